Context: an optimization exercise on an open-source flow, tuned for small area. The choices shown serve that exercise and are no tape-out recipe.
In this exercise RTL edits were held to simulation tests only and were not proved equivalent to the original.
The runs stand in the order in which they began. Some may have run side by side, so a run need not build on the results above it, and the first need not be the original design.
Some runs may be left out. An edit can pass the tests and still lose a function that they never use.
Power is estimated from default activity; no workload was simulated.

### design/flow/constraint.sdc
create_clock -name core_clock -period 8.0 [get_ports {clk}]
set_input_delay 1.6000 -clock core_clock [delete_from_list [all_inputs] [get_ports {clk}]]
set_output_delay 1.6000 -clock core_clock [all_outputs]
set_load 0.01 [all_outputs]
### design/flow/run.sh
#!/bin/bash
# synth_recipe.tcl (not shown) runs the flow's synth.tcl, then flattens the netlist and writes it again
# the make line also repeats each setting of config.mk as NAME=value (left out here)
make -C /OpenROAD-flow-scripts/flow DESIGN_CONFIG=/design/flow/config.mk WORK_HOME=/design/flow/orfs CLKGATE_MAP_FILE= SYNTH_SCRIPT=/design/flow/synth_recipe.tcl finish
### design/flow/config.mk
export PLATFORM = sky130hd
export DESIGN_NAME = regfile_wr_demux32
export DESIGN_NICKNAME = regfile_wr_demux32
export VERILOG_FILES = /design/flow/design.v
export SDC_FILE = /design/flow/constraint.sdc
export NUM_CORES = 4
export LEC_CHECK = 0
export CAP_MARGIN = 20
export CORE_MARGIN = 2
export CORE_UTILIZATION = 30
export SLEW_MARGIN = 20
### design/flow/design.v
module regfile_wr_demux32 #(
    parameter int N_BITS   = 32,
    parameter int BYPASS   = 1,
    parameter int ZERO_REG = 1
) (
    input  logic              clk,
    input  logic              rst_n,
    input  logic              wr_en,
    input  logic [4:0]        wr_addr,
    input  logic [N_BITS-1:0] wr_data,
    input  logic [4:0]        rd_addr_a,
    input  logic [4:0]        rd_addr_b,
    output logic [N_BITS-1:0] rd_data_a,
    output logic [N_BITS-1:0] rd_data_b,
    output logic [31:0]       wr_strobe
);
    logic [N_BITS-1:0] regs_q [32];
    logic [N_BITS-1:0] regs_d [32];
    always_comb begin
        wr_strobe = '0;
        for (int i = 0; i < 32; i++) begin
            wr_strobe[i] = wr_en && (wr_addr == 5'(i));
        end
        if (ZERO_REG != 0) begin
            wr_strobe[0] = 1'b0;
        end
    end
    always_comb begin
        for (int i = 0; i < 32; i++) begin
            regs_d[i] = regs_q[i];
            if (wr_strobe[i]) begin
                regs_d[i] = wr_data;
            end
        end
    end
    always_ff @(posedge clk) begin
        if (!rst_n) begin
            for (int i = 0; i < 32; i++) begin
                regs_q[i] <= '0;
            end
        end else begin
            for (int i = 0; i < 32; i++) begin
                regs_q[i] <= regs_d[i];
            end
        end
    end
    always_comb begin
        rd_data_a = regs_q[rd_addr_a];
        if ((BYPASS != 0) && wr_strobe[rd_addr_a]) begin
            rd_data_a = wr_data;
        end else if ((ZERO_REG != 0) && (rd_addr_a == 5'd0)) begin
            rd_data_a = '0;
        end
    end
    always_comb begin
        rd_data_b = regs_q[rd_addr_b];
        if ((BYPASS != 0) && wr_strobe[rd_addr_b]) begin
            rd_data_b = wr_data;
        end else if ((ZERO_REG != 0) && (rd_addr_b == 5'd0)) begin
            rd_data_b = '0;
        end
    end
endmodule
==> results of run 1 <==
==> Yosys cell counts, types with 33 or more instances <==
cell and instances:
a2111oi_0 63, a21boi_0 995, a21oi_1 89, a221oi_1 35, a22o_1 68, a22oi_1 304, a31oi_1 53, and3_1 187
and4_1 33, buf_1 69, buf_2 113, clkbuf_1 517, dfxtp_1 992, inv_1 51, mux2_4 48, mux2i_1 113
nand2_1 2111, nand3_1 432, nand4_1 152, nor2_1 88, nor3_1 50, nor4_1 50, o21ai_0 33
==> metrics by stage <==
stage	total power, µW	std cells
6_report	12300	9545
5_1_grt	12400	9479
4_1_cts	12100	9472
3_5_place_dp	6370	9253
3_3_place_gp	6370	9252
2_1_floorplan	5660	7073
==> routing by layer <==
| metal | part of all wire | up-vias | routed length (µm) |
|---|---|---|---|
| met3 | 0.16 | 2507 | 69200 |
| met5 | 0.00085 | - | 359 |
| li1 | - | 24900 | - |
| met2 | 0.38 | 7485 | 160000 |
| met4 | 0.11 | 31 | 45000 |
| met1 | 0.35 | 32000 | 147000 |
==> critical path, stage by stage <==
cell	delay, ns
buf_2	0.63
nand3b_1	0.83
nor2_4	0.86
buf_16	0.27
buf_4	0.27
a22oi_1	0.12
and4_1	0.21
a31oi_2	0.58
mux2_4	0.27
clkdlybuf4s50_1	0.53
==> worst paths after layout <==
kind | from | endpoint | slack [ns] | cells after the start
worst max-delay path | rd_addr_b[3] | rd_data_b[13] | 0.17 | 10
worst min-delay path | regs_q[8][21]$_SDFFE_PN0P_ | regs_q[8][21]$_SDFFE_PN0P_ | 0.48 | 2
worst max register to register | regs_q[4][26]$_SDFFE_PN0P_ | regs_q[4][26]$_SDFFE_PN0P_ | 7.09 | 2
worst min register to register | regs_q[8][21]$_SDFFE_PN0P_ | regs_q[8][21]$_SDFFE_PN0P_ | 0.48 | 2
==> power by group <==
part           total, µW  leakage (µW)  internal [µW]  switching [µW]
Clock               5920       0.00200           3380            2530
Sequential          5020       0.00800           4970            44.2
Combinational       1390        0.0109            345            1040
==> cells by family after synthesis <==
kind of cell	synth area share
and+or+nand+nor	0.271
DFF	0.369
other	0.0000696
AOI/OAI and AO/OA	0.255
muxes	0.0451
buffers and inverters	0.0590
xor gates and xnor gates	0.00114
==> layout make-up <==
class                           instances  share of cell area
Inverter                               59             0.00349
Tap cell                             2355              0.0464
Clock buffer                          149              0.0510
Clock inverter                         70              0.0137
Sequential cell                       992               0.313
Timing Repair Buffer                  549              0.0765
Antenna cell                           69             0.00272
Multi-Input combinational cell       5302               0.493
==> impl_metrics.py, run 1 <==
metrics = {
    "synth": {
        "synthesis.nets": 7123,
        "ys_types": 93,
        "synth_top_area_share": 0.369,
        "synthCells": 7073,
        "syn_area_mm2": 0.0538,
        "ys_seq_area_frac": 0.369,
        "synth-edff-count": 0,
        "synthTopCellsByArea": "dfxtp_1, nand2_1, a21boi_0",
        "ys_warn_count": 3,
        "ys_ff_latch": 992,
        "syn_avg_cell_area_um2": 7.61,
        "async_reset_ff_frac": 0,
        "synth_top_cell_by_area": "dfxtp_1",
        "synth_top_flop_cell": "dfxtp_1",
    },
    "drt": {
        "vias": 67000,
        "routed_wl_um": 421000,
        "drc_errors": 0,
        "firstDrtPassIters": 13,
        "vias_per_cell": 7.02,
        "postRouteAntennaNets": 0,
        "routedWlPerCell_um": 44.1,
        "drtIter0Drc": 14600,
    },
    "finish": {
        "seq_area_mm2": 0.0199,
        "nFillCells": 18400,
        "final_cell_area_mm2": 0.0635,
        "areaGrowthSynthToFinish_pct": 17.9,
        "final_cell_mix": "nand2_1, a21boi_0, dfxtp_1",
        "top_register": "regs_q",
        "post-route-util": 0.356,
        "largest_reg_flops": 992,
        "largest_registers": "regs_q (992)",
        "final_nets": 7070,
        "drive_gt1_frac": 0.123,
        "multi_input_area_mm2": 0.0313,
        "layout_commonest_cell": "nand2_1",
    },
    "cts": {
        "cts.repair.resized": 0,
        "cts_sinks": 992,
        "cts-root-buf": "clkbuf_16",
        "cts_setup_buffers": 0,
        "clock_latency_ns": 0.83,
        "cts_buffers": 116,
        "clk_pin_slew_ns": 0.06,
        "cts_buffer_depth": 3,
        "cts_tree": "done",
        "cts.htree.levels": 3,
        "cts_hold_buf": 0,
    },
    "global_route": {
        "grt_max_degree": 275,
        "overflow": 0,
        "track_usage": 0.442,
        "grt_pass1_wl_um": 545000,
        "grt_pass1_vias": 57500,
        "grt.busiest_layer": "met2",
        "gr-usage-met2": 0.582,
        "gr-usage-met1": 0.524,
        "antenna_found_initial": 63,
        "use_met3": 0.224,
    },
    "critical_path": {
        "worstSetupPathType": "input pin to primary output",
        "worst_ep_arrival_time_ns": 6.23,
        "worstPathRequired_ns": 6.40,
        "crit_fanout": 25,
        "cp-end-kind": "primary output",
        "startpoint_type": "input pin",
    },
    "floorplan": {
        "pin_count": 146,
        "start_util": 0.302,
        "die_h_um": 428,
        "row_count": 155,
        "die_w_um": 428,
        "core_area_mm2": 0.178,
        "dieArea_mm2": 0.183,
    },
    "sta": {
        "timing.setup.tns_ns": 0,
        "timing.final.crit_share": 0.978,
        "fmax_mhz": 128,
        "rsz0062_at_grt": "no",
        "hold_ws_ns": 0.481,
        "drv_slew": 0,
        "slew_headroom": 0.0668,
        "period_needed_ns": 7.83,
        "worst-slew-pin-transition_ns": 1.40,
        "skew_ns": 0,
        "hold_violations": 0,
        "setup_viol": 0,
        "worst_slack_ns": 0.173,
    },
    "place": {
        "place_area_mm2": 0.0591,
        "place_ws_ns": 0.303,
        "dp_hpwl_um": 253000,
        "gp_congestion": 1.09,
        "numPortBuffers": 144,
    },
    "outcome": {
        "status": "finished clean",
    },
    "worst_hold_path": {
        "min_path_type": "flip-flop to flip-flop",
    },
    "power_and_ir_drop": {
        "power_density_mw_per_mm2": 194,
        "max-vdd-ir-drop_uv": 207,
        "leakage_uw": 0.0209,
    },
    "run": {
        "maxCapViolCount": 0,
    },
}
==> run 2, diff against run 1 <==
==> design/flow/design.v (replaced) <==
module regfile_wr_demux32 #(
    parameter int N_BITS   = 32,
    parameter int BYPASS   = 1,
    parameter int ZERO_REG = 1
) (
    input  logic              clk,
    input  logic              rst_n,
    input  logic              wr_en,
    input  logic [4:0]        wr_addr,
    input  logic [N_BITS-1:0] wr_data,
    input  logic [4:0]        rd_addr_a,
    input  logic [4:0]        rd_addr_b,
    output logic [N_BITS-1:0] rd_data_a,
    output logic [N_BITS-1:0] rd_data_b,
    output logic [31:0]       wr_strobe
);
    localparam int FIRST = (ZERO_REG != 0) ? 1 : 0;
    logic [N_BITS-1:0] regs_q [32];
    always_comb begin
        for (int i = 0; i < 32; i++) begin
            wr_strobe[i] = wr_en && (wr_addr == 5'(i));
        end
        if (ZERO_REG != 0) begin
            wr_strobe[0] = 1'b0;
        end
    end
    logic [31:0] row_we, row_hold;
    assign row_we   =  wr_strobe & {32{rst_n}};
    assign row_hold = ~wr_strobe & {32{rst_n}};
    always_ff @(posedge clk) begin
        for (int i = FIRST; i < 32; i++) begin
            regs_q[i] <= ({N_BITS{row_we[i]}} & wr_data)
                       | ({N_BITS{row_hold[i]}} & regs_q[i]);
        end
    end
    logic [31:0] dec_a, dec_b, sel_a, sel_b;
    always_comb begin
        for (int i = 0; i < 32; i++) begin
            dec_a[i] = (rd_addr_a == 5'(i));
            dec_b[i] = (rd_addr_b == 5'(i));
        end
    end
    assign sel_a[0] = (BYPASS != 0) && |(dec_a & wr_strobe);
    assign sel_b[0] = (BYPASS != 0) && |(dec_b & wr_strobe);
    assign sel_a[31:1] = (BYPASS != 0) ? (dec_a[31:1] & ~wr_strobe[31:1]) : dec_a[31:1];
    assign sel_b[31:1] = (BYPASS != 0) ? (dec_b[31:1] & ~wr_strobe[31:1]) : dec_b[31:1];
    for (genvar j = 0; j < N_BITS; j++) begin : g_col
        logic [31:0] col;
        assign col[0] = wr_data[j];
        for (genvar i = 1; i < 32; i++) begin : g_row
            assign col[i] = (i >= FIRST) ? regs_q[i][j] : 1'b0;
        end
        assign rd_data_a[j] = |(sel_a & col);
        assign rd_data_b[j] = |(sel_b & col);
    end
endmodule
==> design/flow/flow/run.sh (new file) <==
#!/bin/bash
# Own flow: the standard synthesis fixes the flip-flops (names and cells);
# gen_netlist.py then rewrites the combinational logic by hand, and the
# standard ORFS steps lay the result out, with a leaner clock tree and
# minimum-size port buffers.
set -euo pipefail
R=orfs/results/sky130hd/regfile_wr_demux32/base
bash standard.sh synth > 1_std_synth.log 2>&1
cp $R/1_2_yosys.v std_1_2_yosys.v
python3 flow/gen_netlist.py std_1_2_yosys.v > gen_1_2_yosys.v 2> gen_netlist.log
cp gen_1_2_yosys.v $R/1_2_yosys.v
rm -f $R/1_synth.odb $R/1_synth.sdc
bash standard.sh synth > 1_gen_synth_odb.log 2>&1
bash standard.sh \
  "CTS_ARGS=-sink_clustering_enable -repair_clock_nets -dont_use_dummy_load -buf_list {sky130_fd_sc_hd__clkbuf_4 sky130_fd_sc_hd__clkbuf_8}" \
  "BUFFER_PORTS_ARGS=-buffer_cell sky130_fd_sc_hd__buf_1" \
  finish > 2_standard_finish.log 2>&1
==> design/flow/flow/gen_netlist.py (new file) <==
#!/usr/bin/env python3
"""Hand-mapped gate netlist for regfile_wr_demux32 (sky130hd).

usage: gen_netlist.py STD_NETLIST > NETLIST

STD_NETLIST is the standard synthesis of the RTL; only its flip-flop instances
are taken from it (names and cell type are kept), all combinational logic is
written here:
  storage bit   d = a22o(we[i], wr_data[j], hold[i], q)
  read bit      32-term AND-OR: 10 x a222oi + a22oi, nand4/nand4/nand3, or3
"""
import re
import sys

P = "sky130_fd_sc_hd__"
std = open(sys.argv[1]).read()
ffs = re.findall(r"(sky130_fd_sc_hd__\w+)\s+(\\regs_q\[(\d+)\]\[(\d+)\]\$_DFF_P_)\s*\(", std)
assert len(ffs) == 31 * 32, len(ffs)
ff_cell = {}
for cell, name, i, j in ffs:
    ff_cell[(int(i), int(j))] = (cell, name)
assert set(ff_cell) == {(i, j) for i in range(1, 32) for j in range(32)}

out = []
wires = set()
cnt = [0]


def w(name):
    wires.add(name)
    return name


def g(cell, **pins):
    cnt[0] += 1
    conns = ", ".join(f".{p}({n})" for p, n in pins.items())
    out.append(f"  {P}{cell} g{cnt[0]} ({conns});")


def q(i, j):
    return f"\\regs_q[{i}][{j}] "


# Address literals.
def lits(prefix, bus, nbits):
    for k in range(nbits):
        g("inv_1", A=f"{bus}[{k}]", Y=w(f"{prefix}_n{k}"))


def lit(prefix, bus, k, v):
    return f"{bus}[{k}]" if v else f"{prefix}_n{k}"


lits("wa", "wr_addr", 5)
lits("ra", "rd_addr_a", 5)
lits("rb", "rd_addr_b", 5)
g("inv_1", A="rst_n", Y=w("rst"))

# Write predecode (active low).
for m in range(4):
    g("nand2_1", A=lit("wa", "wr_addr", 0, m & 1), B=lit("wa", "wr_addr", 1, m >> 1 & 1),
      Y=w(f"wlo_n{m}"))
for m in range(8):
    g("nand4_1", A="wr_en", B=lit("wa", "wr_addr", 2, m & 1),
      C=lit("wa", "wr_addr", 3, m >> 1 & 1), D=lit("wa", "wr_addr", 4, m >> 2 & 1),
      Y=w(f"whi_n{m}"))

g("conb_1", LO="wr_strobe[0]", HI=w("unused_hi"))
for i in range(1, 32):
    g("nor2_1", A=f"wlo_n{i & 3}", B=f"whi_n{i >> 2}", Y=f"wr_strobe[{i}]")
    g("nor3_1", A=f"wlo_n{i & 3}", B=f"whi_n{i >> 2}", C="rst", Y=w(f"we{i}"))
    g("nor2_1", A=f"wr_strobe[{i}]", B="rst", Y=w(f"hold{i}"))

# Storage.
for i in range(1, 32):
    for j in range(32):
        cell, name = ff_cell[(i, j)]
        g("a22o_1", A1=f"we{i}", A2=f"wr_data[{j}]", B1=f"hold{i}", B2=q(i, j),
          X=w(f"d_{i}_{j}"))
        out.append(f"  {cell} {name} (.CLK(clk), .D(d_{i}_{j}), .Q({q(i, j)}));")
        wires.add(q(i, j))

# Read ports.
for p, pre, bus in (("a", "ra", "rd_addr_a"), ("b", "rb", "rd_addr_b")):
    for m in range(4):
        g("nand2_1", A=lit(pre, bus, 0, m & 1), B=lit(pre, bus, 1, m >> 1 & 1),
          Y=w(f"{p}lo_n{m}"))
    for m in range(8):
        g("nand3_1", A=lit(pre, bus, 2, m & 1), B=lit(pre, bus, 3, m >> 1 & 1),
          C=lit(pre, bus, 4, m >> 2 & 1), Y=w(f"{p}hi_n{m}"))
    for i in range(1, 32):
        g("nor3_1", A=f"{p}lo_n{i & 3}", B=f"{p}hi_n{i >> 2}", C=f"wr_strobe[{i}]",
          Y=w(f"{p}sel{i}"))
    # Bypass: wr_en & wr_addr == rd_addr & rd_addr != 0.
    for k in range(5):
        g("xnor2_1", A=f"wr_addr[{k}]", B=f"{bus}[{k}]", Y=w(f"{p}eq{k}"))
    g("or2_1", A=f"{p}lo_n0", B=f"{p}hi_n0", X=w(f"{p}nz"))
    g("nand4_1", A=f"{p}eq0", B=f"{p}eq1", C=f"{p}eq2", D=f"{p}eq3", Y=w(f"{p}t1"))
    g("nand3_1", A=f"{p}eq4", B="wr_en", C=f"{p}nz", Y=w(f"{p}t2"))
    g("nor2_1", A=f"{p}t1", B=f"{p}t2", Y=w(f"{p}byp"))
    for j in range(32):
        terms = [(f"{p}sel{i}", q(i, j)) for i in range(1, 32)]
        terms.append((f"{p}byp", f"wr_data[{j}]"))
        ys = []
        k = 0
        while terms:
            y = w(f"{p}y_{j}_{k}")
            if len(terms) >= 3 and len(terms) != 4:
                (a1, a2), (b1, b2), (c1, c2) = terms[:3]
                terms = terms[3:]
                g("a222oi_1", A1=a1, A2=a2, B1=b1, B2=b2, C1=c1, C2=c2, Y=y)
            else:
                (a1, a2), (b1, b2) = terms[:2]
                terms = terms[2:]
                g("a22oi_1", A1=a1, A2=a2, B1=b1, B2=b2, Y=y)
            ys.append(y)
            k += 1
        assert len(ys) == 11
        zs = []
        for n, grp in enumerate((ys[0:4], ys[4:8], ys[8:11])):
            z = w(f"{p}z_{j}_{n}")
            if len(grp) == 4:
                g("nand4_1", A=grp[0], B=grp[1], C=grp[2], D=grp[3], Y=z)
            else:
                g("nand3_1", A=grp[0], B=grp[1], C=grp[2], Y=z)
            zs.append(z)
        g("or3_1", A=zs[0], B=zs[1], C=zs[2], X=f"rd_data_{p}[{j}]")

print("module regfile_wr_demux32 (clk, rst_n, wr_en, wr_addr, wr_data, rd_addr_a, rd_addr_b,")
print("  rd_data_a, rd_data_b, wr_strobe);")
print("  input clk;\n  input rst_n;\n  input wr_en;\n  input [4:0] wr_addr;\n  input [31:0] wr_data;")
print("  input [4:0] rd_addr_a;\n  input [4:0] rd_addr_b;")
print("  output [31:0] rd_data_a;\n  output [31:0] rd_data_b;\n  output [31:0] wr_strobe;")
for x in sorted(wires):
    print(f"  wire {x};")
print("\n".join(out))
print("endmodule")
==> design/flow/standard.sh (new file) <==
#!/bin/bash
# synth_recipe.tcl (not shown) runs the flow's synth.tcl, then flattens the netlist and writes it again
# the make line also repeats each setting of config.mk as NAME=value (left out here)
make -C /OpenROAD-flow-scripts/flow DESIGN_CONFIG=/design/flow/config.mk WORK_HOME=/design/flow/orfs CLKGATE_MAP_FILE= SYNTH_SCRIPT=/design/flow/synth_recipe.tcl "${@:-finish}"
==> design/flow/config.mk (replaced) <==
export PLATFORM = sky130hd
export DESIGN_NAME = regfile_wr_demux32
export DESIGN_NICKNAME = regfile_wr_demux32
export VERILOG_FILES = /design/flow/design.v
export SDC_FILE = /design/flow/constraint.sdc
export NUM_CORES = 4
export LEC_CHECK = 0
export CAP_MARGIN = 5
export CORE_MARGIN = 2
export CORE_UTILIZATION = 55
export SLEW_MARGIN = 5
removed: design/flow/run.sh
==> run 2 against run 1 <==
Cell count down 52%. Core utilization up 29 points. Fmax up 11%. Hold slack better by 0.022 ns. Via count down 36%. Flip-flop and latch count unchanged. Global-route usage up 11 points. Area after synthesis down 29%. Routed wire length down 51%. Critical endpoint is now rd_data_a[30]. Largest power group is now registers. Highest routed layer unchanged.
==> impl_metrics.py, run 2 <==
metrics = {
    "outcome": {
        "status": "finished clean",
    },
    "floorplan": {
        "dieArea_mm2": 0.0713,
        "pin_count": 146,
        "die_h_um": 267,
        "die_w_um": 267,
        "row_count": 96,
        "start_util": 0.555,
        "core_area_mm2": 0.0685,
    },
    "global_route": {
        "antenna_found_initial": 18,
        "gr-usage-met2": 0.724,
        "overflow": 0,
        "grt.busiest_layer": "met2",
        "use_met3": 0.310,
        "gr-usage-met1": 0.658,
        "grt_pass1_wl_um": 286000,
        "grt_max_degree": 38,
        "track_usage": 0.555,
        "grt_pass1_vias": 40700,
    },
    "finish": {
        "seq_area_mm2": 0.0199,
        "largest_reg_flops": 992,
        "drive_gt1_frac": 0.130,
        "largest_registers": "regs_q (992)",
        "final_cell_mix": "a22o_1, dfxtp_1, a222oi_1",
        "multi_input_area_mm2": 0.0188,
        "top_register": "regs_q",
        "nFillCells": 5346,
        "final_cell_area_mm2": 0.0439,
        "areaGrowthSynthToFinish_pct": 15.4,
        "final_nets": 3693,
    },
    "sta": {
        "slew_headroom": 0.247,
        "hold_violations": 0,
        "rsz0062_at_grt": "no",
        "period_needed_ns": 7.08,
        "setup_viol": 0,
        "timing.setup.tns_ns": 0,
        "drv_slew": 0,
        "skew_ns": 0,
        "worst-slew-pin-transition_ns": 1.13,
        "timing.final.crit_share": 0.885,
        "fmax_mhz": 141,
    },
    "power_and_ir_drop": {
        "leakage_uw": 0.0158,
        "power_density_mw_per_mm2": 210,
        "max-vdd-ir-drop_uv": 134,
    },
    "cts": {
        "cts_hold_buf": 0,
        "cts_setup_buffers": 0,
        "cts-root-buf": "clkbuf_8",
        "cts_buffers": 157,
        "cts_sinks": 992,
        "cts_buffer_depth": 3,
        "cts_tree": "done",
        "clk_pin_slew_ns": 0.06,
        "cts.htree.levels": 4,
        "cts.repair.resized": 0,
        "clock_latency_ns": 0.80,
    },
    "synth": {
        "syn_area_mm2": 0.0380,
        "synthesis.nets": 3220,
        "synthCells": 3170,
        "syn_avg_cell_area_um2": 12.0,
        "ys_warn_count": 2,
    },
    "run": {
        "maxCapViolCount": 0,
    },
    "critical_path": {
        "cpLargestDelayFamily": "simple AND/OR/NAND/NOR gates",
        "startpoint_type": "input pin",
        "worst_ep_arrival_time_ns": 5.48,
        "critPathMaxStageDelay_ns": 0.74,
        "cp_cell_sequence": "buf_1, nand4_1, nor2_1, nor3_2, buf_4, a222oi_1, nand4_1, or3_1, buf_1",
        "worstPathRequired_ns": 6.40,
        "critPathBufInv": 3,
        "worstSetupPathType": "input pin to primary output",
        "cp-end-kind": "primary output",
        "slowest_stage": "nor2_1",
        "crit_fanout": 21,
    },
    "drt": {
        "routed_wl_um": 206000,
        "drtIter0Drc": 14000,
        "routedWlPerCell_um": 45.5,
        "vias": 42900,
        "drc_errors": 0,
        "vias_per_cell": 9.47,
        "postRouteAntennaNets": 0,
        "firstDrtPassIters": 15,
    },
    "place": {
        "place_area_mm2": 0.0417,
        "gp_congestion": 0.994,
        "numPortBuffers": 144,
        "dp_hpwl_um": 110000,
    },
    "worst_hold_path": {
        "min_path_type": "flip-flop to flip-flop",
    },
}
## run 2: cell count changes in the layout (fill, tap and decap cells not counted), sizes merged, moves of 57 or more
cell           change
a22oi            -240
clkdlybuf4s50    -132
a222oi           +619
buf              -123
nand2           -2101
and3             -187
a21boi           -995
a22o             +924
or3               +57
a2111oi           -63
nand3            -350
mux2              -85
a21oi             -89
mux2i            -113
## run 2: final timing paths
path,end,slack (ns),depth (start not counted),startpoint
min reg2reg,regs_q[25][16]$_DFF_P_,0.50,1,regs_q[25][16]$_DFF_P_
max reg2reg,regs_q[19][30]$_DFF_P_,7.30,1,regs_q[19][30]$_DFF_P_
max,rd_data_a[30],0.92,9,wr_en
min,regs_q[25][16]$_DFF_P_,0.50,1,regs_q[25][16]$_DFF_P_
## run 2: stage by stage
step	setup WS (ns)	utilization	cells	power [µW]	hold slack [ns]
final	0.923	0.641	4536	9210	0.502
after global routing	1.06	0.641	4527	9350	0.512
after CTS	1.16	0.640	4523	9090	0.497
after detailed placement	1.18	0.609	4366	5660	0.476
after global placement	1.14	0.609	4366	5650	0.477
after floorplan	2.11	-	3170	5280	0.463
## run 2: layout make-up
type / instances / area share
sequential: 992 / 0.453
multi-input combinational: 2162 / 0.429
clock buffer: 157 / 0.0492
timing repair buffer: 314 / 0.0420
tap: 882 / 0.0252
inverter: 16 / 0.00143
antenna: 13 / 0.000741
## run 2: per-layer routing
metal / wire length (µm) / vias up
met5: 201 / -
met4: 20300 / 18
met3: 39800 / 1462
met2: 78100 / 5365
met1: 68000 / 20400
li1: - / 15700
## run 2: power breakdown
part / switching [µW] / internal, µW / total, µW
combinational: 507 / 95.6 / 603
sequential: 32.2 / 4980 / 5010
clock: 1870 / 1730 / 3600
total: 2410 / 6800 / 9210
==> run 3, diff against run 2 <==
==> design/flow/flow/run.sh (replaced) <==
#!/bin/bash
# Own flow: the standard synthesis fixes the flip-flops (names and cells);
# gen_netlist.py then rewrites the combinational logic by hand, and the
# standard ORFS steps lay the result out.
set -euo pipefail
R=orfs/results/sky130hd/regfile_wr_demux32/base
bash standard.sh synth > 1_std_synth.log 2>&1
cp $R/1_2_yosys.v std_1_2_yosys.v
python3 flow/gen_netlist.py std_1_2_yosys.v > gen_1_2_yosys.v 2> gen_netlist.log
cp gen_1_2_yosys.v $R/1_2_yosys.v
rm -f $R/1_synth.odb $R/1_synth.sdc
bash standard.sh synth > 1_gen_synth_odb.log 2>&1
bash standard.sh > 2_standard_finish.log 2>&1
==> design/flow/config.mk (replaced) <==
export PLATFORM = sky130hd
export DESIGN_NAME = regfile_wr_demux32
export DESIGN_NICKNAME = regfile_wr_demux32
export VERILOG_FILES = /design/flow/design.v
export SDC_FILE = /design/flow/constraint.sdc
export NUM_CORES = 4
export LEC_CHECK = 0
export CAP_MARGIN = 20
export CORE_MARGIN = 2
export CORE_UTILIZATION = 30
export SLEW_MARGIN = 20
==> run 3 against run 2 <==
Highest routed layer unchanged. Combinational power is 2% higher. Via count is 6.5% lower. First-iteration DRC count is 22% lower. Cell count is 17% higher. Sequential share of layout area is 3.1 points lower. Still clean. Core utilization is 27 points lower. Critical path type unchanged. Synthesized cell count stayed put.
==> impl_metrics.py, run 3 <==
metrics = {
    "sta": {
        "worst_slack_ns": 0.575,
        "fmax_mhz": 135,
        "hold_violations": 0,
        "worst-slew-pin-transition_ns": 1.21,
        "skew_ns": 0,
        "period_needed_ns": 7.42,
        "rsz0062_at_grt": "no",
        "timing.final.crit_share": 0.928,
        "setup_viol": 0,
        "timing.setup.tns_ns": 0,
        "slew_headroom": 0.194,
        "drv_slew": 0,
    },
    "cts": {
        "cts.repair.resized": 0,
        "cts_setup_buffers": 0,
        "cts-root-buf": "clkbuf_16",
        "clock_latency_ns": 0.68,
        "cts_buffer_depth": 3,
        "cts_buffers": 97,
        "cts_tree": "done",
        "cts.htree.levels": 3,
        "cts_hold_buf": 0,
        "clk_pin_slew_ns": 0.06,
        "cts_sinks": 992,
    },
    "critical_path": {
        "slowest_stage": "nor2_1",
        "reg2regPathDepth": 1,
        "path_depth": 10,
        "worst_ep_arrival_time_ns": 5.82,
        "cp-end-kind": "primary output",
        "worstPathRequired_ns": 6.40,
        "r2r_start": "regs_q[8][18]$_DFF_P_",
        "critPathMaxStageDelay_ns": 0.61,
        "regToRegSetupSlack_ns": 7.33,
        "worstSetupPathType": "input pin to primary output",
        "crit_fanout": 32,
        "cp_cell_sequence": "clkdlybuf4s50_1, inv_1, nand4_1, nor2_1, nor3_2, buf_4, a222oi_1, nand4_1, or3_1, clkdlybuf4s50_1",
        "cpLargestDelayFamily": "simple AND/OR/NAND/NOR gates",
        "critPathBufInv": 4,
        "startpoint_type": "input pin",
        "worstReg2RegEnd": "regs_q[8][18]$_DFF_P_",
        "crit_path_end": "rd_data_b[14]",
        "crit_start": "wr_addr[4]",
    },
    "finish": {
        "areaGrowthSynthToFinish_pct": 23.9,
        "largest_registers": "regs_q (992)",
        "post-route-util": 0.375,
        "largest_reg_flops": 992,
        "nFillCells": 12100,
        "drive_gt1_frac": 0.123,
        "final_cell_area_mm2": 0.0471,
        "stdcell_count": 5318,
        "top_register": "regs_q",
        "final_cell_mix": "a22o_1, dfxtp_1, a222oi_1",
        "final_nets": 3631,
    },
    "drt": {
        "routedWlPerCell_um": 36.8,
        "firstDrtPassIters": 14,
        "postRouteAntennaNets": 0,
        "routed_wl_um": 196000,
        "vias_per_cell": 7.55,
        "vias": 40100,
        "drc_errors": 0,
        "drtIter0Drc": 11000,
    },
    "place": {
        "place_area_mm2": 0.0436,
        "gp_congestion": 0.883,
        "numPortBuffers": 144,
        "dp.cells": 5129,
        "dp_hpwl_um": 109000,
        "place_ws_ns": 0.770,
    },
    "floorplan": {
        "die_h_um": 360,
        "die_w_um": 360,
        "dieArea_mm2": 0.130,
        "core_area_mm2": 0.126,
        "row_count": 130,
        "pin_count": 146,
        "start_util": 0.302,
    },
    "power_and_ir_drop": {
        "leakage_uw": 0.0166,
        "power_density_mw_per_mm2": 224,
        "max-vdd-ir-drop_uv": 163,
    },
    "synth": {
        "syn_avg_cell_area_um2": 12.0,
        "ys_warn_count": 2,
        "synthCells": 3170,
        "syn_area_mm2": 0.0380,
        "synthesis.nets": 3220,
    },
    "global_route": {
        "grt_max_degree": 47,
        "antenna_found_initial": 11,
        "track_usage": 0.285,
        "grt_pass1_vias": 36900,
        "overflow": 0,
        "grt_pass1_wl_um": 275000,
    },
    "run": {
        "maxCapViolCount": 0,
    },
    "outcome": {
        "status": "finished clean",
    },
    "worst_hold_path": {
        "min_path_type": "flip-flop to flip-flop",
    },
}
[run 3: routing by layer]
| metal | vias to the layer above | GRT usage | share of wire |
|---|---|---|---|
| li1 | 15700 | - | - |
| met4 | 8 | 0.155 | 0.061 |
| met1 | 19500 | 0.381 | 0.38 |
| met3 | 696 | 0.115 | 0.17 |
| met2 | 4179 | 0.385 | 0.39 |
| met5 | - | 0.0163 | 0.00092 |
[run 3: report_power, final]
part | switching, µW | leakage, µW | total (µW) | internal, µW
combinational | 483 | 0.00696 | 614 | 131
sequential | 30.6 | 0.00800 | 5010 | 4970
clock | 2040 | 0.00168 | 4940 | 2890
total | 2550 | 0.0166 | 10600 | 8000
[run 3: layout make-up]
cell class / count / area, µm² / area share
sequential: 992 / 19900 / 0.422
multi-input combinational: 2162 / 18800 / 0.399
clock buffer: 142 / 2900 / 0.0616
timing repair buffer: 312 / 2900 / 0.0616
tap: 1650 / 2060 / 0.0438
clock inverter: 33 / 482 / 0.0102
inverter: 16 / 62.6 / 0.00133
antenna: 11 / 27.5 / 0.000584
[run 3: how the worst min path moves through the flow]
stage,slack (ns),startpoint,cells past startpoint,endpoint
6_report,0.50,regs_q[19][1]$_DFF_P_,1,regs_q[19][1]$_DFF_P_
5_1_grt,0.51,regs_q[27][7]$_DFF_P_,1,regs_q[27][7]$_DFF_P_
3_3_place_gp,0.48,regs_q[4][6]$_DFF_P_,1,regs_q[4][6]$_DFF_P_
2_1_floorplan,0.46,regs_q[10][0]$_DFF_P_,1,regs_q[10][0]$_DFF_P_
4_1_cts,0.50,regs_q[1][14]$_DFF_P_,1,regs_q[1][14]$_DFF_P_
3_5_place_dp,0.48,regs_q[10][3]$_DFF_P_,1,regs_q[10][3]$_DFF_P_
[run 3: through the flow]
| stage | hold slack, ns | power [µW] |
|---|---|---|
| after floorplan | 0.463 | 5280 |
| after global placement | 0.477 | 5680 |
| after detailed placement | 0.476 | 5690 |
| after CTS | 0.500 | 10500 |
| after global routing | 0.511 | 10700 |
| final | 0.495 | 10600 |
==> run 4, diff against run 3 <==
==> design/flow/flow/run.sh (replaced) <==
#!/bin/bash
# Own flow: the standard synthesis fixes the flip-flops (names and cells);
# gen_netlist.py then rewrites the combinational logic by hand, and the
# standard ORFS steps lay the result out, with a leaner clock tree and
# minimum-size port buffers.
set -euo pipefail
R=orfs/results/sky130hd/regfile_wr_demux32/base
bash standard.sh synth > 1_std_synth.log 2>&1
cp $R/1_2_yosys.v std_1_2_yosys.v
python3 flow/gen_netlist.py std_1_2_yosys.v > gen_1_2_yosys.v 2> gen_netlist.log
cp gen_1_2_yosys.v $R/1_2_yosys.v
rm -f $R/1_synth.odb $R/1_synth.sdc
bash standard.sh synth > 1_gen_synth_odb.log 2>&1
bash standard.sh \
  "CTS_ARGS=-sink_clustering_enable -repair_clock_nets -dont_use_dummy_load -buf_list {sky130_fd_sc_hd__clkbuf_8 sky130_fd_sc_hd__clkbuf_16} -sink_clustering_size 24 -sink_clustering_max_diameter 80" \
  "BUFFER_PORTS_ARGS=-buffer_cell sky130_fd_sc_hd__buf_1" \
  finish > 2_standard_finish.log 2>&1
==> design/flow/config.mk (replaced) <==
export PLATFORM = sky130hd
export DESIGN_NAME = regfile_wr_demux32
export DESIGN_NICKNAME = regfile_wr_demux32
export VERILOG_FILES = /design/flow/design.v
export SDC_FILE = /design/flow/constraint.sdc
export NUM_CORES = 4
export LEC_CHECK = 0
export CAP_MARGIN = 5
export CORE_MARGIN = 2
export CORE_UTILIZATION = 55
export SLEW_MARGIN = 5
==> run 4 against run 3 <==
Total power down 21%. Count of clock-buffer cells in the layout down 93. Critical endpoint is now rd_data_b[4]. Die area down 45%. Clock skew unchanged. Sequential share of layout area up 4.1 points. Hold slack better by 0.014 ns. Routed wire length up 4.5%. Sequential power about the same. Non-clock buffer count up 2. Via count up 5.2%. Combinational power down 2%.
==> impl_metrics.py, run 4 <==
metrics = {
    "outcome": {
        "status": "finished clean",
    },
    "critical_path": {
        "cp_cell_sequence": "buf_1, inv_1, nand4_1, nor2_1, nor3_2, buf_4, a222oi_1, nand4_1, or3_1, buf_1",
        "cp-end-kind": "primary output",
        "worstSetupPathType": "input pin to primary output",
        "crit_fanout": 20,
        "worst_ep_arrival_time_ns": 5.47,
        "startpoint_type": "input pin",
        "worstPathRequired_ns": 6.40,
        "slowest_stage": "nor2_1",
        "critPathMaxStageDelay_ns": 0.89,
    },
    "cts": {
        "cts_buffer_depth": 3,
        "cts.htree.levels": 2,
        "cts_tree": "done",
        "cts.repair.resized": 0,
        "cts-root-buf": "clkbuf_16",
        "cts_hold_buf": 0,
        "cts_buffers": 49,
        "cts_setup_buffers": 0,
        "clk_pin_slew_ns": 0.08,
        "clock_latency_ns": 0.66,
        "cts_sinks": 992,
    },
    "sta": {
        "rsz0062_at_grt": "no",
        "worst-slew-pin-transition_ns": 1.13,
        "setup_viol": 0,
        "fmax_mhz": 141,
        "slew_headroom": 0.247,
        "drv_slew": 0,
        "period_needed_ns": 7.07,
        "skew_ns": 0,
        "hold_violations": 0,
        "timing.final.crit_share": 0.884,
        "timing.setup.tns_ns": 0,
    },
    "place": {
        "dp_hpwl_um": 110000,
        "numPortBuffers": 144,
        "gp_congestion": 0.994,
    },
    "synth": {
        "synthesis.nets": 3220,
        "syn_area_mm2": 0.0380,
        "syn_avg_cell_area_um2": 12.0,
        "synthCells": 3170,
        "ys_warn_count": 2,
    },
    "finish": {
        "largest_reg_flops": 992,
        "drive_gt1_frac": 0.104,
        "areaGrowthSynthToFinish_pct": 12.9,
        "top_register": "regs_q",
        "post-route-util": 0.627,
        "final_nets": 3585,
        "final_cell_mix": "a22o_1, dfxtp_1, a222oi_1",
        "nFillCells": 5380,
        "largest_registers": "regs_q (992)",
    },
    "drt": {
        "routed_wl_um": 205000,
        "vias": 42200,
        "firstDrtPassIters": 22,
        "routedWlPerCell_um": 46.3,
        "vias_per_cell": 9.55,
        "postRouteAntennaNets": 0,
        "drtIter0Drc": 14100,
        "drc_errors": 0,
    },
    "floorplan": {
        "dieArea_mm2": 0.0713,
        "row_count": 96,
        "die_w_um": 267,
        "die_h_um": 267,
        "pin_count": 146,
        "core_area_mm2": 0.0685,
        "start_util": 0.555,
    },
    "worst_hold_path": {
        "min_path_type": "flip-flop to flip-flop",
    },
    "run": {
        "maxCapViolCount": 0,
    },
    "global_route": {
        "antenna_found_initial": 10,
        "track_usage": 0.546,
        "grt_pass1_vias": 39800,
        "grt_max_degree": 38,
        "overflow": 0,
        "grt_pass1_wl_um": 282000,
    },
    "power_and_ir_drop": {
        "leakage_uw": 0.0152,
        "max-vdd-ir-drop_uv": 173,
        "power_density_mw_per_mm2": 195,
    },
}
[run 4: path summary, 6_finish.rpt]
kind | start | end | slack, ns | cells past startpoint
hold / removal | regs_q[28][16]$_DFF_P_ | regs_q[28][16]$_DFF_P_ | 0.51 | 1
setup / recovery | wr_addr[2] | rd_data_b[4] | 0.93 | 10
hold reg to reg | regs_q[28][16]$_DFF_P_ | regs_q[28][16]$_DFF_P_ | 0.51 | 1
setup reg to reg | regs_q[19][30]$_DFF_P_ | regs_q[19][30]$_DFF_P_ | 7.30 | 1
[run 4: cell type report]
class	count	area, µm²	area share
well taps	882	1100	0.0257
inverters	16	62.6	0.00146
multi-input cells	2162	18800	0.438
repair buffers	314	1840	0.0429
clock buffers	49	1230	0.0286
diodes	5	12.5	0.000292
flip-flops and latches	992	19900	0.463
[run 4: worst max-delay path: cells and delay by family]
kind	cells	cell delay [ns]
buffers and inverters	4	0.86
AND/OR/NAND/NOR	5	2.50
AO/OA/AOI/OAI	1	0.51
[run 4: metal layers]
| metal | global-route usage | up-vias | wire length [µm] |
|---|---|---|---|
| met5 | 0.00554 | - | 54 |
| met4 | 0.420 | 8 | 20000 |
| met3 | 0.267 | 1382 | 39200 |
| met2 | 0.725 | 5281 | 78200 |
| met1 | 0.668 | 20000 | 67200 |
| li1 | - | 15500 | - |
[run 4: power by group]
part	switching [µW]	leakage (µW)	total (µW)	internal, µW
clock	1650	0.000604	2750	1090
sequential	32.1	0.00800	5000	4970
combinational	506	0.00663	602	95.6
[run 4: stage by stage]
stage / std cells / cell area (µm²) / worst slack [ns] / hold slack (ns) / power [µW]
final: 4420 / 42900 / 0.925 / 0.509 / 8350
after global routing: 4415 / 42900 / 1.03 / 0.522 / 8450
after CTS: 4415 / 42900 / 1.17 / 0.505 / 8220
after detailed placement: 4366 / 41700 / 1.18 / 0.476 / 5660
after global placement: 4366 / 41700 / 1.14 / 0.477 / 5650
after floorplan: 3170 / 38000 / 2.11 / 0.463 / 5280
==> run 5, diff against run 4 <==
--- a/design/flow/flow/gen_netlist.py
+++ b/design/flow/flow/gen_netlist.py
@@ -8,6 +8,7 @@
 written here:
   storage bit   d = a22o(we[i], wr_data[j], hold[i], q)
   read bit      32-term AND-OR: 10 x a222oi + a22oi, nand4/nand4/nand3, or3
+Row and select nets with 32 loads are driven by one small gate per half row.
 """
 import re
 import sys
@@ -37,6 +38,13 @@
     out.append(f"  {P}{cell} g{cnt[0]} ({conns});")
 
 
+HALVES = 2
+
+
+def half(j):
+    return j * HALVES // 32
+
+
 def q(i, j):
     return f"\\regs_q[{i}][{j}] "
 
@@ -56,50 +64,59 @@
 lits("rb", "rd_addr_b", 5)
 g("inv_1", A="rst_n", Y=w("rst"))
 
-# Write predecode (active low).
+# Write predecode, both polarities.
 for m in range(4):
     g("nand2_1", A=lit("wa", "wr_addr", 0, m & 1), B=lit("wa", "wr_addr", 1, m >> 1 & 1),
       Y=w(f"wlo_n{m}"))
+    g("inv_1", A=f"wlo_n{m}", Y=w(f"wlo{m}"))
 for m in range(8):
     g("nand4_1", A="wr_en", B=lit("wa", "wr_addr", 2, m & 1),
       C=lit("wa", "wr_addr", 3, m >> 1 & 1), D=lit("wa", "wr_addr", 4, m >> 2 & 1),
       Y=w(f"whi_n{m}"))
+    g("inv_1", A=f"whi_n{m}", Y=w(f"whi{m}"))
 
+# Row controls. Each high-fanout row net is driven by two gates, one per
+# half of the row, so that no buffer tree is needed.
 g("conb_1", LO="wr_strobe[0]", HI=w("unused_hi"))
 for i in range(1, 32):
     g("nor2_1", A=f"wlo_n{i & 3}", B=f"whi_n{i >> 2}", Y=f"wr_strobe[{i}]")
-    g("nor3_1", A=f"wlo_n{i & 3}", B=f"whi_n{i >> 2}", C="rst", Y=w(f"we{i}"))
-    g("nor2_1", A=f"wr_strobe[{i}]", B="rst", Y=w(f"hold{i}"))
+    g("nand2_1", A=f"wlo{i & 3}", B=f"whi{i >> 2}", Y=w(f"stb_n{i}"))
+    for h in range(HALVES):
+        g("nor2_1", A=f"stb_n{i}", B="rst", Y=w(f"we{i}_{h}"))
+        g("nor2_1", A=f"wr_strobe[{i}]", B="rst", Y=w(f"hold{i}_{h}"))
 
 # Storage.
 for i in range(1, 32):
     for j in range(32):
         cell, name = ff_cell[(i, j)]
-        g("a22o_1", A1=f"we{i}", A2=f"wr_data[{j}]", B1=f"hold{i}", B2=q(i, j),
+        h = half(j)
+        g("a22o_1", A1=f"we{i}_{h}", A2=f"wr_data[{j}]", B1=f"hold{i}_{h}", B2=q(i, j),
           X=w(f"d_{i}_{j}"))
         out.append(f"  {cell} {name} (.CLK(clk), .D(d_{i}_{j}), .Q({q(i, j)}));")
         wires.add(q(i, j))
 
 # Read ports.
 for p, pre, bus in (("a", "ra", "rd_addr_a"), ("b", "rb", "rd_addr_b")):
+    # Predecode (active high) from the complemented literals.
     for m in range(4):
-        g("nand2_1", A=lit(pre, bus, 0, m & 1), B=lit(pre, bus, 1, m >> 1 & 1),
-          Y=w(f"{p}lo_n{m}"))
+        g("nor2_1", A=lit(pre, bus, 0, 1 - (m & 1)), B=lit(pre, bus, 1, 1 - (m >> 1 & 1)),
+          Y=w(f"{p}lo{m}"))
     for m in range(8):
-        g("nand3_1", A=lit(pre, bus, 2, m & 1), B=lit(pre, bus, 3, m >> 1 & 1),
-          C=lit(pre, bus, 4, m >> 2 & 1), Y=w(f"{p}hi_n{m}"))
+        g("nor3_1", A=lit(pre, bus, 2, 1 - (m & 1)), B=lit(pre, bus, 3, 1 - (m >> 1 & 1)),
+          C=lit(pre, bus, 4, 1 - (m >> 2 & 1)), Y=w(f"{p}hi{m}"))
+    for i in range(0, 32):
+        g("nand2_1", A=f"{p}lo{i & 3}", B=f"{p}hi{i >> 2}", Y=w(f"{p}dec_n{i}"))
     for i in range(1, 32):
-        g("nor3_1", A=f"{p}lo_n{i & 3}", B=f"{p}hi_n{i >> 2}", C=f"wr_strobe[{i}]",
-          Y=w(f"{p}sel{i}"))
+        for h in range(HALVES):
+            g("nor2_1", A=f"{p}dec_n{i}", B=f"wr_strobe[{i}]", Y=w(f"{p}sel{i}_{h}"))
     # Bypass: wr_en & wr_addr == rd_addr & rd_addr != 0.
     for k in range(5):
         g("xnor2_1", A=f"wr_addr[{k}]", B=f"{bus}[{k}]", Y=w(f"{p}eq{k}"))
-    g("or2_1", A=f"{p}lo_n0", B=f"{p}hi_n0", X=w(f"{p}nz"))
     g("nand4_1", A=f"{p}eq0", B=f"{p}eq1", C=f"{p}eq2", D=f"{p}eq3", Y=w(f"{p}t1"))
-    g("nand3_1", A=f"{p}eq4", B="wr_en", C=f"{p}nz", Y=w(f"{p}t2"))
+    g("nand3_1", A=f"{p}eq4", B="wr_en", C=f"{p}dec_n0", Y=w(f"{p}t2"))
     g("nor2_1", A=f"{p}t1", B=f"{p}t2", Y=w(f"{p}byp"))
     for j in range(32):
-        terms = [(f"{p}sel{i}", q(i, j)) for i in range(1, 32)]
+        terms = [(f"{p}sel{i}_{half(j)}", q(i, j)) for i in range(1, 32)]
         terms.append((f"{p}byp", f"wr_data[{j}]"))
         ys = []
         k = 0
--- a/design/flow/config.mk
+++ b/design/flow/config.mk
@@ -5,7 +5,8 @@
 export SDC_FILE = /design/flow/constraint.sdc
 export NUM_CORES = 4
 export LEC_CHECK = 0
-export CAP_MARGIN = 5
+export CAP_MARGIN = 35
 export CORE_MARGIN = 2
 export CORE_UTILIZATION = 55
-export SLEW_MARGIN = 5
+export GPL_TIMING_DRIVEN = 0
+export SLEW_MARGIN = 35
==> run 5 against run 4 <==
Critical path depth is 2 lower. Clock skew stayed put. Still clean. Count of clock-buffer cells in the layout stayed put. Fmax is 0.81% lower. Area after synthesis rose by 1.9%. Largest cell class unchanged. First-iteration DRC count is 40% lower. Global-route usage is 16 points lower. Sequential share of layout area down 0.11 points. Routed wire length fell by 26%. Hold slack worse by 0.0037 ns.
==> impl_metrics.py, run 5 <==
metrics = {
    "outcome": {
        "status": "finished clean",
    },
    "cts": {
        "cts_sinks": 992,
        "cts-root-buf": "clkbuf_16",
        "cts_hold_buf": 0,
        "cts_buffer_depth": 3,
        "cts_setup_buffers": 0,
        "clk_pin_slew_ns": 0.08,
        "cts.htree.levels": 2,
        "cts_buffers": 49,
        "clock_latency_ns": 0.59,
        "cts_tree": "done",
        "cts.repair.resized": 0,
    },
    "finish": {
        "stdcell_count": 4565,
        "largest_reg_flops": 992,
        "final_cell_mix": "a22o_1, dfxtp_1, a222oi_1",
        "areaGrowthSynthToFinish_pct": 11.0,
        "nFillCells": 5696,
        "drive_gt1_frac": 0.102,
        "final_nets": 3673,
        "largest_registers": "regs_q (992)",
        "top_register": "regs_q",
    },
    "sta": {
        "timing.setup.tns_ns": 0,
        "worst-slew-pin-transition_ns": 1.10,
        "timing.final.crit_share": 0.892,
        "drv_slew": 0,
        "skew_ns": 0,
        "fmax_mhz": 140,
        "setup_viol": 0,
        "hold_violations": 0,
        "period_needed_ns": 7.13,
        "rsz0062_at_grt": "no",
        "slew_headroom": 0.259,
    },
    "critical_path": {
        "regToRegSetupSlack_ns": 7.31,
        "worst_ep_arrival_time_ns": 5.53,
        "crit_fanout": 16,
        "startpoint_type": "input pin",
        "cp-end-kind": "primary output",
        "worstPathRequired_ns": 6.40,
        "reg2regPathDepth": 1,
        "worstSetupPathType": "input pin to primary output",
    },
    "floorplan": {
        "pin_count": 146,
        "start_util": 0.554,
        "core_area_mm2": 0.0699,
        "row_count": 97,
        "dieArea_mm2": 0.0726,
        "die_w_um": 269,
        "die_h_um": 269,
    },
    "global_route": {
        "gr-usage-met2": 0.567,
        "grt_max_degree": 73,
        "grt_pass1_wl_um": 225000,
        "grt.busiest_layer": "met1",
        "use_met3": 0.117,
        "antenna_found_initial": 17,
        "overflow": 0,
        "grt_pass1_vias": 35200,
        "gr-usage-met1": 0.571,
        "track_usage": 0.389,
    },
    "place": {
        "dp.cells": 4512,
        "dp_hpwl_um": 107000,
        "numPortBuffers": 144,
        "gp_congestion": 0.969,
    },
    "worst_hold_path": {
        "min_path_cells": 1,
        "min_path_type": "flip-flop to flip-flop",
    },
    "power_and_ir_drop": {
        "power_density_mw_per_mm2": 190,
        "max-vdd-ir-drop_uv": 188,
        "leakage_uw": 0.0151,
    },
    "drt": {
        "routedWlPerCell_um": 33.1,
        "firstDrtPassIters": 16,
        "vias_per_cell": 8.40,
        "drtIter0Drc": 8472,
        "drc_errors": 0,
        "routed_wl_um": 151000,
        "vias": 38400,
        "postRouteAntennaNets": 0,
    },
    "synth": {
        "ys_warn_count": 2,
        "syn_area_mm2": 0.0388,
        "synthCells": 3399,
        "syn_avg_cell_area_um2": 11.4,
        "synthesis.nets": 3449,
    },
    "run": {
        "maxCapViolCount": 0,
    },
}
## run 5: worst paths after layout
kind / endpoint / startpoint
worst min register to register: regs_q[4][2]$_DFF_P_ / regs_q[4][2]$_DFF_P_
worst max register to register: regs_q[18][7]$_DFF_P_ / regs_q[18][7]$_DFF_P_
worst min-delay path: regs_q[4][2]$_DFF_P_ / regs_q[4][2]$_DFF_P_
worst max-delay path: rd_data_a[22] / wr_en
## run 5: layout make-up
cell class                 instances  area (µm²)  area share
antenna                            4        10.0    0.000233
clock buffer                      49        1230      0.0285
timing repair buffer             173        1170      0.0273
multi-input combinational       2379       19500       0.452
sequential                       992       19900       0.462
inverter                          28         113     0.00262
tap                              940        1180      0.0273
## run 5: metal layers
metal  share of wire  vias up
met4           0.020        8
met5         0.00031        -
li1                -    15800
met3            0.16      264
met2            0.42     3348
met1            0.40    18900
## run 5: power by group
part / switching [µW] / total, µW / internal [µW] / leakage [µW]
logic: 389 / 490 / 101 / 0.00649
clock network: 1580 / 2670 / 1100 / 0.000604
registers: 31.2 / 5000 / 4970 / 0.00800
## run 5: worst max-delay path: stages
cell	delay, ns
buf_1	0.38
nand4_1	0.61
nor2_1	0.80
nor2_2	0.33
a222oi_1	0.66
nand4_1	0.40
or3_1	0.55
buf_1	0.17
## run 5: metrics by stage
| stage | cell area, µm² | power (µW) | utilization | hold slack [ns] | setup slack (ns) |
|---|---|---|---|---|---|
| 2_1_floorplan | 38800 | 5290 | - | 0.463 | 3.00 |
| 3_3_place_gp | 40500 | 5520 | 0.579 | 0.477 | 0.825 |
| 3_5_place_dp | 41800 | 5580 | 0.598 | 0.479 | 1.22 |
| 4_1_cts | 43000 | 8140 | 0.615 | 0.503 | 1.20 |
| 5_1_grt | 43000 | 8370 | 0.615 | 0.521 | 0.756 |
| 6_report | 43000 | 8170 | 0.615 | 0.505 | 0.867 |
==> run 6, diff against run 5 <==
--- a/design/flow/config.mk
+++ b/design/flow/config.mk
@@ -5,8 +5,8 @@
 export SDC_FILE = /design/flow/constraint.sdc
 export NUM_CORES = 4
 export LEC_CHECK = 0
-export CAP_MARGIN = 35
+export CAP_MARGIN = 20
 export CORE_MARGIN = 2
 export CORE_UTILIZATION = 55
 export GPL_TIMING_DRIVEN = 0
-export SLEW_MARGIN = 35
+export SLEW_MARGIN = 20
==> run 6 against run 5 <==
Still clean on timing, DRC and antenna. Critical path depth did not move. Area after synthesis did not move. Synthesized cell count did not move. Clock skew did not move. Flip-flop and latch count did not move. Routed wire length fell by 0.44%. Via count fell by 0.25%. Non-clock buffer count fell by 17. Largest cell class unchanged. Highest routed layer unchanged.
==> impl_metrics.py, run 6 <==
metrics = {
    "outcome": {
        "status": "finished clean",
    },
    "synth": {
        "ys_warn_count": 2,
        "synthesis.nets": 3449,
        "syn_area_mm2": 0.0388,
        "syn_avg_cell_area_um2": 11.4,
        "synthCells": 3399,
    },
    "sta": {
        "period_needed_ns": 7.18,
        "timing.final.crit_share": 0.897,
        "drv_slew": 0,
        "setup_viol": 0,
        "slew_headroom": 0.173,
        "worst-slew-pin-transition_ns": 1.24,
        "hold_ws_ns": 0.508,
        "timing.setup.tns_ns": 0,
        "hold_violations": 0,
        "worst_slack_ns": 0.824,
        "fmax_mhz": 139,
        "skew_ns": 0,
        "rsz0062_at_grt": "no",
    },
    "worst_hold_path": {
        "min_to": "regs_q[25][18]$_DFF_P_",
        "min_path_type": "flip-flop to flip-flop",
        "min_from": "regs_q[25][18]$_DFF_P_",
        "min_path_cells": 1,
    },
    "finish": {
        "largest_registers": "regs_q (992)",
        "largest_reg_flops": 992,
        "areaGrowthSynthToFinish_pct": 9.67,
        "drive_gt1_frac": 0.0910,
        "nFillCells": 5785,
        "top_register": "regs_q",
        "final_cell_mix": "a22o_1, dfxtp_1, a222oi_1",
        "final_nets": 3656,
        "post-route-util": 0.608,
    },
    "critical_path": {
        "cp-end-kind": "primary output",
        "worstSetupPathType": "input pin to primary output",
        "critPathMaxStageDelay_ns": 0.78,
        "r2r_start": "regs_q[18][1]$_DFF_P_",
        "regToRegSetupSlack_ns": 7.34,
        "worstPathRequired_ns": 6.40,
        "worstReg2RegEnd": "regs_q[18][1]$_DFF_P_",
        "reg2regPathDepth": 1,
        "startpoint_type": "input pin",
        "cpLargestDelayFamily": "simple AND/OR/NAND/NOR gates",
        "cp_cell_sequence": "buf_1, nand4_1, nor2_1, nor2_2, a222oi_1, nand4_1, or3_1, buf_1",
        "crit_fanout": 16,
        "slowest_stage": "nor2_1",
        "worst_ep_arrival_time_ns": 5.58,
        "critPathBufInv": 2,
    },
    "power_and_ir_drop": {
        "max-vdd-ir-drop_uv": 196,
        "power_density_mw_per_mm2": 191,
        "leakage_uw": 0.0149,
    },
    "cts": {
        "cts_buffer_depth": 3,
        "cts_sinks": 992,
        "cts_buffers": 49,
        "cts_hold_buf": 0,
        "clock_latency_ns": 0.63,
        "cts.repair.resized": 0,
        "cts.htree.levels": 2,
        "cts_setup_buffers": 0,
        "clk_pin_slew_ns": 0.09,
        "cts_tree": "done",
        "cts-root-buf": "clkbuf_16",
    },
    "global_route": {
        "track_usage": 0.388,
        "grt_pass1_vias": 34700,
        "grt.busiest_layer": "met1",
        "use_met3": 0.110,
        "antenna_found_initial": 12,
        "overflow": 0,
        "grt_max_degree": 82,
        "grt_pass1_wl_um": 225000,
        "gr-usage-met1": 0.576,
        "gr-usage-met2": 0.565,
    },
    "floorplan": {
        "core_area_mm2": 0.0699,
        "die_h_um": 269,
        "pin_count": 146,
        "dieArea_mm2": 0.0726,
        "die_w_um": 269,
        "row_count": 97,
        "start_util": 0.554,
    },
    "drt": {
        "postRouteAntennaNets": 0,
        "routed_wl_um": 150000,
        "firstDrtPassIters": 14,
        "vias_per_cell": 8.42,
        "routedWlPerCell_um": 33.1,
        "drtIter0Drc": 8549,
        "vias": 38300,
        "drc_errors": 0,
    },
    "place": {
        "gp_congestion": 0.969,
        "place_ws_ns": 1.12,
        "numPortBuffers": 144,
        "dp_hpwl_um": 106000,
    },
    "run": {
        "maxCapViolCount": 0,
    },
}
-- run 6: power by group --
| group | switching, µW | internal (µW) | total (µW) |
|---|---|---|---|
| logic | 383 | 76.9 | 460 |
| registers | 31.0 | 4970 | 5000 |
| clock network | 1560 | 1090 | 2660 |
-- run 6: worst max-delay path by stage --
| stage | startpoint | end | cells past startpoint |
|---|---|---|---|
| after floorplan | wr_addr[4] | rd_data_a[0] | 7 |
| after global placement | rd_addr_b[2] | rd_data_b[22] | 9 |
| after detailed placement | wr_en | rd_data_b[22] | 8 |
| after CTS | wr_en | rd_data_b[22] | 8 |
| after global routing | wr_en | rd_data_a[22] | 8 |
| final | wr_en | rd_data_a[22] | 8 |
-- run 6: per-layer routing --
layer,part of all wire,vias to the layer above
li1,-,15800
met1,0.41,19000
met2,0.42,3239
met3,0.15,233
met4,0.021,8
met5,0.00031,-
-- run 6: cell type report --
cell class	count	area, µm²	area share
multi-input combinational	2379	19400	0.456
timing repair buffer	156	734	0.0173
tap	940	1180	0.0277
antenna	3	7.51	0.000177
clock buffer	49	1230	0.0288
inverter	28	113	0.00265
sequential	992	19900	0.467
-- run 6: through the flow --
step	instances	cell area, µm²	total power (µW)
finish	4547	42500	8120
global route	4544	42500	8320
CTS	4540	42300	8100
detailed placement	4491	41100	5550
global placement	4483	40500	5520
floorplan	3399	38800	5290
==> run 7, diff against run 6 <==
--- a/design/flow/flow/gen_netlist.py
+++ b/design/flow/flow/gen_netlist.py
@@ -8,7 +8,7 @@
 written here:
   storage bit   d = a22o(we[i], wr_data[j], hold[i], q)
   read bit      32-term AND-OR: 10 x a222oi + a22oi, nand4/nand4/nand3, or3
-Row and select nets with 32 loads are driven by one small gate per half row.
+Row and select nets with 32 loads are each driven by one nor2_4.
 """
 import re
 import sys
@@ -38,7 +38,8 @@
     out.append(f"  {P}{cell} g{cnt[0]} ({conns});")
 
 
-HALVES = 2
+HALVES = 1
+DRV = "nor2_4"  # driver of a row / select net with 32 loads
 
 
 def half(j):
@@ -75,15 +76,15 @@
       Y=w(f"whi_n{m}"))
     g("inv_1", A=f"whi_n{m}", Y=w(f"whi{m}"))
 
-# Row controls. Each high-fanout row net is driven by two gates, one per
-# half of the row, so that no buffer tree is needed.
+# Row controls. Each high-fanout row net is driven by one strong gate, so
+# that no buffer tree is needed.
 g("conb_1", LO="wr_strobe[0]", HI=w("unused_hi"))
 for i in range(1, 32):
     g("nor2_1", A=f"wlo_n{i & 3}", B=f"whi_n{i >> 2}", Y=f"wr_strobe[{i}]")
     g("nand2_1", A=f"wlo{i & 3}", B=f"whi{i >> 2}", Y=w(f"stb_n{i}"))
     for h in range(HALVES):
-        g("nor2_1", A=f"stb_n{i}", B="rst", Y=w(f"we{i}_{h}"))
-        g("nor2_1", A=f"wr_strobe[{i}]", B="rst", Y=w(f"hold{i}_{h}"))
+        g(DRV, A=f"stb_n{i}", B="rst", Y=w(f"we{i}_{h}"))
+        g(DRV, A=f"wr_strobe[{i}]", B="rst", Y=w(f"hold{i}_{h}"))
 
 # Storage.
 for i in range(1, 32):
@@ -108,7 +109,7 @@
         g("nand2_1", A=f"{p}lo{i & 3}", B=f"{p}hi{i >> 2}", Y=w(f"{p}dec_n{i}"))
     for i in range(1, 32):
         for h in range(HALVES):
-            g("nor2_1", A=f"{p}dec_n{i}", B=f"wr_strobe[{i}]", Y=w(f"{p}sel{i}_{h}"))
+            g(DRV, A=f"{p}dec_n{i}", B=f"wr_strobe[{i}]", Y=w(f"{p}sel{i}_{h}"))
     # Bypass: wr_en & wr_addr == rd_addr & rd_addr != 0.
     for k in range(5):
         g("xnor2_1", A=f"wr_addr[{k}]", B=f"{bus}[{k}]", Y=w(f"{p}eq{k}"))
==> run 7 against run 6 <==
Still clean on timing, DRC and antenna. Die area rose by 1.2%. Global-route usage rose by 7.0 points. Routed wire length rose by 19%. Cell area rose by 4.7%. Total power rose by 2.4%. Clock power rose by 3%. Core utilization rose by 2.6 points. Synthesized cell count fell by 3.6%. Flip-flop and latch count did not move. Largest power group unchanged.
==> impl_metrics.py, run 7 <==
metrics = {
    "floorplan": {
        "core_area_mm2": 0.0703,
        "row_count": 97,
        "pin_count": 146,
        "die_h_um": 271,
        "die_w_um": 271,
        "start_util": 0.558,
        "dieArea_mm2": 0.0735,
    },
    "cts": {
        "cts_tree": "done",
        "cts_buffers": 50,
        "cts_setup_buffers": 0,
        "cts.repair.resized": 0,
        "cts_hold_buf": 0,
        "cts.htree.levels": 2,
        "clock_latency_ns": 0.63,
        "cts_sinks": 992,
        "cts_buffer_depth": 3,
        "cts-root-buf": "clkbuf_16",
        "clk_pin_slew_ns": 0.03,
    },
    "critical_path": {
        "cp_common_cell": "buf_1",
        "cp_cell_sequence": "buf_1, nand2_1, nor2_1, nor2_4, a222oi_1, nand4_1, or3_1, buf_1",
        "worstSetupPathType": "input pin to primary output",
        "crit_fanout": 32,
        "worstReg2RegEnd": "regs_q[14][15]$_DFF_P_",
        "slowest_stage": "nor2_1",
        "worstPathRequired_ns": 6.40,
        "startpoint_type": "input pin",
        "regToRegSetupSlack_ns": 7.29,
        "cp-end-kind": "primary output",
        "reg2regPathDepth": 1,
        "r2r_start": "regs_q[14][15]$_DFF_P_",
        "worst_ep_arrival_time_ns": 5.27,
        "critPathMaxStageDelay_ns": 0.89,
    },
    "drt": {
        "routed_wl_um": 179000,
        "drtIter0Drc": 11800,
        "vias_per_cell": 8.91,
        "routedWlPerCell_um": 39.8,
        "drc_errors": 0,
        "postRouteAntennaNets": 0,
        "firstDrtPassIters": 15,
        "vias": 40100,
    },
    "finish": {
        "largest_reg_flops": 992,
        "drive_gt1_frac": 0.0840,
        "largest_registers": "regs_q (992)",
        "top_register": "regs_q",
        "seq_area_mm2": 0.0199,
        "stdcell_count": 4502,
        "areaGrowthSynthToFinish_pct": 13.5,
        "final_cell_mix": "a22o_1, dfxtp_1, a222oi_1",
        "nFillCells": 5399,
        "multi_input_area_mm2": 0.0193,
        "final_nets": 3611,
        "post-route-util": 0.634,
        "final_cell_area_mm2": 0.0445,
    },
    "worst_hold_path": {
        "min_path_type": "flip-flop to flip-flop",
        "min_path_cells": 1,
        "min_from": "regs_q[31][21]$_DFF_P_",
        "min_to": "regs_q[31][21]$_DFF_P_",
    },
    "sta": {
        "period_needed_ns": 6.87,
        "hold_violations": 0,
        "slew_headroom": 0.115,
        "worst_slack_ns": 1.13,
        "fmax_mhz": 146,
        "rsz0062_at_grt": "no",
        "worst-slew-pin-transition_ns": 1.32,
        "timing.setup.tns_ns": 0,
        "drv_slew": 0,
        "skew_ns": 0,
        "setup_viol": 0,
        "timing.final.crit_share": 0.858,
    },
    "power_and_ir_drop": {
        "p_int_uw": 6210,
        "p_comb_frac": 0.070,
        "power_density_mw_per_mm2": 187,
        "power_switching_uw": 2100,
        "swShare": 0.253,
        "share_seq_of_total_power": 0.602,
        "pwr-share-clk": 0.328,
        "max-vdd-ir-drop_uv": 214,
        "leakage_uw": 0.0156,
    },
    "place": {
        "dp_hpwl_um": 104000,
        "numPortBuffers": 144,
        "dp.cells": 4412,
        "gp_congestion": 1.00,
        "place_area_mm2": 0.0424,
        "place_ws_ns": 1.37,
    },
    "global_route": {
        "grt_max_degree": 41,
        "overflow": 0,
        "grt_pass1_vias": 38200,
        "grt_pass1_wl_um": 254000,
        "antenna_found_initial": 3,
        "track_usage": 0.458,
    },
    "synth": {
        "syn_area_mm2": 0.0392,
        "synthesis.nets": 3325,
        "syn_avg_cell_area_um2": 12.0,
        "synthCells": 3275,
        "ys_warn_count": 2,
    },
    "outcome": {
        "status": "finished clean",
    },
    "run": {
        "maxCapViolCount": 0,
    },
}
run 7: per-stage QoR:
step,power [µW],hold WS [ns]
finish,8310,0.502
global placement,5580,0.477
detailed placement,5640,0.478
global route,8450,0.519
floorplan,5310,0.463
CTS,8240,0.499
run 7: how the worst max path moves through the flow:
stage / cells past startpoint / start / endpoint / slack, ns
finish: 8 / wr_addr[1] / rd_data_a[20] / 1.13
CTS: 8 / wr_en / rd_data_a[20] / 1.36
floorplan: 3 / rst_n / regs_q[10][0]$_DFF_P_ / 2.12
detailed placement: 8 / wr_en / rd_data_a[20] / 1.37
global route: 9 / wr_en / rd_data_b[1] / 1.23
global placement: 4 / rst_n / regs_q[15][13]$_DFF_P_ / 0.71
run 7: per-layer routing:
| metal | track usage | part of all wire | routed length (µm) | vias to the layer above |
|---|---|---|---|---|
| li1 | - | - | - | 15600 |
| met1 | 0.596 | 0.35 | 63000 | 19400 |
| met3 | 0.151 | 0.17 | 29700 | 743 |
| met5 | 0.00855 | 0.00022 | 40 | - |
| met2 | 0.651 | 0.41 | 74300 | 4387 |
| met4 | 0.290 | 0.069 | 12300 | 4 |
run 7: cell type report:
type	count	share of cell area
antenna	3	0.000169
tap	940	0.0264
sequential	992	0.446
timing repair buffer	234	0.0638
multi-input combinational	2255	0.433
inverter	28	0.00253
clock buffer	50	0.0281
run 7: power groups by stage:
stage	sequential (µW)	combinational [µW]	clock [µW]
CTS	5000	527	2710
global placement	5110	465	0
finish	5000	583	2730
floorplan	5110	204	0
detailed placement	5110	527	0
global route	5010	577	2870
run 7: worst max-delay path: cells and delay by family:
family,cells,cell delay [ns]
and+or+nand+nor,5,2.79
AOI/OAI and AO/OA,1,0.50
buffers and inverters,2,0.34
==> run 8, diff against run 7 <==
--- a/design/flow/flow/run.sh
+++ b/design/flow/flow/run.sh
@@ -12,6 +12,6 @@
 rm -f $R/1_synth.odb $R/1_synth.sdc
 bash standard.sh synth > 1_gen_synth_odb.log 2>&1
 bash standard.sh \
-  "CTS_ARGS=-sink_clustering_enable -repair_clock_nets -dont_use_dummy_load -buf_list {sky130_fd_sc_hd__clkbuf_8 sky130_fd_sc_hd__clkbuf_16} -sink_clustering_size 24 -sink_clustering_max_diameter 80" \
+  "CTS_ARGS=-sink_clustering_enable -repair_clock_nets -dont_use_dummy_load -buf_list {sky130_fd_sc_hd__clkbuf_8 sky130_fd_sc_hd__clkbuf_16} -sink_clustering_size 28 -sink_clustering_max_diameter 90" \
   "BUFFER_PORTS_ARGS=-buffer_cell sky130_fd_sc_hd__buf_1" \
   finish > 2_standard_finish.log 2>&1
==> run 8 against run 7 <==
Still clean on timing, DRC and antenna. Synthesized cell count did not move. Count of clock-buffer cells in the layout shrank 7. Core utilization fell by 0.27 points.
==> impl_metrics.py, run 8 <==
metrics = {
    "cts": {
        "cts_tree": "done",
        "cts_setup_buffers": 0,
        "cts.htree.levels": 2,
        "cts_hold_buf": 0,
        "cts_buffer_depth": 3,
        "cts_buffers": 43,
        "clk_pin_slew_ns": 0.06,
        "cts.repair.resized": 0,
        "cts-root-buf": "clkbuf_16",
        "cts_sinks": 992,
        "clock_latency_ns": 0.65,
    },
    "drt": {
        "drc_errors": 0,
        "firstDrtPassIters": 15,
        "vias": 39900,
        "routed_wl_um": 179000,
        "drtIter0Drc": 11900,
        "postRouteAntennaNets": 0,
        "routedWlPerCell_um": 39.7,
        "vias_per_cell": 8.88,
    },
    "critical_path": {
        "critPathBufInv": 2,
        "worst_ep_arrival_time_ns": 5.23,
        "startpoint_type": "input pin",
        "cpLargestDelayFamily": "simple AND/OR/NAND/NOR gates",
        "cp_cell_sequence": "buf_1, nand2_1, nor2_1, nor2_4, a222oi_1, nand4_1, or3_1, buf_1",
        "slowest_stage": "nor2_1",
        "r2r_start": "regs_q[3][26]$_DFF_P_",
        "worstSetupPathType": "input pin to primary output",
        "cp_common_cell": "buf_1",
        "regToRegSetupSlack_ns": 7.31,
        "crit_fanout": 32,
        "worstReg2RegEnd": "regs_q[3][26]$_DFF_P_",
        "critPathMaxStageDelay_ns": 0.91,
        "cp-end-kind": "primary output",
        "worstPathRequired_ns": 6.40,
        "reg2regPathDepth": 1,
    },
    "worst_hold_path": {
        "min_path_type": "flip-flop to flip-flop",
        "min_to": "regs_q[13][21]$_DFF_P_",
        "min_path_cells": 1,
        "min_from": "regs_q[13][21]$_DFF_P_",
    },
    "global_route": {
        "track_usage": 0.457,
        "antenna_found_initial": 4,
        "grt_pass1_wl_um": 253000,
        "grt_max_degree": 41,
        "grt_pass1_vias": 38000,
        "overflow": 0,
    },
    "sta": {
        "fmax_mhz": 146,
        "period_needed_ns": 6.83,
        "skew_ns": 0,
        "setup_viol": 0,
        "worst-slew-pin-transition_ns": 1.32,
        "slew_headroom": 0.120,
        "hold_violations": 0,
        "hold_ws_ns": 0.508,
        "timing.final.crit_share": 0.853,
        "rsz0062_at_grt": "no",
        "timing.setup.tns_ns": 0,
        "drv_slew": 0,
    },
    "power_and_ir_drop": {
        "share_seq_of_total_power": 0.615,
        "power_density_mw_per_mm2": 183,
        "power_switching_uw": 2060,
        "max-vdd-ir-drop_uv": 215,
        "swShare": 0.253,
        "pwr-share-clk": 0.313,
        "p_int_uw": 6070,
        "leakage_uw": 0.0155,
        "p_comb_frac": 0.072,
    },
    "finish": {
        "largest_reg_flops": 992,
        "final_nets": 3603,
        "final_cell_mix": "a22o_1, dfxtp_1, a222oi_1",
        "nFillCells": 5414,
        "post-route-util": 0.631,
        "drive_gt1_frac": 0.0819,
        "largest_registers": "regs_q (992)",
        "seq_area_mm2": 0.0199,
        "areaGrowthSynthToFinish_pct": 13.0,
        "top_register": "regs_q",
        "multi_input_area_mm2": 0.0193,
    },
    "synth": {
        "syn_area_mm2": 0.0392,
        "syn_avg_cell_area_um2": 12.0,
        "synthCells": 3275,
        "ys_warn_count": 2,
        "synthesis.nets": 3325,
    },
    "run": {
        "maxCapViolCount": 0,
    },
    "outcome": {
        "status": "finished clean",
    },
    "floorplan": {
        "die_w_um": 271,
        "row_count": 97,
        "die_h_um": 271,
        "dieArea_mm2": 0.0735,
        "core_area_mm2": 0.0703,
        "pin_count": 146,
        "start_util": 0.558,
    },
    "place": {
        "dp_hpwl_um": 104000,
        "gp_congestion": 1.00,
        "numPortBuffers": 144,
    },
}
## run 8: through the flow
step                      setup WS, ns  cells  power, µW  area, µm²
after floorplan                   2.12   3275       5310      39200
after global placement           0.711   4359       5580      40900
after detailed placement          1.37   4412       5640      42400
after CTS                         1.36   4455       8050      43400
after global routing              1.23   4491       8280      44300
final                             1.17   4497       8130      44300
## run 8: per-layer routing
layer,track usage,share of wire
met1,0.594,0.35
met2,0.647,0.41
met3,0.150,0.17
met4,0.294,0.075
met5,0.00855,0.000073
## run 8: worst max-delay path by stage
stage	endpoint	slack [ns]	cells past startpoint	from
finish	rd_data_a[20]	1.17	8	wr_addr[1]
global route	rd_data_b[1]	1.23	9	wr_en
CTS	rd_data_a[20]	1.36	8	wr_en
detailed placement	rd_data_a[20]	1.37	8	wr_en
global placement	regs_q[15][13]$_DFF_P_	0.71	4	rst_n
floorplan	regs_q[10][0]$_DFF_P_	2.12	3	rst_n
## run 8: final cells by class
cell class,instances,area share
sequential,992,0.448
multi-input combinational,2255,0.435
timing repair buffer,233,0.0636
tap,940,0.0265
clock buffer,43,0.0243
inverter,28,0.00254
antenna,6,0.000339
## run 8: power by group through the flow
stage | Sequential, µW | Clock, µW | Combinational [µW]
6_report | 5000 | 2540 | 584
5_1_grt | 5010 | 2690 | 579
2_1_floorplan | 5110 | 0 | 204
4_1_cts | 5000 | 2520 | 527
3_3_place_gp | 5110 | 0 | 465
3_5_place_dp | 5110 | 0 | 527
==> run 9, diff against run 8 <==
--- a/design/flow/flow/gen_netlist.py
+++ b/design/flow/flow/gen_netlist.py
@@ -8,7 +8,7 @@
 written here:
   storage bit   d = a22o(we[i], wr_data[j], hold[i], q)
   read bit      32-term AND-OR: 10 x a222oi + a22oi, nand4/nand4/nand3, or3
-Row and select nets with 32 loads are each driven by one nor2_4.
+Row and select nets with 32 loads are driven by one small gate per half row.
 """
 import re
 import sys
@@ -38,8 +38,7 @@
     out.append(f"  {P}{cell} g{cnt[0]} ({conns});")
 
 
-HALVES = 1
-DRV = "nor2_4"  # driver of a row / select net with 32 loads
+HALVES = 2
 
 
 def half(j):
@@ -76,15 +75,15 @@
       Y=w(f"whi_n{m}"))
     g("inv_1", A=f"whi_n{m}", Y=w(f"whi{m}"))
 
-# Row controls. Each high-fanout row net is driven by one strong gate, so
-# that no buffer tree is needed.
+# Row controls. Each high-fanout row net is driven by two gates, one per
+# half of the row, so that no buffer tree is needed.
 g("conb_1", LO="wr_strobe[0]", HI=w("unused_hi"))
 for i in range(1, 32):
     g("nor2_1", A=f"wlo_n{i & 3}", B=f"whi_n{i >> 2}", Y=f"wr_strobe[{i}]")
     g("nand2_1", A=f"wlo{i & 3}", B=f"whi{i >> 2}", Y=w(f"stb_n{i}"))
     for h in range(HALVES):
-        g(DRV, A=f"stb_n{i}", B="rst", Y=w(f"we{i}_{h}"))
-        g(DRV, A=f"wr_strobe[{i}]", B="rst", Y=w(f"hold{i}_{h}"))
+        g("nor2_1", A=f"stb_n{i}", B="rst", Y=w(f"we{i}_{h}"))
+        g("nor2_1", A=f"wr_strobe[{i}]", B="rst", Y=w(f"hold{i}_{h}"))
 
 # Storage.
 for i in range(1, 32):
@@ -109,7 +108,7 @@
         g("nand2_1", A=f"{p}lo{i & 3}", B=f"{p}hi{i >> 2}", Y=w(f"{p}dec_n{i}"))
     for i in range(1, 32):
         for h in range(HALVES):
-            g(DRV, A=f"{p}dec_n{i}", B=f"wr_strobe[{i}]", Y=w(f"{p}sel{i}_{h}"))
+            g("nor2_1", A=f"{p}dec_n{i}", B=f"wr_strobe[{i}]", Y=w(f"{p}sel{i}_{h}"))
     # Bypass: wr_en & wr_addr == rd_addr & rd_addr != 0.
     for k in range(5):
         g("xnor2_1", A=f"wr_addr[{k}]", B=f"{bus}[{k}]", Y=w(f"{p}eq{k}"))
==> run 9 against run 8 <==
Critical path depth unchanged. Fmax decreased by 4.6%. Total power decreased by 2.1%. Largest power group unchanged.
==> impl_metrics.py, run 9 <==
metrics = {
    "sta": {
        "period_needed_ns": 7.16,
        "timing.final.crit_share": 0.894,
        "drv_slew": 0,
        "rsz0062_at_grt": "no",
        "hold_ws_ns": 0.509,
        "setup_viol": 0,
        "fmax_mhz": 140,
        "slew_headroom": 0.145,
        "skew_ns": 0,
        "worst-slew-pin-transition_ns": 1.28,
        "worst_slack_ns": 0.845,
        "hold_violations": 0,
        "timing.setup.tns_ns": 0,
    },
    "critical_path": {
        "worstSetupPathType": "input pin to primary output",
        "worstPathRequired_ns": 6.40,
        "reg2regPathDepth": 1,
        "critPathBufInv": 2,
        "cpLargestDelayFamily": "simple AND/OR/NAND/NOR gates",
        "cp-end-kind": "primary output",
        "crit_fanout": 16,
        "critPathMaxStageDelay_ns": 0.76,
        "startpoint_type": "input pin",
        "worst_ep_arrival_time_ns": 5.56,
        "path_depth": 8,
        "slowest_stage": "nor2_1",
        "cp_cell_sequence": "buf_1, nand4_1, nor2_1, nor2_2, a222oi_1, nand4_1, or3_1, buf_1",
    },
    "synth": {
        "ys_warn_count": 2,
        "syn_area_mm2": 0.0388,
        "syn_avg_cell_area_um2": 11.4,
        "synthCells": 3399,
        "synthesis.nets": 3449,
    },
    "run": {
        "maxCapViolCount": 0,
    },
    "drt": {
        "routedWlPerCell_um": 33.1,
        "postRouteAntennaNets": 0,
        "vias_per_cell": 8.42,
        "firstDrtPassIters": 17,
        "drc_errors": 0,
        "vias": 38200,
        "routed_wl_um": 150000,
        "drtIter0Drc": 8295,
    },
    "global_route": {
        "antenna_found_initial": 12,
        "grt_pass1_wl_um": 225000,
        "track_usage": 0.388,
        "grt_pass1_vias": 34600,
        "overflow": 0,
        "grt_max_degree": 82,
    },
    "cts": {
        "cts_buffers": 43,
        "cts_hold_buf": 0,
        "cts.repair.resized": 0,
        "cts_sinks": 992,
        "cts_setup_buffers": 0,
        "cts-root-buf": "clkbuf_16",
        "cts_buffer_depth": 3,
        "clock_latency_ns": 0.61,
        "clk_pin_slew_ns": 0.11,
        "cts.htree.levels": 2,
        "cts_tree": "done",
    },
    "power_and_ir_drop": {
        "leakage_uw": 0.0148,
        "max-vdd-ir-drop_uv": 204,
        "power_density_mw_per_mm2": 188,
    },
    "floorplan": {
        "pin_count": 146,
        "dieArea_mm2": 0.0726,
        "die_w_um": 269,
        "row_count": 97,
        "die_h_um": 269,
        "core_area_mm2": 0.0699,
        "start_util": 0.554,
    },
    "finish": {
        "areaGrowthSynthToFinish_pct": 9.25,
        "multi_input_area_mm2": 0.0194,
        "final_cell_mix": "a22o_1, dfxtp_1, a222oi_1",
        "final_nets": 3649,
        "top_register": "regs_q",
        "drive_gt1_frac": 0.0892,
        "nFillCells": 5825,
        "largest_reg_flops": 992,
        "seq_area_mm2": 0.0199,
        "largest_registers": "regs_q (992)",
    },
    "place": {
        "numPortBuffers": 144,
        "dp_hpwl_um": 106000,
        "place_ws_ns": 1.12,
        "gp_congestion": 0.969,
    },
    "worst_hold_path": {
        "min_path_cells": 1,
        "min_path_type": "flip-flop to flip-flop",
    },
    "outcome": {
        "status": "finished clean",
    },
}
==> run 9: stage by stage <==
stage	instance area, µm²	total power (µW)	util	cells
after floorplan	38800	5290	-	3399
after global placement	40500	5520	0.579	4483
after detailed placement	41100	5550	0.588	4491
after CTS	42200	7950	0.603	4534
after global routing	42300	8160	0.606	4537
final	42300	7960	0.606	4538
==> run 9: cell type report <==
type,instances,share of cell area
well taps,940,0.0278
repair buffers,155,0.0172
flip-flops and latches,992,0.469
multi-input cells,2379,0.458
inverters,28,0.00266
clock buffers,43,0.0254
diodes,1,0.0000591
==> run 9: power by group <==
part / total (µW) / internal (µW) / switching, µW
logic: 459 / 76.8 / 382
clock network: 2500 / 970 / 1530
registers: 5000 / 4970 / 31.1
==> run 9: metal layers <==
metal | part of all wire | vias up | GRT usage | routed length (µm)
li1 | - | 15800 | - | -
met5 | 0.00022 | - | 0 | 33
met3 | 0.15 | 242 | 0.108 | 22500
met4 | 0.020 | 6 | 0.0668 | 2980
met2 | 0.42 | 3316 | 0.565 | 62900
met1 | 0.41 | 18900 | 0.577 | 61900
==> run 9: path summary, 6_finish.rpt <==
check | startpoint | to | slack (ns)
max | wr_en | rd_data_a[22] | 0.84
min | regs_q[25][30]$_DFF_P_ | regs_q[25][30]$_DFF_P_ | 0.51
max reg2reg | regs_q[14][27]$_DFF_P_ | regs_q[14][27]$_DFF_P_ | 7.33
min reg2reg | regs_q[25][30]$_DFF_P_ | regs_q[25][30]$_DFF_P_ | 0.51
==> run 10, diff against run 9 <==
--- a/design/flow/config.mk
+++ b/design/flow/config.mk
@@ -5,8 +5,8 @@
 export SDC_FILE = /design/flow/constraint.sdc
 export NUM_CORES = 4
 export LEC_CHECK = 0
-export CAP_MARGIN = 20
+export CAP_MARGIN = 12
 export CORE_MARGIN = 2
 export CORE_UTILIZATION = 55
 export GPL_TIMING_DRIVEN = 0
-export SLEW_MARGIN = 20
+export SLEW_MARGIN = 12
==> run 10 against run 9 <==
Still clean. Global-route usage shrank 0.11 points. Sequential power about the same. Worst setup slack worse by 0.013 ns. Via count barely moved. Clock power hardly changed. Clock skew stayed put. Hold slack worse by 0.0038 ns. Fmax fell by 0.19%. Cell area down 0.26%. Synthesized cell count unchanged. First-iteration DRC count decreased by 0.33%. Sequential share of layout area grew 0.12 points. Critical endpoint unchanged. Largest power group unchanged. Highest routed layer unchanged.
==> impl_metrics.py, run 10 <==
metrics = {
    "outcome": {
        "status": "finished clean",
    },
    "critical_path": {
        "regToRegSetupSlack_ns": 7.32,
        "worstSetupPathType": "input pin to primary output",
        "worstPathRequired_ns": 6.40,
        "crit_start": "rd_addr_a[2]",
        "r2r_start": "regs_q[18][1]$_DFF_P_",
        "crit_fanout": 16,
        "worstReg2RegEnd": "regs_q[18][1]$_DFF_P_",
        "reg2regPathDepth": 1,
        "cp-end-kind": "primary output",
        "crit_path_end": "rd_data_a[22]",
        "worst_ep_arrival_time_ns": 5.57,
        "startpoint_type": "input pin",
    },
    "cts": {
        "cts_setup_buffers": 0,
        "cts_tree": "done",
        "clock_latency_ns": 0.57,
        "cts-root-buf": "clkbuf_16",
        "cts.htree.levels": 2,
        "cts_sinks": 992,
        "clk_pin_slew_ns": 0.10,
        "cts_buffers": 42,
        "cts.repair.resized": 0,
        "cts_hold_buf": 0,
        "cts_buffer_depth": 3,
    },
    "power_and_ir_drop": {
        "power_density_mw_per_mm2": 188,
        "max-vdd-ir-drop_uv": 190,
        "power_uw": 7930,
        "leakage_uw": 0.0150,
    },
    "floorplan": {
        "row_count": 97,
        "start_util": 0.554,
        "pin_count": 146,
        "die_w_um": 269,
        "dieArea_mm2": 0.0726,
        "core_area_mm2": 0.0699,
        "die_h_um": 269,
    },
    "run": {
        "maxCapViolCount": 0,
    },
    "drt": {
        "routed_wl_um": 150000,
        "vias": 38200,
        "routedWlPerCell_um": 33.0,
        "vias_per_cell": 8.38,
        "firstDrtPassIters": 14,
        "postRouteAntennaNets": 0,
        "drtIter0Drc": 8268,
        "drc_errors": 0,
    },
    "synth": {
        "syn_avg_cell_area_um2": 11.4,
        "ys_warn_count": 2,
        "syn_area_mm2": 0.0388,
        "synthCells": 3399,
        "synthesis.nets": 3449,
    },
    "place": {
        "numPortBuffers": 144,
        "dp_hpwl_um": 106000,
        "gp_congestion": 0.969,
        "dp.cells": 4497,
    },
    "worst_hold_path": {
        "min_path_type": "flip-flop to flip-flop",
    },
    "sta": {
        "setup_viol": 0,
        "period_needed_ns": 7.17,
        "timing.final.crit_share": 0.896,
        "slew_headroom": 0.0941,
        "drv_slew": 0,
        "rsz0062_at_grt": "no",
        "skew_ns": 0,
        "hold_violations": 0,
        "timing.setup.tns_ns": 0,
        "fmax_mhz": 139,
        "worst-slew-pin-transition_ns": 1.35,
    },
    "finish": {
        "multi_input_area_mm2": 0.0191,
        "final_nets": 3670,
        "final_cell_mix": "a22o_1, dfxtp_1, a222oi_1",
        "stdcell_count": 4561,
        "areaGrowthSynthToFinish_pct": 8.96,
        "top_register": "regs_q",
        "largest_reg_flops": 992,
        "largest_registers": "regs_q (992)",
        "post-route-util": 0.604,
        "drive_gt1_frac": 0.0641,
        "seq_area_mm2": 0.0199,
        "nFillCells": 5805,
    },
    "global_route": {
        "track_usage": 0.387,
        "overflow": 0,
        "antenna_found_initial": 15,
        "grt_max_degree": 82,
        "grt_pass1_wl_um": 224000,
        "grt_pass1_vias": 34900,
    },
}
==> run 10: changes by cell type in the layout (fill, tap and decap cells not counted), sizes merged <==
cell,change
clkbuf,-1
diode,+2
buf,+22
==> run 10: per-stage QoR <==
step / cell area (µm²) / setup WS [ns] / hold WS [ns]
2_1_floorplan: 38800 / 3.00 / 0.463
3_3_place_gp: 40500 / 0.825 / 0.477
3_5_place_dp: 40900 / 1.21 / 0.479
4_1_cts: 41900 / 1.20 / 0.509
5_1_grt: 42200 / 0.774 / 0.520
6_report: 42200 / 0.831 / 0.506
==> run 10: layer usage <==
layer	global-route usage	part of all wire	vias up
met3	0.116	0.15	273
met5	0	0.00061	-
met2	0.566	0.42	3271
met1	0.569	0.41	18900
met4	0.0645	0.020	16
li1	-	-	15800
==> run 10: power breakdown <==
part           internal (µW)  switching [µW]
Sequential              4970            31.1
Combinational           77.4             380
Clock                    950            1520
==> run 10: how the worst min path moves through the flow <==
stage	startpoint	to	slack (ns)	depth (start not counted)
after global routing	regs_q[16][3]$_DFF_P_	regs_q[16][3]$_DFF_P_	0.52	1
after floorplan	regs_q[10][0]$_DFF_P_	regs_q[10][0]$_DFF_P_	0.46	1
after detailed placement	regs_q[7][10]$_DFF_P_	regs_q[7][10]$_DFF_P_	0.48	1
final	regs_q[25][30]$_DFF_P_	regs_q[25][30]$_DFF_P_	0.51	1
after CTS	regs_q[25][30]$_DFF_P_	regs_q[25][30]$_DFF_P_	0.51	1
after global placement	regs_q[7][24]$_DFF_P_	regs_q[7][24]$_DFF_P_	0.48	1
==> run 10: area by class of cell <==
cell class	count	area share
Multi-Input combinational cell	2379	0.453
Clock buffer	42	0.0249
Antenna cell	3	0.000178
Inverter	28	0.00261
Timing Repair Buffer	177	0.0217
Tap cell	940	0.0278
Sequential cell	992	0.470
==> run 10: critical path, cell delays in order <==
cell and delay, ns:
buf_1 0.36, inv_1 0.19, nor3_1 0.89, nand2_1 0.25, nor2_1 1.04, a222oi_1 0.38, nand4_1 0.39, or3_1 0.28
buf_1 0.18

## separate check: timing with driven ports
Ports are ideal in the flow. The routed layouts listed here were re-timed in OpenROAD.
Step 1 (the two cells are an assumption about what drives the block):
set clk [get_ports {clk}]
set_driving_cell -lib_cell sky130_fd_sc_hd__clkbuf_16 $clk
set_driving_cell -lib_cell sky130_fd_sc_hd__buf_2 [delete_from_list [all_inputs] $clk]
Step 2 times the ports against the registers' clock, not the clock port: input delays grow and output delays shrink by t, the midpoint of the rising clock arrivals with the driver on.
Three values: ideal ports, drivers, drivers and shift; two values: the first two.
run | shift t [ns] | setup slack, ns | worst data-port slew with drivers (ns)
run 1 | 0.903 | 0.173 / 0.057 / 0.057 | 0.10
run 2 | 0.877 | 0.923 / 0.891 / 0.891 | 0.10
run 3 | 0.740 | 0.575 / 0.551 / 0.551 | 0.08
run 4 | 0.702 | 0.925 / 0.898 / 0.898 | 0.09
run 5 | 0.686 | 0.867 / 0.842 / 0.842 | 0.07
run 6 | 0.683 | 0.824 / 0.801 / 0.801 | 0.08
run 7 | 0.693 | 1.134 / 1.109 / 1.109 | 0.08
run 8 | 0.690 | 1.174 / 1.149 / 1.149 | 0.07
run 9 | 0.678 | 0.845 / 0.821 / 0.821 | 0.06
run 10 | 0.667 | 0.831 / 0.806 / 0.806 | 0.07
After both steps every run listed still meets setup and hold. For run 1, which loses most, drivers alone change the setup slack by -0.116 ns; drivers and shift together by -0.116 ns.
